From an optimization exercise on the open Yosys and OpenROAD flow, aimed at small area; shortcuts taken in it are not production practice. Function was checked by simulation only, so behaviour that the tests miss may differ from the original. Runs are listed by start time; runs that overlapped did not see each other's results, and the first one shown may already differ from the original design. Not every run is shown, and edits may drop behaviour that the tests do not exercise. No driver is modelled on the clock port, so clocking that relies on it looks cheaper here than on a real chip.

==> flow/design.v <==
package cnn_pkg;
    localparam int unsigned K_SMALL    = 3;
    localparam int unsigned K_LARGE    = 5;
    localparam int unsigned STRIDE_ONE = 1;
    localparam int unsigned STRIDE_TWO = 2;
    function automatic logic is_legal_k(input int unsigned k);
        is_legal_k = (k == K_SMALL) || (k == K_LARGE);
    endfunction
    function automatic logic is_legal_stride(input int unsigned s);
        is_legal_stride = (s == STRIDE_ONE) || (s == STRIDE_TWO);
    endfunction
    function automatic int unsigned slot_index(input int unsigned row,
                                               input int unsigned col,
                                               input int unsigned k);
        slot_index = row * k + col;
    endfunction
    function automatic int unsigned last_aligned(input int unsigned dim,
                                                 input int unsigned k,
                                                 input int unsigned s);
        last_aligned = (k - 1) + ((dim - k) / s) * s;
    endfunction
endpackage
module row_delay #(
    parameter int unsigned DEPTH = 34,
    parameter int unsigned WIDTH = 32
) (
    input  logic             clk,
    input  logic             en,
    input  logic [WIDTH-1:0] din,
    output logic [WIDTH-1:0] dout
);
    logic [WIDTH-1:0] mem [DEPTH];
    always_ff @(posedge clk) begin
        if (en) begin
            mem[0] <= din;
            for (int unsigned i = 1; i < DEPTH; i++) begin
                mem[i] <= mem[i-1];
            end
        end
    end
    assign dout = mem[DEPTH-1];
endmodule
module window_gen_kxk #(
    parameter int unsigned DATA_WIDTH = 32,
    parameter int unsigned IMG_WIDTH  = 34,
    parameter int unsigned IMG_HEIGHT = 34,
    parameter int unsigned K          = 5,
    parameter int unsigned STRIDE     = 2
) (
    input  logic                      clk,
    input  logic                      resetn,
    input  logic                      data_valid_in,
    input  logic [DATA_WIDTH-1:0]     data_in,
    output logic [K*K*DATA_WIDTH-1:0] window_out,
    output logic                      valid_out,
    output logic                      frame_done
);
    localparam int unsigned CW = $clog2(IMG_WIDTH);
    localparam int unsigned RW = $clog2(IMG_HEIGHT);
    localparam logic [CW-1:0] COL_MAX     = CW'(IMG_WIDTH - 1);
    localparam logic [CW-1:0] COL_FIRST   = CW'(K - 1);
    localparam logic [CW-1:0] COL_LAST_AL = CW'(cnn_pkg::last_aligned(IMG_WIDTH, K, STRIDE));
    localparam logic [RW-1:0] ROW_MAX     = RW'(IMG_HEIGHT - 1);
    localparam logic [RW-1:0] ROW_FIRST   = RW'(K - 1);
    localparam logic [RW-1:0] ROW_LAST_AL = RW'(cnn_pkg::last_aligned(IMG_HEIGHT, K, STRIDE));
    localparam logic          PH_MAX      = 1'(STRIDE - 1);
    if (!cnn_pkg::is_legal_k(K)) begin : g_bad_k
        $error("window_gen_kxk: K must be 3 or 5");
    end
    if (!cnn_pkg::is_legal_stride(STRIDE)) begin : g_bad_stride
        $error("window_gen_kxk: STRIDE must be 1 or 2");
    end
    if (IMG_WIDTH < K) begin : g_bad_width
        $error("window_gen_kxk: IMG_WIDTH must be at least K");
    end
    if (IMG_HEIGHT < K) begin : g_bad_height
        $error("window_gen_kxk: IMG_HEIGHT must be at least K");
    end
    function automatic logic ph_step(input logic ph);
        ph_step = (ph == PH_MAX) ? 1'b0 : ph + 1'b1;
    endfunction
    logic                      accept;
    logic                      emit;
    logic                      frame_end;
    logic [CW-1:0]             col;
    logic [RW-1:0]             row;
    logic                      col_ph;
    logic                      row_ph;
    logic [DATA_WIDTH-1:0]     dly_in  [K-1];
    logic [DATA_WIDTH-1:0]     dly_out [K-1];
    logic [DATA_WIDTH-1:0]     row_in  [K];
    logic [DATA_WIDTH-1:0]     taps     [K][K];
    logic [DATA_WIDTH-1:0]     tap_next [K][K];
    logic [K*K*DATA_WIDTH-1:0] win_flat;
    logic                      valid_q;
    logic                      frame_done_q;
    logic [K*K*DATA_WIDTH-1:0] window_q;
    assign accept = data_valid_in;
    for (genvar i = 0; i < K - 1; i++) begin : g_row_delay
        if (i == 0) begin : g_head
            assign dly_in[i] = data_in;
        end else begin : g_link
            assign dly_in[i] = dly_out[i-1];
        end
        row_delay #(
            .DEPTH (IMG_WIDTH),
            .WIDTH (DATA_WIDTH)
        ) u_row_delay (
            .clk  (clk),
            .en   (accept),
            .din  (dly_in[i]),
            .dout (dly_out[i])
        );
    end
    for (genvar j = 0; j < K; j++) begin : g_row_in
        if (j == K - 1) begin : g_live
            assign row_in[j] = data_in;
        end else begin : g_delayed
            assign row_in[j] = dly_out[K-2-j];
        end
    end
    always_ff @(posedge clk or negedge resetn) begin
        if (!resetn) begin
            col    <= '0;
            row    <= '0;
            col_ph <= 1'b0;
            row_ph <= 1'b0;
        end else if (accept) begin
            if (col == COL_MAX) begin
                col    <= '0;
                col_ph <= 1'b0;
                if (row == ROW_MAX) begin
                    row    <= '0;
                    row_ph <= 1'b0;
                end else begin
                    row    <= row + 1'b1;
                    row_ph <= (row >= ROW_FIRST) ? ph_step(row_ph) : 1'b0;
                end
            end else begin
                col    <= col + 1'b1;
                col_ph <= (col >= COL_FIRST) ? ph_step(col_ph) : 1'b0;
            end
        end
    end
    assign emit = accept && (row >= ROW_FIRST) && (col >= COL_FIRST)
                  && (col_ph == 1'b0) && (row_ph == 1'b0);
    assign frame_end = emit && (row == ROW_LAST_AL) && (col == COL_LAST_AL);
    always_comb begin
        for (int unsigned j = 0; j < K; j++) begin
            for (int unsigned c = 0; c < K - 1; c++) begin
                tap_next[j][c] = taps[j][c+1];
            end
            tap_next[j][K-1] = row_in[j];
        end
    end
    always_comb begin
        win_flat = '0;
        for (int unsigned j = 0; j < K; j++) begin
            for (int unsigned c = 0; c < K; c++) begin
                win_flat[cnn_pkg::slot_index(j, c, K)*DATA_WIDTH +: DATA_WIDTH] = tap_next[j][c];
            end
        end
    end
    always_ff @(posedge clk or negedge resetn) begin
        if (!resetn) begin
            for (int unsigned j = 0; j < K; j++) begin
                for (int unsigned c = 0; c < K; c++) begin
                    taps[j][c] <= '0;
                end
            end
        end else if (accept) begin
            for (int unsigned j = 0; j < K; j++) begin
                for (int unsigned c = 0; c < K; c++) begin
                    taps[j][c] <= tap_next[j][c];
                end
            end
        end
    end
    always_ff @(posedge clk or negedge resetn) begin
        if (!resetn) begin
            valid_q      <= 1'b0;
            frame_done_q <= 1'b0;
            window_q     <= '0;
        end else begin
            valid_q      <= emit;
            frame_done_q <= frame_end;
            if (emit) begin
                window_q <= win_flat;
            end
        end
    end
    assign valid_out  = valid_q;
    assign frame_done = frame_done_q;
    assign window_out = window_q;
endmodule
==> flow/run.sh <==
#!/bin/bash
# synth_recipe.tcl (not shown) runs the flow's synth.tcl, then flattens the netlist and writes it again
# the make line also repeats each setting of config.mk as NAME=value (left out here)
make -C /OpenROAD-flow-scripts/flow DESIGN_CONFIG=/design/flow/config.mk WORK_HOME=/design/flow/orfs CLKGATE_MAP_FILE= SYNTH_SCRIPT=/design/flow/synth_recipe.tcl finish
==> flow/config.mk <==
export PLATFORM = sky130hd
export DESIGN_NAME = window_gen_kxk
export DESIGN_NICKNAME = window_gen_kxk
export VERILOG_FILES = /design/flow/design.v
export SDC_FILE = /design/flow/constraint.sdc
export NUM_CORES = 4
export LEC_CHECK = 0
export CAP_MARGIN = 20
export CORE_MARGIN = 2
export CORE_UTILIZATION = 40
export PLACE_DENSITY = 0.6
export SLEW_MARGIN = 20
==> flow/constraint.sdc <==
create_clock -name core_clock -period 3.0 [get_ports {clk}]
set_input_delay 0.6000 -clock core_clock [delete_from_list [all_inputs] [get_ports {clk}]]
set_output_delay 0.6000 -clock core_clock [all_outputs]
set_load 0.01 [all_outputs]
==> results.py, run 1 <==
metrics = {
    "floorplan": {
        "core_um2": 460500,
        "die_y_um": 684.5,
        "start_util": 0.4022,
        "dieArea_um2": 468500,
        "ioPinCount": 837,
        "fp.dieW_um": 684.5,
        "fp-row-count": 249,
    },
    "setup_path": {
        "timing.critical_path.slowest_cell_delay_ns": 0.81,
        "setup.worst_path.end_class": "output port",
        "startpoint_type": "flip-flop",
        "path_buf_inv": 1,
        "cp_top_family": "buffers and inverters",
        "crit_cells": 1,
        "crit_arrival_ns": 2.17,
        "crit_slowest_cell": "clkdlybuf4s50_1",
        "worst_r2r_path_depth": 5,
        "worst-endpoint-required_ns": 2.40,
        "critical_path.max_fanout": 2,
        "path_cells": "clkdlybuf4s50_1",
        "crit_type": "flip-flop to output port",
    },
    "sta": {
        "setup_viol": 0,
        "setup-tns-final_ns": 0,
        "fmax_ghz": 0.3609,
        "fin_skew_ns": 0.04210,
        "hold_violations": 0,
        "fin_ws_ns": 0.2288,
        "slew_violations": 0,
        "fin_crit_sh": 0.9237,
        "tightest_slew_ns": 1.211,
        "period_needed_ns": 2.771,
        "slew_headroom": 0.1929,
        "rsz0062_at_grt": "false",
    },
    "placed_design": {
        "preCtsSetupSlack_ns": 0.1335,
        "dpl_cell_area_um2": 202100,
        "port_buffers": 836,
        "dp_hpwl_mm": 175.2,
        "place_congestion": 0.8064,
    },
    "logic_synthesis": {
        "synth_ff_type": "edfxtp_1",
        "synth_top_area_cell": "edfxtp_1",
        "syn_nets": 7511,
        "synth_common_cells": "edfxtp_1 (4352), dfrtp_1 (1456), mux2_2 (843)",
        "synth_edf_count": 4352,
        "synth_most_common_cell": "edfxtp_1",
        "syn_inst": 7470,
        "yosysWarnings": 12,
        "yosysSeqAreaShare": 0.9024,
        "netlist_top_cells_area": "edfxtp_1 (71%), dfrtp_1 (20%), mux2_2 (5.1%)",
        "synthArstFlopShare": 0.2507,
        "synth_cell_types": 38,
        "ys_ff_latch": 5808,
        "syn-cell-area_um2": 185200,
        "yosysTopAreaCellShare": 0.7056,
        "avgSynthCellArea_um2": 24.79,
    },
    "clocking": {
        "htreeDepth": 6,
        "clk_transition_reported_paths_ns": 0.06,
        "numClockSinks": 5808,
        "cts_root_buf": "clkbuf_16",
        "numCtsBuffers": 588,
        "cts_tree": "built",
        "clk_path_buf_depth": 4,
        "cts_setup_buffers": 0,
        "clock_latency_ns": 1.01,
    },
    "routing": {
        "drc": 0,
        "num_vias": 71890,
        "vias_per_cell": 4.624,
        "postRouteAntennaNets": 0,
        "avgRoutedWirePerCell_um": 19.27,
        "drt-total-wl_mm": 299.6,
        "dr.pass1.iters": 7,
        "drt-initial-drc-count": 5449,
    },
    "worst_hold_path": {
        "min_path_cells": 1,
        "worstHoldPathType": "input port to flip-flop",
    },
    "cells_and_area": {
        "fin_nets": 8955,
        "seq_area_um2": 167100,
        "fin_util": 0.4801,
        "fill_cells": 37050,
        "syn2layout_area_growth_pct": 19.36,
        "drive_gt1_frac": 0.1954,
        "final_area_um2": 221100,
        "multi_input_area_um2": 16620,
    },
    "global_route": {
        "antenna_found_initial": 15,
        "grt_pass1_vias": 74580,
        "globalRouteOverflowTotal": 0,
        "grt.total_usage": 0.1242,
        "grt_pass1_wl_mm": 458.8,
        "grt_max_degree": 200,
    },
    "flow_run": {
        "maxCapViolCount": 0,
    },
    "outcome": {
        "outcome": "finished clean",
    },
}
[registers in the layout (all words and copies together), names as in the netlist]
name,flops
g_row_delay.u_row_delay.mem,4352
window_q,800
taps,640
col,6
row,6
col_ph,1
frame_done_q,1
row_ph,1
valid_q,1
[per-stage QoR]
| stage | hold slack (ns) | cells |
|---|---|---|
| finish | 0.2137 | 15550 |
| CTS | 0.09937 | 15540 |
| global route | 0.1567 | 15540 |
| floorplan | 0.3044 | 7470 |
| global placement | 0.4001 | 14470 |
| detailed placement | 0.4045 | 14470 |
[area by class of cell]
cell class | count | share of cell area
well taps | 6149 | 0.03480
flip-flops and latches | 5808 | 0.7560
clock buffers | 818 | 0.07365
inverters | 6 | 0.0001358
clock inverters | 247 | 0.01173
repair buffers | 1015 | 0.04839
multi-input cells | 1495 | 0.07519
diodes | 9 | 0.0001019
[final timing paths]
| kind | to | startpoint | slack, ns |
|---|---|---|---|
| setup / recovery | window_out[476] | window_q[476] | 0.23 |
| hold reg to reg | g_row_delay[3].u_row_delay.mem[8][16] | g_row_delay[3].u_row_delay.mem[7][16] | 0.38 |
| min in group asynchronous | taps[22][24] | resetn | 0.31 |
| setup reg to reg | window_q[769] | row[3] | 0.37 |
| max in group asynchronous | window_q[327] | resetn | 1.64 |
| hold / removal | g_row_delay[0].u_row_delay.mem[0][5] | data_in[5] | 0.21 |
[kinds of logic (layout without fill, tap and decap cells)]
family,count (synthesis),after routing,share of synthesized area
flip-flops,5808,5808,0.9024
multiplexers,1443,1443,0.08774
buffers and inverters,167,2086,0.007918
AND/OR/NAND/NOR,27,27,0.0008377
AO/OA/AOI/OAI,15,15,0.0005608
adder cells (fa/ha/maj),6,6,0.0004053
XOR/XNOR,4,4,0.0001892
other,0,9,0
[repair_timing]
item,in CTS,in global routing
setup endpoints to repair,3,0
hold buffers,2,0
gates resized for setup,3,0
endpoints found under the hold margin,267,0
[layout by cell type, fill, tap and decap left out, types with 9 or more instances in the layout]
master,count
buf_12,76
buf_4,102
bufinv_16,30
clkbuf_1,172
clkbuf_16,599
clkbuf_8,47
clkdlybuf4s50_1,830
clkinv_1,84
clkinv_16,12
clkinv_2,66
clkinv_8,16
dfrtp_1,1456
diode_2,9
edfxtp_1,4352
inv_16,9
inv_6,17
mux2_1,600
mux2_2,843
[per-layer routing]
metal  wire [um]  GRT usage
met5          10          0
met4        8108    0.03996
met3       17470    0.03090
met2      138200     0.1907
met1      135800     0.1750
Power of run 1 is not shown: the default activity estimate is doubtful for this run.
==> inputs of run 2 (changes only) <==
==> flow/design.v (replaced) <==
package cnn_pkg;
    localparam int unsigned K_SMALL    = 3;
    localparam int unsigned K_LARGE    = 5;
    localparam int unsigned STRIDE_ONE = 1;
    localparam int unsigned STRIDE_TWO = 2;
    function automatic logic is_legal_k(input int unsigned k);
        is_legal_k = (k == K_SMALL) || (k == K_LARGE);
    endfunction
    function automatic logic is_legal_stride(input int unsigned s);
        is_legal_stride = (s == STRIDE_ONE) || (s == STRIDE_TWO);
    endfunction
    function automatic int unsigned slot_index(input int unsigned row,
                                               input int unsigned col,
                                               input int unsigned k);
        slot_index = row * k + col;
    endfunction
    function automatic int unsigned last_aligned(input int unsigned dim,
                                                 input int unsigned k,
                                                 input int unsigned s);
        last_aligned = (k - 1) + ((dim - k) / s) * s;
    endfunction
endpackage
module row_delay #(
    parameter int unsigned DEPTH = 137,
    parameter int unsigned WIDTH = 32
) (
    input  logic                   clk,
    input  logic                   en,
    input  logic [WIDTH-1:0]       din,
    output logic [DEPTH*WIDTH-1:0] q
);
    logic [WIDTH-1:0] mem [DEPTH];
    always_ff @(posedge clk) begin
        if (en) begin
            mem[0] <= din;
            for (int unsigned i = 1; i < DEPTH; i++) begin
                mem[i] <= mem[i-1];
            end
        end
    end
    for (genvar i = 0; i < DEPTH; i++) begin : g_q
        assign q[i*WIDTH +: WIDTH] = mem[i];
    end
endmodule
module window_gen_kxk #(
    parameter int unsigned DATA_WIDTH = 32,
    parameter int unsigned IMG_WIDTH  = 34,
    parameter int unsigned IMG_HEIGHT = 34,
    parameter int unsigned K          = 5,
    parameter int unsigned STRIDE     = 2
) (
    input  logic                      clk,
    input  logic                      resetn,
    input  logic                      data_valid_in,
    input  logic [DATA_WIDTH-1:0]     data_in,
    output logic [K*K*DATA_WIDTH-1:0] window_out,
    output logic                      valid_out,
    output logic                      frame_done
);
    localparam int unsigned CW = $clog2(IMG_WIDTH);
    localparam int unsigned RW = $clog2(IMG_HEIGHT);
    localparam int unsigned LAST_COL = cnn_pkg::last_aligned(IMG_WIDTH, K, STRIDE);
    localparam int unsigned LAST_ROW = cnn_pkg::last_aligned(IMG_HEIGHT, K, STRIDE);
    localparam int unsigned LINE     = LAST_COL + 1;
    localparam int unsigned DEPTH    = (K - 1) * LINE + K;
    localparam logic [CW-1:0] COL_MAX     = CW'(IMG_WIDTH - 1);
    localparam logic [CW-1:0] COL_FIRST   = CW'(K - 1);
    localparam logic [CW-1:0] COL_LAST_AL = CW'(LAST_COL);
    localparam logic [RW-1:0] ROW_MAX     = RW'(IMG_HEIGHT - 1);
    localparam logic [RW-1:0] ROW_FIRST   = RW'(K - 1);
    localparam logic [RW-1:0] ROW_LAST_AL = RW'(LAST_ROW);
    if (!cnn_pkg::is_legal_k(K)) begin : g_bad_k
        $error("window_gen_kxk: K must be 3 or 5");
    end
    if (!cnn_pkg::is_legal_stride(STRIDE)) begin : g_bad_stride
        $error("window_gen_kxk: STRIDE must be 1 or 2");
    end
    if (IMG_WIDTH < K) begin : g_bad_width
        $error("window_gen_kxk: IMG_WIDTH must be at least K");
    end
    if (IMG_HEIGHT < K) begin : g_bad_height
        $error("window_gen_kxk: IMG_HEIGHT must be at least K");
    end
    logic                      accept;
    logic                      shift;
    logic                      emit;
    logic                      frame_end;
    logic [CW-1:0]             col;
    logic [RW-1:0]             row;
    logic                      col_al;
    logic                      row_al;
    logic [DEPTH*DATA_WIDTH-1:0] chain;
    logic                      valid_q;
    logic                      frame_done_q;
    assign accept = data_valid_in;
    assign shift  = accept && (col <= COL_LAST_AL);
    row_delay #(
        .DEPTH (DEPTH),
        .WIDTH (DATA_WIDTH)
    ) u_chain (
        .clk (clk),
        .en  (shift),
        .din (data_in),
        .q   (chain)
    );
    always_ff @(posedge clk or negedge resetn) begin
        if (!resetn) begin
            col <= '0;
            row <= '0;
        end else if (accept) begin
            if (col == COL_MAX) begin
                col <= '0;
                row <= (row == ROW_MAX) ? '0 : row + 1'b1;
            end else begin
                col <= col + 1'b1;
            end
        end
    end
    assign col_al = (col >= COL_FIRST) && (((col - COL_FIRST) % STRIDE) == 0);
    assign row_al = (row >= ROW_FIRST) && (((row - ROW_FIRST) % STRIDE) == 0);
    assign emit      = accept && col_al && row_al && (col <= COL_LAST_AL) && (row <= ROW_LAST_AL);
    assign frame_end = emit && (row == ROW_LAST_AL) && (col == COL_LAST_AL);
    for (genvar j = 0; j < K; j++) begin : g_win_row
        for (genvar i = 0; i < K; i++) begin : g_win_col
            assign window_out[cnn_pkg::slot_index(j, i, K)*DATA_WIDTH +: DATA_WIDTH] =
                chain[((K-1-j)*LINE + (K-1-i))*DATA_WIDTH +: DATA_WIDTH];
        end
    end
    always_ff @(posedge clk or negedge resetn) begin
        if (!resetn) begin
            valid_q      <= 1'b0;
            frame_done_q <= 1'b0;
        end else begin
            valid_q      <= emit;
            frame_done_q <= frame_end;
        end
    end
    assign valid_out  = valid_q;
    assign frame_done = frame_done_q;
endmodule
==> run 2 against run 1 <==
Effect of this change:
- fmax rose by 3.1%
- first-iteration DRC count fell by 26%
- cell area fell by 26%
- cell count fell by 30%
- clock skew rose by 0.023 ns
- global-route usage fell by 2.9 points
- worst hold slack got worse by 0.11 ns
- die area fell by 25%
- sequential cell count fell by 1410
- synthesized area fell by 25%
- setup slack improved by 0.083 ns
- register-to-register slack barely moved
- largest cell class unchanged
==> results.py, run 2 <==
metrics = {
    "outcome": {
        "outcome": "finished clean",
    },
    "placed_design": {
        "dp_hpwl_mm": 91.87,
        "port_buffers": 836,
        "place_congestion": 0.7223,
        "dpl_cell_area_um2": 148900,
    },
    "logic_synthesis": {
        "synth_top_area_cell": "edfxtp_1",
        "ys_ff_latch": 4398,
        "synth_compound_area_frac": 0.0004881,
        "synth_cell_types": 27,
        "synth_comb_area_leader": "buffers and inverters",
        "yosysSeqAreaShare": 0.9535,
        "synth_common_cells": "edfxtp_1 (4384), buf_4 (800), dfrtp_1 (14)",
        "yosysWarnings": 3,
        "synthMuxAreaShare": 0.0002621,
        "synth_simple_gate_area_frac": 0.001374,
        "avgSynthCellArea_um2": 26.32,
        "yosysTopAreaCellShare": 0.9510,
        "synth_xor_area_frac": 0.0002531,
        "synth_most_common_cell": "edfxtp_1",
        "synth_edf_count": 4384,
        "syn_inst": 5260,
        "syn_nets": 5301,
        "synthArstFlopShare": 0.003183,
        "synth_ff_type": "edfxtp_1",
        "syn-cell-area_um2": 138400,
        "yosys.area_share.adder": 0.0005423,
        "netlist_top_cells_area": "edfxtp_1 (95%), buf_4 (4.3%), dfrtp_1 (0.25%)",
    },
    "worst_hold_path": {
        "worstHoldPathType": "input port to async pin",
    },
    "clocking": {
        "cts_setup_buffers": 0,
        "hold_buffers": 0,
        "clk_transition_reported_paths_ns": 0.06,
        "htreeDepth": 5,
        "numCtsBuffers": 428,
        "clk_path_buf_depth": 4,
        "cts_root_buf": "clkbuf_16",
        "clock_latency_ns": 0.92,
        "cts_resized": 0,
        "cts_tree": "built",
        "numClockSinks": 4398,
    },
    "global_route": {
        "grt_pass1_vias": 46740,
        "grt.total_usage": 0.09504,
        "antenna_found_initial": 6,
        "grt_pass1_wl_mm": 267.9,
        "use_met1": 0.1367,
        "grt_max_degree": 98,
        "use_met2": 0.1347,
        "globalRouteOverflowTotal": 0,
        "use_met3": 0.02760,
        "busiest_layer": "met1",
    },
    "setup_path": {
        "path_cells": "clkdlybuf4s50_1",
        "cp-startpoint": "u_chain.mem[33][10]",
        "crit_path_end": "window_out[618]",
        "path_buf_inv": 1,
        "setup.worst_path.end_class": "output port",
        "startpoint_type": "flip-flop",
        "critical_path.max_fanout": 2,
        "timing.critical_path.slowest_cell_delay_ns": 0.61,
        "crit_cells": 1,
        "cp_top_family": "buffers and inverters",
        "timing.rr.start": "col[3]",
        "worst-endpoint-required_ns": 2.40,
        "crit_arrival_ns": 2.09,
        "r2r_slack_ns": 0.36,
        "worst_r2r_path_depth": 6,
        "crit_type": "flip-flop to output port",
        "crit_slowest_cell": "clkdlybuf4s50_1",
        "reg2reg_to": "u_chain.mem[19][29]",
    },
    "routing": {
        "num_vias": 46470,
        "drc": 0,
        "postRouteAntennaNets": 0,
        "drt-initial-drc-count": 4016,
        "dr.pass1.iters": 4,
        "vias_per_cell": 4.286,
        "drt-total-wl_mm": 174.4,
        "avgRoutedWirePerCell_um": 16.08,
    },
    "sta": {
        "fmax_ghz": 0.3721,
        "period_needed_ns": 2.688,
        "rsz0062_at_grt": "false",
        "slew_headroom": 0.5305,
        "fin_crit_sh": 0.8959,
        "hold_violations": 0,
        "setup-tns-final_ns": 0,
        "slew_violations": 0,
        "fin_skew_ns": 0.06493,
        "tightest_slew_ns": 0.7020,
        "setup_viol": 0,
    },
    "cells_and_area": {
        "fin_nets": 5951,
        "final_area_um2": 162600,
        "fin_util": 0.4707,
        "reg_top3": "u_chain.mem (4384), col (6), row (6)",
        "syn2layout_area_growth_pct": 17.44,
        "mostFrequentLayoutCell": "edfxtp_1",
        "top_register": "u_chain.mem",
        "drive_gt1_frac": 0.1239,
        "fill_cells": 27650,
        "largest_reg_flops": 4384,
        "mostFrequentLayoutCells": "edfxtp_1 (4384), clkdlybuf4s50_1 (836), clkbuf_16 (429)",
    },
    "floorplan": {
        "core_um2": 345400,
        "die_y_um": 592.3,
        "ioPinCount": 837,
        "fp-row-count": 216,
        "dieArea_um2": 350800,
        "start_util": 0.4008,
        "fp.dieW_um": 592.3,
    },
    "flow_run": {
        "maxCapViolCount": 0,
    },
}
==> run 2: cell count changes after synthesis, moves of 6 or more <==
cell      previous run  this run
dfrtp_1           1456        14
mux2_2             843         1
clkbuf_1            70         2
mux2_1             600         0
buf_8               61         0
buf_1                6         0
buf_4               13       800
buf_12               6         0
edfxtp_1          4352      4384
==> run 2: logic make-up after synthesis <==
family,after synthesis
adder cells (fa/ha/maj),6
flip-flops,4398
AND/OR/NAND/NOR,32
multiplexers,3
buffers and inverters,806
AO/OA/AOI/OAI,11
XOR/XNOR,4
==> run 2: how the worst min path moves through the flow <==
stage                                    start                   end  slack [ns]  cells after the start
after CTS                               resetn                row[5]       0.004                      1
after global routing                    resetn                row[5]        0.05                      1
after detailed placement  u_chain.mem[105][16]  u_chain.mem[106][16]        0.40                      0
final                                   resetn                row[5]        0.10                      1
after global placement     u_chain.mem[20][11]   u_chain.mem[21][11]        0.40                      0
after floorplan                         resetn                col[0]        0.30                      0
==> run 2: worst reg2reg max path, cell delays in order, from the launching register on <==
cell,delay (ns)
dfrtp_1,0.47
nor3_1,0.36
nand2_1,0.18
a21boi_4,0.34
buf_12,0.27
buf_12,0.31
buf_12,0.32
==> run 2: metrics by stage <==
step	hold WS, ns	setup WS (ns)	instances
finish	0.1018	0.3122	10840
global route	0.05367	0.1576	10840
CTS	0.003921	0.07142	10840
detailed placement	0.4045	0.1988	10060
global placement	0.4003	0.2175	10060
floorplan	0.3044	-73.49	5260
==> run 2: metal layers <==
metal	routed length (um)	share of wire
met4	6518	0.037
met2	74780	0.43
met1	81130	0.47
met5	0	0
met3	11960	0.069
==> run 2: cell type report <==
cell class,count,area (um^2),area share
Sequential cell,4398,132000,0.8119
Clock buffer,519,11070,0.06811
Timing Repair Buffer,1022,10750,0.06614
Tap cell,4578,5728,0.03523
Clock inverter,265,2585,0.01590
Multi-Input combinational cell,56,415.4,0.002555
Inverter,4,15.01,0.00009236
Antenna cell,1,2.502,0.00001539
Power of run 2 is not shown: the default activity estimate is doubtful for this run.
==> inputs of run 3 (changes only) <==
--- a/flow/config.mk
+++ b/flow/config.mk
@@ -7,6 +7,7 @@
 export LEC_CHECK = 0
 export CAP_MARGIN = 20
 export CORE_MARGIN = 2
-export CORE_UTILIZATION = 40
-export PLACE_DENSITY = 0.6
+export CORE_UTILIZATION = 70
+export CTS_BUF_LIST = sky130_fd_sc_hd__clkbuf_4 sky130_fd_sc_hd__clkbuf_8
+export PLACE_DENSITY = 0.8
 export SLEW_MARGIN = 20
==> run 3 against run 2 <==
Effect of this change:
- still clean
- sequential cell count unchanged
- sequential share of layout area is 1.9 points higher
- global-route usage up 10 points
- clock skew rose by 0.0031 ns
- first-iteration DRC count shrank 7.1%
- wire length grew 13%
- clock-buffer cell count grew 331
- utilization is 34 points higher
- synthesized area unchanged
- highest routed layer unchanged
==> results.py, run 3 <==
metrics = {
    "routing": {
        "avgRoutedWirePerCell_um": 21.30,
        "drt-total-wl_mm": 197.5,
        "vias_per_cell": 5.204,
        "dr.pass1.iters": 5,
        "num_vias": 48270,
        "postRouteAntennaNets": 0,
        "drc": 0,
        "drt-initial-drc-count": 3731,
    },
    "logic_synthesis": {
        "avgSynthCellArea_um2": 26.32,
        "yosysWarnings": 3,
        "synth_common_cells": "edfxtp_1 (4384), buf_4 (800), dfrtp_1 (14)",
        "netlist_top_cells_area": "edfxtp_1 (95%), buf_4 (4.3%), dfrtp_1 (0.25%)",
        "syn-cell-area_um2": 138400,
        "ys_ff_latch": 4398,
        "synth_ff_type": "edfxtp_1",
        "syn_nets": 5301,
        "yosysSeqAreaShare": 0.9535,
        "syn_inst": 5260,
        "yosysTopAreaCellShare": 0.9510,
        "synth_top_area_cell": "edfxtp_1",
        "synth_cell_types": 27,
        "synth_edf_count": 4384,
        "synthArstFlopShare": 0.003183,
        "synth_most_common_cell": "edfxtp_1",
    },
    "sta": {
        "hold_violations": 0,
        "setup_viol": 0,
        "fin_skew_ns": 0.06808,
        "rsz0062_at_grt": "false",
        "tightest_slew_ns": 1.038,
        "slew_violations": 0,
        "fmax_ghz": 0.3520,
        "slew_headroom": 0.3081,
        "fin_crit_sh": 0.9469,
        "setup-tns-final_ns": 0,
        "period_needed_ns": 2.841,
    },
    "flow_run": {
        "maxCapViolCount": 0,
    },
    "setup_path": {
        "critical_path.max_fanout": 2,
        "path_cells": "clkdlybuf4s50_1",
        "setup.worst_path.end_class": "output port",
        "cp_top_family": "buffers and inverters",
        "worst-endpoint-required_ns": 2.40,
        "timing.critical_path.slowest_cell_delay_ns": 0.68,
        "crit_slowest_cell": "clkdlybuf4s50_1",
        "crit_type": "flip-flop to output port",
        "path_buf_inv": 1,
        "startpoint_type": "flip-flop",
        "crit_arrival_ns": 2.24,
    },
    "cells_and_area": {
        "fin_nets": 6191,
        "reg_top3": "u_chain.mem (4384), col (6), row (6)",
        "largest_reg_flops": 4384,
        "mostFrequentLayoutCell": "edfxtp_1",
        "mostFrequentLayoutCells": "edfxtp_1 (4384), clkdlybuf4s50_1 (836), clkbuf_8 (674)",
        "top_register": "u_chain.mem",
        "syn2layout_area_growth_pct": 14.80,
        "drive_gt1_frac": 0.1712,
        "fin_util": 0.8066,
    },
    "global_route": {
        "antenna_found_initial": 5,
        "grt.total_usage": 0.1967,
        "grt_pass1_wl_mm": 297.2,
        "globalRouteOverflowTotal": 0,
        "grt_pass1_vias": 50490,
        "grt_max_degree": 184,
    },
    "clocking": {
        "numCtsBuffers": 652,
        "cts_tree": "built",
        "clk_transition_reported_paths_ns": 0.06,
        "htreeDepth": 6,
        "cts_resized": 0,
        "cts_root_buf": "clkbuf_8",
        "clock_latency_ns": 1.10,
        "numClockSinks": 4398,
        "clk_path_buf_depth": 4,
    },
    "floorplan": {
        "dieArea_um2": 201300,
        "start_util": 0.7026,
        "ioPinCount": 837,
        "fp-row-count": 163,
        "die_y_um": 448.7,
        "fp.dieW_um": 448.7,
        "core_um2": 197000,
    },
    "placed_design": {
        "place_congestion": 0.7575,
        "dp_hpwl_mm": 100.3,
        "port_buffers": 836,
    },
    "worst_hold_path": {
        "worstHoldPathType": "input port to flip-flop",
    },
    "outcome": {
        "outcome": "finished clean",
    },
}
==> run 3: cell counts after synthesis <==
No cell type changed its count.
==> run 3: metal layers <==
metal | GRT usage | vias up | wire (um)
li1 | - | 21830 | -
met1 | 0.2555 | 24550 | 78900
met2 | 0.3246 | 1503 | 101400
met3 | 0.05298 | 386 | 11930
met4 | 0.07418 | 0 | 5308
met5 | 0 | - | 0
==> run 3: worst paths after layout <==
check	startpoint	endpoint	slack, ns	depth (start not counted)
hold reg to reg	u_chain.mem[129][9]	u_chain.mem[130][9]	0.38	0
hold / removal	data_valid_in	col[0]	0.36	4
min in group asynchronous	resetn	col[3]	0.49	2
setup / recovery	u_chain.mem[33][28]	window_out[636]	0.16	1
setup reg to reg	col[3]	u_chain.mem[113][4]	0.27	6
max in group asynchronous	resetn	row[1]	2.07	2
==> run 3: cell families (layout without fill, tap and decap cells) <==
| group | after synthesis | in the layout | share of synthesized area |
|---|---|---|---|
| DFF | 4398 | 4398 | 0.9535 |
| buffers and inverters | 806 | 2180 | 0.04355 |
| and+or+nand+nor | 32 | 32 | 0.001374 |
| AOI/OAI and AO/OA | 11 | 11 | 0.0004881 |
| adders and majority gates | 6 | 6 | 0.0005423 |
| xor gates and xnor gates | 4 | 4 | 0.0002531 |
| muxes | 3 | 3 | 0.0002621 |
| other | 0 | 1 | 0 |
==> run 3: area by class of cell <==
class,instances,area (um^2)
clock buffer,850,10600
timing repair buffer,1038,10890
inverter,4,15.01
fill,8046,38100
multi-input combinational,56,415.4
antenna,1,2.502
clock inverter,288,1693
tap,2640,3303
sequential,4398,132000
==> run 3: per-stage QoR <==
step | cell area (um^2) | setup slack (ns) | hold WS [ns] | instances
after floorplan | 138500 | -73.49 | 0.3044 | 5260
after global placement | 146300 | 0.2282 | 0.4002 | 8099
after detailed placement | 146300 | 0.1800 | 0.4045 | 8099
after CTS | 158900 | 0.009057 | 0.2215 | 9274
after global routing | 158900 | 0.06475 | 0.3170 | 9275
final | 158900 | 0.1592 | 0.3602 | 9275
==> run 3: what timing repair did <==
| action | 4_1_cts | 5_1_grt |
|---|---|---|
| endpoints found under the setup margin | 4 | 0 |
| hold endpoints to repair | 46 | 0 |
| setup buffers | 4 | 0 |
| hold buffers | 33 | 0 |
Power of run 3 is not shown: the default activity estimate is doubtful for this run.
==> inputs of run 4 (changes only) <==
--- a/flow/design.v
+++ b/flow/design.v
@@ -21,7 +21,7 @@
     endfunction
 endpackage
 module row_delay #(
-    parameter int unsigned DEPTH = 137,
+    parameter int unsigned DEPTH = 136,
     parameter int unsigned WIDTH = 32
 ) (
     input  logic                   clk,
@@ -62,7 +62,7 @@
     localparam int unsigned LAST_COL = cnn_pkg::last_aligned(IMG_WIDTH, K, STRIDE);
     localparam int unsigned LAST_ROW = cnn_pkg::last_aligned(IMG_HEIGHT, K, STRIDE);
     localparam int unsigned LINE     = LAST_COL + 1;
-    localparam int unsigned DEPTH    = (K - 1) * LINE + K;
+    localparam int unsigned DEPTH    = (K - 1) * LINE + K - 1;
     localparam logic [CW-1:0] COL_MAX     = CW'(IMG_WIDTH - 1);
     localparam logic [CW-1:0] COL_FIRST   = CW'(K - 1);
     localparam logic [CW-1:0] COL_LAST_AL = CW'(LAST_COL);
@@ -83,6 +83,8 @@
     end
     logic                      accept;
     logic                      shift;
+    logic                      shift_q;
+    logic [DATA_WIDTH-1:0]     pix_q;
     logic                      emit;
     logic                      frame_end;
     logic [CW-1:0]             col;
@@ -94,13 +96,23 @@
     logic                      frame_done_q;
     assign accept = data_valid_in;
     assign shift  = accept && (col <= COL_LAST_AL);
+    always_ff @(posedge clk) begin
+        pix_q <= data_in;
+    end
+    always_ff @(posedge clk or negedge resetn) begin
+        if (!resetn) begin
+            shift_q <= 1'b0;
+        end else begin
+            shift_q <= shift;
+        end
+    end
     row_delay #(
         .DEPTH (DEPTH),
         .WIDTH (DATA_WIDTH)
     ) u_chain (
         .clk (clk),
-        .en  (shift),
-        .din (data_in),
+        .en  (shift_q),
+        .din (pix_q),
         .q   (chain)
     );
     always_ff @(posedge clk or negedge resetn) begin
@@ -122,8 +134,12 @@
     assign frame_end = emit && (row == ROW_LAST_AL) && (col == COL_LAST_AL);
     for (genvar j = 0; j < K; j++) begin : g_win_row
         for (genvar i = 0; i < K; i++) begin : g_win_col
-            assign window_out[cnn_pkg::slot_index(j, i, K)*DATA_WIDTH +: DATA_WIDTH] =
-                chain[((K-1-j)*LINE + (K-1-i))*DATA_WIDTH +: DATA_WIDTH];
+            if (j == K - 1 && i == K - 1) begin : g_newest
+                assign window_out[cnn_pkg::slot_index(j, i, K)*DATA_WIDTH +: DATA_WIDTH] = pix_q;
+            end else begin : g_chain
+                assign window_out[cnn_pkg::slot_index(j, i, K)*DATA_WIDTH +: DATA_WIDTH] =
+                    chain[((K-1-j)*LINE + (K-1-i) - 1)*DATA_WIDTH +: DATA_WIDTH];
+            end
         end
     end
     always_ff @(posedge clk or negedge resetn) begin
==> flow/flow/run.sh (new file) <==
#!/bin/bash
# The standard ORFS layout, with two changes to how it is made:
#  - ports are buffered with the smallest plain buffer (buf_1) rather than
#    the resizer's default pick;
#  - clock tree synthesis uses small clock buffers and no dummy loads.
# Everything else (synthesis, floorplan, placement, routing) is standard.sh.
set -euo pipefail
bash standard.sh \
  "BUFFER_PORTS_ARGS=-buffer_cell sky130_fd_sc_hd__buf_1" \
  "CTS_ARGS=-sink_clustering_enable -repair_clock_nets -dont_use_dummy_load -buf_list {sky130_fd_sc_hd__clkbuf_4 sky130_fd_sc_hd__clkbuf_8}" \
  finish > standard_make.log 2>&1
==> flow/standard.sh (new file) <==
#!/bin/bash
# synth_recipe.tcl (not shown) runs the flow's synth.tcl, then flattens the netlist and writes it again
# the make line also repeats each setting of config.mk as NAME=value (left out here)
make -C /OpenROAD-flow-scripts/flow DESIGN_CONFIG=/design/flow/config.mk WORK_HOME=/design/flow/orfs CLKGATE_MAP_FILE= SYNTH_SCRIPT=/design/flow/synth_recipe.tcl "${@:-finish}"
removed: flow/run.sh
==> run 4 against run 3 <==
Effect of this change:
- still clean
- fmax rose by 15%
- clock-buffer cell count fell by 205
- critical path depth did not move
- highest routed layer unchanged
==> results.py, run 4 <==
metrics = {
    "logic_synthesis": {
        "avgSynthCellArea_um2": 26.37,
        "yosysTopAreaCellShare": 0.9478,
        "netlist_top_cells_area": "edfxtp_1 (95%), buf_4 (4.2%), dfxtp_1 (0.46%)",
        "synth_top_area_cell": "edfxtp_1",
        "synth_cell_types": 31,
        "syn_nets": 5269,
        "synth_compound_area_frac": 0.0004446,
        "syn_inst": 5228,
        "synth_simple_gate_area_frac": 0.001470,
        "synthMuxAreaShare": 0.0001452,
        "synth_comb_area_leader": "buffers and inverters",
        "synth_xor_area_frac": 0.0002541,
        "ys_ff_latch": 4399,
        "synth_ff_type": "edfxtp_1",
        "synth_most_common_cell": "edfxtp_1",
        "synth_common_cells": "edfxtp_1 (4352), buf_4 (768), dfxtp_1 (32)",
        "syn-cell-area_um2": 137900,
        "yosysSeqAreaShare": 0.9551,
        "yosys.area_share.adder": 0.0005444,
        "synth_edf_count": 4352,
        "yosysWarnings": 3,
        "synthArstFlopShare": 0.003410,
    },
    "sta": {
        "fin_crit_sh": 0.8221,
        "tightest_slew_ns": 0.8013,
        "fmax_ghz": 0.4055,
        "fin_skew_ns": 0.07199,
        "setup-tns-final_ns": 0,
        "hold_violations": 0,
        "slew_violations": 0,
        "rsz0062_at_grt": "false",
        "slew_headroom": 0.4658,
        "period_needed_ns": 2.466,
        "setup_viol": 0,
    },
    "setup_path": {
        "timing.critical_path.slowest_cell_delay_ns": 0.62,
        "crit_arrival_ns": 1.87,
        "crit_type": "flip-flop to output port",
        "cp_top_family": "flip-flops",
        "critical_path.max_fanout": 2,
        "path_cells": "buf_1",
        "path_buf_inv": 1,
        "crit_slowest_cell": "edfxtp_1",
        "startpoint_type": "flip-flop",
        "setup.worst_path.end_class": "output port",
        "worst-endpoint-required_ns": 2.40,
    },
    "clocking": {
        "numClockSinks": 4399,
        "cts_root_buf": "clkbuf_8",
        "clk_path_buf_depth": 4,
        "cts_tree": "built",
        "cts_setup_buffers": 0,
        "numCtsBuffers": 645,
        "htreeDepth": 6,
        "clk_transition_reported_paths_ns": 0.06,
        "cts_resized": 0,
        "clock_latency_ns": 1.06,
        "hold_buffers": 34,
    },
    "global_route": {
        "grt_pass1_vias": 48820,
        "grt_max_degree": 107,
        "antenna_found_initial": 2,
        "grt_pass1_wl_mm": 282.5,
        "globalRouteOverflowTotal": 0,
        "grt.total_usage": 0.1883,
    },
    "cells_and_area": {
        "drive_gt1_frac": 0.1276,
        "mostFrequentLayoutCells": "edfxtp_1 (4352), buf_1 (836), clkbuf_8 (645)",
        "fin_nets": 6142,
        "largest_reg_flops": 4352,
        "reg_top3": "u_chain.mem (4352), pix_q (32)",
        "fill_cells": 8455,
        "top_register": "u_chain.mem",
        "syn2layout_area_growth_pct": 8.490,
        "mostFrequentLayoutCell": "edfxtp_1",
    },
    "floorplan": {
        "fp-row-count": 162,
        "dieArea_um2": 200500,
        "fp.dieW_um": 447.8,
        "die_y_um": 447.8,
        "core_um2": 195400,
        "ioPinCount": 837,
        "start_util": 0.7057,
    },
    "worst_hold_path": {
        "worstHoldPathType": "input port to flip-flop",
    },
    "routing": {
        "dr.pass1.iters": 6,
        "dr_wl_met3_mm": 11.44,
        "drt-total-wl_mm": 189.7,
        "drt-initial-drc-count": 3781,
        "drc": 0,
        "postRouteAntennaNets": 0,
        "met1_length_mm": 76.63,
        "met2WireLength_mm": 96.74,
        "top_layer": "met4",
        "avgRoutedWirePerCell_um": 21.75,
        "num_vias": 47270,
        "vias_per_cell": 5.417,
    },
    "outcome": {
        "outcome": "finished clean",
    },
    "placed_design": {
        "place_congestion": 0.7619,
        "port_buffers": 836,
        "dp_hpwl_mm": 97.63,
    },
    "flow_run": {
        "maxCapViolCount": 0,
    },
}
[run 4: changes by cell type in the layout (fill, tap and decap cells not counted), moves of 15 or more]
cell             before   now
buf_1                 0   836
buf_4                95    55
bufinv_16            15     0
clkbuf_4            176     0
clkbuf_8            674   645
clkdlybuf4s50_1     836     0
clkinv_1            178     0
clkinv_2             67     0
clkinvlp_4           15     0
dfxtp_1               0    32
edfxtp_1           4384  4352
[run 4: final timing paths]
kind / start / to / slack, ns / cells after the start
max in group asynchronous: resetn / shift_q / 2.13 / 2
min in group asynchronous: resetn / col[2] / 0.24 / 2
max: u_chain.mem[67][15] / window_out[399] / 0.53 / 1
max reg2reg: shift_q / u_chain.mem[99][7] / 0.98 / 2
min reg2reg: u_chain.mem[29][26] / u_chain.mem[30][26] / 0.35 / 0
min: data_in[26] / pix_q[26] / 0.19 / 2
[run 4: area by class of cell]
| class | instances | area, um^2 | area share |
|---|---|---|---|
| Sequential cell | 4399 | 131700 | 0.8804 |
| Clock buffer | 645 | 8877 | 0.05934 |
| Timing Repair Buffer | 996 | 5313 | 0.03551 |
| Tap cell | 2624 | 3283 | 0.02195 |
| Multi-Input combinational cell | 55 | 394.1 | 0.002635 |
| Inverter | 4 | 15.01 | 0.0001004 |
| Antenna cell | 2 | 5.005 | 0.00003346 |
[run 4: cells by family (layout without fill, tap and decap cells)]
group / Yosys count / after routing
AO/OA/AOI/OAI: 10 / 10
XOR/XNOR: 4 / 4
adder cells (fa/ha/maj): 6 / 6
buffers and inverters: 774 / 1645
flip-flops: 4399 / 4399
multiplexers: 2 / 2
other: 0 / 2
AND/OR/NAND/NOR: 33 / 33
[run 4: metrics by stage]
stage	util	worst slack, ns	cell area [um^2]	std cells	hold slack [ns]
after floorplan	-	-27.02	137900	5228	0.3044
after global placement	0.7184	0.9714	140400	8044	0.4002
after detailed placement	0.7184	0.9200	140400	8044	0.4045
after CTS	0.7656	0.3064	149600	8723	0.07522
after global routing	0.7656	0.4043	149600	8724	0.1135
final	0.7656	0.5336	149600	8725	0.1946
[run 4: per-layer routing]
metal | up-vias | track usage
met4 | 0 | 0.06803
met2 | 1649 | 0.3075
met3 | 368 | 0.04714
met5 | - | 0
met1 | 24100 | 0.2518
li1 | 21150 | -
Power of run 4 is not shown: the default activity estimate is doubtful for this run.
==> inputs of run 5 (changes only) <==
==> flow/flow/run.sh (replaced) <==
#!/bin/bash
# The standard ORFS layout, with two changes to how it is made:
#  - ports are buffered with the smallest plain buffer (buf_1) rather than
#    the resizer's default pick;
#  - clock tree synthesis clusters up to 24 flip-flops on each clkbuf_16
#    leaf buffer and adds no dummy loads.
# Everything else (synthesis, floorplan, placement, routing) is standard.sh.
set -euo pipefail
bash standard.sh \
  "BUFFER_PORTS_ARGS=-buffer_cell sky130_fd_sc_hd__buf_1" \
  "CTS_ARGS=-sink_clustering_enable -repair_clock_nets -dont_use_dummy_load -sink_buffer_max_cap_derate 0.5 -sink_clustering_size 24 -sink_clustering_max_diameter 100 -buf_list {sky130_fd_sc_hd__clkbuf_16}" \
  finish > standard_make.log 2>&1
==> run 5 against run 4 <==
Effect of this change:
- synthesized cell count stayed put
- critical path depth is the same
- largest cell class unchanged
- sequential share of layout area increased by 2.3 points
- non-clock buffer count decreased by 1
- via count is 2.3% lower
- clock-buffer cell count shrank 443
==> results.py, run 5 <==
metrics = {
    "global_route": {
        "grt_pass1_vias": 47210,
        "grt_pass1_wl_mm": 304.3,
        "grt.total_usage": 0.2069,
        "globalRouteOverflowTotal": 0,
        "grt_max_degree": 107,
        "antenna_found_initial": 5,
    },
    "sta": {
        "period_needed_ns": 2.297,
        "setup-tns-final_ns": 0,
        "slew_violations": 0,
        "slew_headroom": 0.4702,
        "setup_viol": 0,
        "fin_crit_sh": 0.7657,
        "hold_violations": 0,
        "rsz0062_at_grt": "false",
        "tightest_slew_ns": 0.7947,
        "fin_skew_ns": 0.07951,
        "fmax_ghz": 0.4353,
    },
    "clocking": {
        "cts_resized": 0,
        "clk_transition_reported_paths_ns": 0.09,
        "htreeDepth": 4,
        "clock_latency_ns": 0.86,
        "cts_setup_buffers": 0,
        "cts_tree": "built",
        "numClockSinks": 4399,
        "clk_path_buf_depth": 3,
        "numCtsBuffers": 202,
        "cts_root_buf": "clkbuf_16",
    },
    "cells_and_area": {
        "mostFrequentLayoutCells": "edfxtp_1 (4352), buf_1 (836), clkbuf_16 (202)",
        "largest_reg_flops": 4352,
        "fill_cells": 9498,
        "drive_gt1_frac": 0.05924,
        "reg_top3": "u_chain.mem (4352), pix_q (32)",
        "final_area_um2": 145800,
        "top_register": "u_chain.mem",
        "fin_util": 0.7460,
        "fin_nets": 5698,
        "mostFrequentLayoutCell": "edfxtp_1",
        "syn2layout_area_growth_pct": 5.708,
    },
    "floorplan": {
        "ioPinCount": 837,
        "fp-row-count": 162,
        "dieArea_um2": 200500,
        "die_y_um": 447.8,
        "start_util": 0.7057,
        "core_um2": 195400,
        "fp.dieW_um": 447.8,
    },
    "worst_hold_path": {
        "worstHoldPathType": "input port to flip-flop",
    },
    "routing": {
        "drt-initial-drc-count": 4537,
        "postRouteAntennaNets": 0,
        "num_vias": 46170,
        "drc": 0,
        "drt-total-wl_mm": 208.5,
        "dr.pass1.iters": 6,
        "vias_per_cell": 5.576,
        "avgRoutedWirePerCell_um": 25.18,
    },
    "placed_design": {
        "place_congestion": 0.7619,
        "dp_hpwl_mm": 97.63,
        "dpl_cell_area_um2": 140400,
        "port_buffers": 836,
    },
    "logic_synthesis": {
        "synthArstFlopShare": 0.003410,
        "netlist_top_cells_area": "edfxtp_1 (95%), buf_4 (4.2%), dfxtp_1 (0.46%)",
        "avgSynthCellArea_um2": 26.37,
        "syn_nets": 5269,
        "yosysSeqAreaShare": 0.9551,
        "synth_edf_count": 4352,
        "ys_ff_latch": 4399,
        "yosysTopAreaCellShare": 0.9478,
        "syn-cell-area_um2": 137900,
        "synth_most_common_cell": "edfxtp_1",
        "synth_common_cells": "edfxtp_1 (4352), buf_4 (768), dfxtp_1 (32)",
        "synth_top_area_cell": "edfxtp_1",
        "syn_inst": 5228,
        "yosysWarnings": 3,
        "synth_cell_types": 31,
        "synth_ff_type": "edfxtp_1",
    },
    "setup_path": {
        "path_cells": "buf_1",
        "worst-endpoint-required_ns": 2.40,
        "path_buf_inv": 1,
        "crit_type": "flip-flop to output port",
        "crit_slowest_cell": "edfxtp_1",
        "startpoint_type": "flip-flop",
        "setup.worst_path.end_class": "output port",
        "critical_path.max_fanout": 2,
        "timing.critical_path.slowest_cell_delay_ns": 0.61,
        "cp_top_family": "flip-flops",
        "crit_arrival_ns": 1.70,
    },
    "outcome": {
        "outcome": "finished clean",
    },
    "flow_run": {
        "maxCapViolCount": 0,
    },
}
[run 5: cell types whose count changed in the layout (fill, tap and decap cells not counted)]
cell,change
clkbuf_16,+202
diode_2,-1
dlygate4sd3_1,-1
clkbuf_8,-645
[run 5: final cells by class]
type	instances	area (um^2)	share of cell area
Multi-Input combinational cell	55	394.1	0.002704
Clock buffer	202	5055	0.03468
Antenna cell	1	2.502	0.00001717
Timing Repair Buffer	995	5303	0.03638
Tap cell	2624	3283	0.02252
Inverter	4	15.01	0.0001030
Sequential cell	4399	131700	0.9036
[run 5: cells by family (layout without fill, tap and decap cells)]
kind of cell,after synthesis,after routing,share of synthesized area
XOR/XNOR,4,4,0.0002541
AO/OA/AOI/OAI,10,10,0.0004446
multiplexers,2,2,0.0001452
buffers and inverters,774,1201,0.04200
other,0,1,0
AND/OR/NAND/NOR,33,33,0.001470
flip-flops,4399,4399,0.9551
adder cells (fa/ha/maj),6,6,0.0005444
[run 5: metrics by stage]
step | setup slack [ns] | hold WS (ns) | std cells
2_1_floorplan | -27.02 | 0.3044 | 5228
3_3_place_gp | 0.9714 | 0.4002 | 8044
3_5_place_dp | 0.9200 | 0.4045 | 8044
4_1_cts | 0.4981 | 0.1032 | 8279
5_1_grt | 0.5922 | 0.1634 | 8280
6_report | 0.7029 | 0.1880 | 8280
[run 5: repair_timing]
action                                  CTS  global route
endpoints found under the hold margin    47             0
hold buffers                             33             0
endpoints found under the setup margin    0             0
[run 5: routing by layer]
metal / up-vias / GRT usage / wire, um
met5: - / 0 / 0
met4: 0 / 0.04719 / 4089
met3: 287 / 0.03288 / 9677
met2: 1404 / 0.3706 / 113800
met1: 24190 / 0.2709 / 80940
li1: 20290 / - / -
[run 5: path summary, 6_finish.rpt]
| kind | startpoint | depth (start not counted) | end | slack (ns) |
|---|---|---|---|---|
| max | u_chain.mem[67][15] | 1 | window_out[399] | 0.70 |
| min | data_valid_in | 3 | col[1] | 0.19 |
| max reg2reg | shift_q | 2 | u_chain.mem[133][12] | 0.97 |
| min reg2reg | u_chain.mem[26][20] | 0 | u_chain.mem[27][20] | 0.36 |
| max in group asynchronous | resetn | 2 | shift_q | 1.94 |
| min in group asynchronous | resetn | 2 | row[0] | 0.43 |
Power of run 5 is not shown: the default activity estimate is doubtful for this run.
==> inputs of run 6 (changes only) <==
--- a/flow/config.mk
+++ b/flow/config.mk
@@ -7,7 +7,6 @@
 export LEC_CHECK = 0
 export CAP_MARGIN = 20
 export CORE_MARGIN = 2
-export CORE_UTILIZATION = 70
-export CTS_BUF_LIST = sky130_fd_sc_hd__clkbuf_4 sky130_fd_sc_hd__clkbuf_8
-export PLACE_DENSITY = 0.8
+export CORE_UTILIZATION = 85
+export PLACE_DENSITY = 0.92
 export SLEW_MARGIN = 20
==> run 6 against run 5 <==
Effect of this change:
- the run now fails in 3_5_place_dp
- synthesized cell count unchanged
- synthesized area stayed put
==> results.py, run 6 <==
metrics = {
    "floorplan": {
        "ioPinCount": 837,
        "die_y_um": 406.8,
        "fp-row-count": 147,
        "start_util": 0.8578,
        "fp.dieW_um": 406.8,
    },
    "logic_synthesis": {
        "synth_most_common_cell": "edfxtp_1",
        "netlist_top_cells_area": "edfxtp_1 (95%), buf_4 (4.2%), dfxtp_1 (0.46%)",
        "yosysTopAreaCellShare": 0.9478,
        "yosysWarnings": 3,
        "syn_nets": 5269,
        "synth_common_cells": "edfxtp_1 (4352), buf_4 (768), dfxtp_1 (32)",
        "synthArstFlopShare": 0.003410,
        "synth_cell_types": 31,
        "syn-cell-area_um2": 137900,
        "synth_top_area_cell": "edfxtp_1",
        "syn_inst": 5228,
        "yosysSeqAreaShare": 0.9551,
        "ys_ff_latch": 4399,
        "synth_edf_count": 4352,
        "avgSynthCellArea_um2": 26.37,
        "synth_ff_type": "edfxtp_1",
    },
    "outcome": {
        "outcome": "did not finish",
        "stop_stage": "3_5_place_dp",
        "tool.error": "Error: detail_place.tcl, 38 bad optional access",
    },
    "placed_design": {
        "place_congestion": 0.7934,
        "port_buffers": 836,
    },
}
-- run 6: cell counts after synthesis --
Identical to the previous run, type by type.
-- run 6: through the flow --
| stage | hold slack (ns) | instance area, um^2 | setup slack [ns] | std cells |
|---|---|---|---|---|
| after global placement | 0.4001 | 139700 | 0.9690 | 7590 |
| after floorplan | 0.3044 | 137900 | -27.02 | 5228 |
-- run 6: worst max path at each step --
stage                     start                   to  slack, ns  depth (start not counted)
after floorplan         shift_q    u_chain.mem[0][0]     -27.02                          0
after global placement  shift_q  u_chain.mem[99][12]       0.97                          2
-- run 6: cell families after synthesis --
kind of cell | share of synthesized area
AND/OR/NAND/NOR | 0.001470
XOR/XNOR | 0.0002541
buffers and inverters | 0.04200
adder cells (fa/ha/maj) | 0.0005444
AO/OA/AOI/OAI | 0.0004446
multiplexers | 0.0001452
flip-flops | 0.9551
==> inputs of run 7 (changes only) <==
==> flow/config.mk (replaced) <==
export PLATFORM = sky130hd
export DESIGN_NAME = window_gen_kxk
export DESIGN_NICKNAME = window_gen_kxk
export VERILOG_FILES = /design/flow/design.v
export SDC_FILE = /design/flow/constraint.sdc
export NUM_CORES = 4
export LEC_CHECK = 0
export CAP_MARGIN = 5
export CORE_MARGIN = 2
export CORE_UTILIZATION = 70
export PLACE_DENSITY = 0.8
export SLEW_MARGIN = 5
==> run 7 against run 6 <==
Effect of this change:
- now clean on timing, DRC and antenna
- synthesized area is the same
- synthesized cell count is the same
==> results.py, run 7 <==
metrics = {
    "logic_synthesis": {
        "yosysTopAreaCellShare": 0.9478,
        "synth_comb_area_leader": "buffers and inverters",
        "syn_nets": 5269,
        "synth_edf_count": 4352,
        "synthMuxAreaShare": 0.0001452,
        "yosysWarnings": 3,
        "synth_cell_types": 31,
        "synth_common_cells": "edfxtp_1 (4352), buf_4 (768), dfxtp_1 (32)",
        "synth_simple_gate_area_frac": 0.001470,
        "synth_most_common_cell": "edfxtp_1",
        "syn_inst": 5228,
        "yosysSeqAreaShare": 0.9551,
        "synth_top_area_cell": "edfxtp_1",
        "synth_compound_area_frac": 0.0004446,
        "synth_ff_type": "edfxtp_1",
        "avgSynthCellArea_um2": 26.37,
        "netlist_top_cells_area": "edfxtp_1 (95%), buf_4 (4.2%), dfxtp_1 (0.46%)",
        "synth_xor_area_frac": 0.0002541,
        "synthArstFlopShare": 0.003410,
        "syn-cell-area_um2": 137900,
        "ys_ff_latch": 4399,
        "yosys.area_share.adder": 0.0005444,
    },
    "sta": {
        "fin_ws_ns": 0.7029,
        "fmax_ghz": 0.4353,
        "tightest_slew_ns": 0.7947,
        "whs_ns": 0.1880,
        "slew_headroom": 0.4702,
        "period_needed_ns": 2.297,
        "fin_crit_sh": 0.7657,
        "fin_skew_ns": 0.07951,
        "hold_violations": 0,
        "slew_violations": 0,
        "setup_viol": 0,
        "rsz0062_at_grt": "false",
        "setup-tns-final_ns": 0,
    },
    "global_route": {
        "grt.total_usage": 0.2069,
        "grt_max_degree": 107,
        "grt_pass1_vias": 47210,
        "use_met2": 0.3706,
        "use_met3": 0.03288,
        "grt_pass1_wl_mm": 304.3,
        "antenna_found_initial": 5,
        "busiest_layer": "met2",
        "globalRouteOverflowTotal": 0,
        "use_met1": 0.2709,
    },
    "cells_and_area": {
        "mostFrequentLayoutCell": "edfxtp_1",
        "fin_cells": 8280,
        "syn2layout_area_growth_pct": 5.708,
        "mostFrequentLayoutCells": "edfxtp_1 (4352), buf_1 (836), clkbuf_16 (202)",
        "fill_cells": 9498,
        "reg_top3": "u_chain.mem (4352), pix_q (32)",
        "top_register": "u_chain.mem",
        "drive_gt1_frac": 0.05924,
        "fin_nets": 5698,
        "largest_reg_flops": 4352,
    },
    "setup_path": {
        "path_cells": "buf_1",
        "r2r_slack_ns": 0.97,
        "crit_slowest_cell": "edfxtp_1",
        "path_buf_inv": 1,
        "worst-endpoint-required_ns": 2.40,
        "cp-startpoint": "u_chain.mem[67][15]",
        "timing.critical_path.slowest_cell_delay_ns": 0.61,
        "worst_r2r_path_depth": 2,
        "reg2reg_to": "u_chain.mem[133][12]",
        "crit_path_end": "window_out[399]",
        "crit_type": "flip-flop to output port",
        "timing.rr.start": "shift_q",
        "critical_path.max_fanout": 2,
        "startpoint_type": "flip-flop",
        "cp_top_family": "flip-flops",
        "crit_cells": 1,
        "crit_arrival_ns": 1.70,
        "setup.worst_path.end_class": "output port",
    },
    "clocking": {
        "htreeDepth": 4,
        "clk_path_buf_depth": 3,
        "clk_transition_reported_paths_ns": 0.09,
        "numCtsBuffers": 202,
        "cts_resized": 0,
        "numClockSinks": 4399,
        "clock_latency_ns": 0.86,
        "cts_tree": "built",
        "cts_root_buf": "clkbuf_16",
    },
    "worst_hold_path": {
        "worstHoldPathType": "input port to flip-flop",
    },
    "outcome": {
        "outcome": "finished clean",
    },
    "routing": {
        "avgRoutedWirePerCell_um": 25.18,
        "dr.pass1.iters": 6,
        "num_vias": 46170,
        "drt-initial-drc-count": 4537,
        "drt-total-wl_mm": 208.5,
        "drc": 0,
        "postRouteAntennaNets": 0,
        "vias_per_cell": 5.576,
    },
    "placed_design": {
        "placedCellCount": 8044,
        "place_congestion": 0.7619,
        "port_buffers": 836,
        "dp_hpwl_mm": 97.63,
        "preCtsSetupSlack_ns": 0.9200,
    },
    "flow_run": {
        "maxCapViolCount": 0,
    },
    "floorplan": {
        "ioPinCount": 837,
        "core_um2": 195400,
        "start_util": 0.7057,
        "die_y_um": 447.8,
        "fp.dieW_um": 447.8,
        "fp-row-count": 162,
        "dieArea_um2": 200500,
    },
}
run 7: cell counts after synthesis:
Identical to the previous run, type by type.
run 7: how the worst min path moves through the flow:
stage	cells after the start	to	slack (ns)	startpoint
3_3_place_gp	0	u_chain.mem[52][18]	0.40	u_chain.mem[51][18]
6_report	3	col[1]	0.19	data_valid_in
2_1_floorplan	0	col[0]	0.30	resetn
5_1_grt	2	valid_q	0.16	data_valid_in
3_5_place_dp	0	u_chain.mem[107][24]	0.40	u_chain.mem[106][24]
4_1_cts	2	valid_q	0.10	data_valid_in
run 7: cell families (layout without fill, tap and decap cells):
kind of cell	count (synthesis)	in the layout
AOI/OAI and AO/OA	10	10
xor gates and xnor gates	4	4
adders and majority gates	6	6
buffers and inverters	774	1201
DFF	4399	4399
muxes	2	2
other	0	1
and+or+nand+nor	33	33
run 7: layout make-up:
class | instances | area (um^2) | area share
sequential | 4399 | 131700 | 0.9036
antenna | 1 | 2.502 | 0.00001717
clock buffer | 202 | 5055 | 0.03468
timing repair buffer | 995 | 5303 | 0.03638
multi-input combinational | 55 | 394.1 | 0.002704
inverter | 4 | 15.01 | 0.0001030
tap | 2624 | 3283 | 0.02252
run 7: per-stage QoR:
stage | area [um^2] | utilization
finish | 145800 | 0.7460
global route | 145800 | 0.7460
CTS | 145800 | 0.7459
detailed placement | 140400 | 0.7184
global placement | 140400 | 0.7184
floorplan | 137900 | -
run 7: per-layer routing:
layer | vias to the layer above | routed length (um) | part of all wire
met4 | 0 | 4089 | 0.020
li1 | 20290 | - | -
met5 | - | 0 | 0
met2 | 1404 | 113800 | 0.55
met1 | 24190 | 80940 | 0.39
met3 | 287 | 9677 | 0.046
run 7: timing repair:
item	4_1_cts	5_1_grt
hold buffers	33	0
hold endpoints to repair	47	0
setup buffers	0	0
run 7: worst register-to-register path, stage by stage, from the launching register on:
cell	delay, ns
dfrtp_4	0.79
buf_12	0.34
buf_4	0.56
Power of run 7 is not shown: the default activity estimate is doubtful for this run.
==> inputs of run 8 (changes only) <==
==> flow/flow/run.sh (replaced) <==
#!/bin/bash
# The standard ORFS layout, with three changes to how it is made:
#  - ports are buffered with the smallest plain buffer (buf_1) rather than
#    the resizer's default pick;
#  - before clock tree synthesis, the resizer's power recovery downsizes
#    cells with spare slack (flow/pre_cts.tcl);
#  - clock tree synthesis clusters up to 24 flip-flops on each clkbuf_16
#    leaf buffer and adds no dummy loads.
# Everything else (synthesis, floorplan, placement, routing) is standard.sh.
# ORFS writes each step's log under orfs/logs/; make's own output goes to
# standard_make.log.
set -euo pipefail
bash standard.sh \
  "BUFFER_PORTS_ARGS=-buffer_cell sky130_fd_sc_hd__buf_1" \
  "PRE_CTS_TCL=$PWD/flow/pre_cts.tcl" \
  "CTS_ARGS=-sink_clustering_enable -repair_clock_nets -dont_use_dummy_load -sink_buffer_max_cap_derate 0.5 -sink_clustering_size 24 -sink_clustering_max_diameter 100 -buf_list {sky130_fd_sc_hd__clkbuf_16}" \
  finish > standard_make.log 2>&1
==> flow/flow/pre_cts.tcl (new file) <==
# Before clock tree synthesis: downsize cells on paths with spare setup
# slack (the resizer's power recovery), which shrinks the oversized
# buffers that repair_design put on the high-fanout shift-enable net.
estimate_parasitics -placement
puts "area before power recovery: [rsz::design_area]"
repair_timing -recover_power 100 -verbose
puts "area after power recovery: [rsz::design_area]"
--- a/flow/config.mk
+++ b/flow/config.mk
@@ -5,8 +5,9 @@
 export SDC_FILE = /design/flow/constraint.sdc
 export NUM_CORES = 4
 export LEC_CHECK = 0
-export CAP_MARGIN = 5
+export CAP_MARGIN = 20
 export CORE_MARGIN = 2
 export CORE_UTILIZATION = 70
+export CTS_BUF_LIST = sky130_fd_sc_hd__clkbuf_4 sky130_fd_sc_hd__clkbuf_8
 export PLACE_DENSITY = 0.8
-export SLEW_MARGIN = 5
+export SLEW_MARGIN = 20
==> run 8 against run 7 <==
Effect of this change:
- non-clock buffer count grew 2
- clock skew increased by 0.0077 ns
- worst hold slack gained 0.0016 ns
- sequential share of layout area up 0.32 points
- clock-buffer cell count unchanged
- fmax decreased by 7.4%
- critical path depth rose by 2
- synthesized cell count unchanged
- critical endpoint is now u_chain.mem[99][27]
- highest routed layer unchanged
==> results.py, run 8 <==
metrics = {
    "outcome": {
        "outcome": "finished clean",
    },
    "logic_synthesis": {
        "syn_inst": 5228,
        "ys_ff_latch": 4399,
        "avgSynthCellArea_um2": 26.37,
        "synth_comb_area_leader": "buffers and inverters",
        "synth_compound_area_frac": 0.0004446,
        "synth_top_area_cell": "edfxtp_1",
        "yosys.area_share.adder": 0.0005444,
        "yosysTopAreaCellShare": 0.9478,
        "synth_common_cells": "edfxtp_1 (4352), buf_4 (768), dfxtp_1 (32)",
        "synth_ff_type": "edfxtp_1",
        "syn-cell-area_um2": 137900,
        "yosysSeqAreaShare": 0.9551,
        "synth_edf_count": 4352,
        "syn_nets": 5269,
        "synth_xor_area_frac": 0.0002541,
        "synth_most_common_cell": "edfxtp_1",
        "synth_simple_gate_area_frac": 0.001470,
        "yosysWarnings": 3,
        "synth_cell_types": 31,
        "netlist_top_cells_area": "edfxtp_1 (95%), buf_4 (4.2%), dfxtp_1 (0.46%)",
        "synthMuxAreaShare": 0.0001452,
        "synthArstFlopShare": 0.003410,
    },
    "clocking": {
        "clk_transition_reported_paths_ns": 0.09,
        "numCtsBuffers": 202,
        "hold_buffers": 33,
        "cts_setup_buffers": 0,
        "clock_latency_ns": 0.86,
        "numClockSinks": 4399,
        "cts_tree": "built",
        "cts_resized": 0,
    },
    "flow_run": {
        "maxCapViolCount": 0,
    },
    "setup_path": {
        "cp_top_family": "buffers and inverters",
        "worst-endpoint-required_ns": 3.44,
        "setup.worst_path.end_class": "flip-flop",
        "critical_path.max_fanout": 37,
        "timing.rr.start": "shift_q",
        "worst_r2r_path_depth": 3,
        "r2r_slack_ns": 0.52,
        "startpoint_type": "flip-flop",
        "crit_arrival_ns": 2.93,
        "crit_slowest_cell": "dfrtp_4",
        "reg2reg_to": "u_chain.mem[99][27]",
        "path_cells": "clkbuf_1, buf_12, clkbuf_2",
        "timing.critical_path.slowest_cell_delay_ns": 0.75,
        "path_buf_inv": 3,
        "crit_type": "flip-flop to flip-flop",
    },
    "cells_and_area": {
        "seq_area_um2": 131700,
        "final_area_um2": 145200,
        "fin_nets": 5700,
        "fill_cells": 9599,
        "reg_top3": "u_chain.mem (4352), pix_q (32)",
        "top_register": "u_chain.mem",
        "drive_gt1_frac": 0.05409,
        "syn2layout_area_growth_pct": 5.338,
        "multi_input_area_um2": 381.6,
        "largest_reg_flops": 4352,
        "mostFrequentLayoutCells": "edfxtp_1 (4352), buf_1 (826), clkbuf_16 (202)",
        "mostFrequentLayoutCell": "edfxtp_1",
    },
    "routing": {
        "avgRoutedWirePerCell_um": 24.90,
        "drc": 0,
        "drt-total-wl_mm": 206.2,
        "drt-initial-drc-count": 4527,
        "vias_per_cell": 5.559,
        "postRouteAntennaNets": 0,
        "num_vias": 46040,
        "dr.pass1.iters": 7,
    },
    "sta": {
        "slew_violations": 0,
        "setup-tns-final_ns": 0,
        "setup_viol": 0,
        "period_needed_ns": 2.480,
        "tightest_slew_ns": 1.087,
        "fin_skew_ns": 0.08721,
        "rsz0062_at_grt": "false",
        "slew_headroom": 0.2754,
        "fmax_ghz": 0.4031,
        "hold_violations": 0,
        "fin_crit_sh": 0.8268,
    },
    "global_route": {
        "antenna_found_initial": 3,
        "grt_pass1_wl_mm": 300.8,
        "grt_max_degree": 107,
        "globalRouteOverflowTotal": 0,
        "grt.total_usage": 0.2040,
        "grt_pass1_vias": 47010,
    },
    "worst_hold_path": {
        "min_path_cells": 2,
        "hold_end": "valid_q",
        "hp-start": "data_valid_in",
        "worstHoldPathType": "input port to flip-flop",
    },
    "floorplan": {
        "dieArea_um2": 200500,
        "core_um2": 195400,
        "fp.dieW_um": 447.8,
        "die_y_um": 447.8,
        "start_util": 0.7057,
        "fp-row-count": 162,
        "ioPinCount": 837,
    },
    "placed_design": {
        "dp_hpwl_mm": 97.63,
        "port_buffers": 836,
        "dpl_cell_area_um2": 140400,
        "place_congestion": 0.7619,
    },
}
## run 8: changes by cell type in the layout (fill, tap and decap cells not counted), sizes merged
cell,change
buf,-76
clkbuf,+78
## run 8: logic make-up (layout without fill, tap and decap cells)
logic type               count (synthesis)  count (layout)
adder cells (fa/ha/maj)                  6               6
other                                    0               1
buffers and inverters                  774            1203
flip-flops                            4399            4399
AO/OA/AOI/OAI                           10              10
AND/OR/NAND/NOR                         33              33
XOR/XNOR                                 4               4
multiplexers                             2               2
## run 8: worst register-to-register path, stage by stage (launching register included)
cell and delay [ns]:
dfrtp_4 0.75, clkbuf_1 0.49, buf_12 0.31, clkbuf_2 0.57
## run 8: worst max path at each step
stage | from | to | slack, ns | cells past startpoint
floorplan | shift_q | u_chain.mem[0][0] | -27.02 | 0
global placement | shift_q | u_chain.mem[33][3] | 0.97 | 3
detailed placement | shift_q | u_chain.mem[133][19] | 0.92 | 2
CTS | shift_q | u_chain.mem[25][19] | 0.47 | 3
global route | shift_q | u_chain.mem[91][23] | 0.36 | 3
finish | shift_q | u_chain.mem[99][27] | 0.52 | 3
## run 8: layer usage
metal / GRT usage / up-vias / wire length, um
met1: 0.2675 / 24030 / 80280
met4: 0.04810 / 0 / 4486
met3: 0.03281 / 294 / 9726
li1: - / 20280 / -
met2: 0.3640 / 1434 / 111700
met5: 0 / - / 0
## run 8: metrics by stage
stage,setup WS (ns),cells,util,hold slack [ns]
2_1_floorplan,-27.02,5228,-,0.3044
3_5_place_dp,0.9200,8044,0.7184,0.4045
6_report,0.5195,8282,0.7433,0.1896
4_1_cts,0.4655,8279,0.7430,0.08444
3_3_place_gp,0.9714,8044,0.7184,0.4002
5_1_grt,0.3641,8282,0.7433,0.1355
## run 8: layout make-up
| type | count | area share |
|---|---|---|
| sequential | 4399 | 0.9068 |
| inverter | 4 | 0.0001034 |
| antenna | 1 | 0.00001723 |
| multi-input combinational | 55 | 0.002627 |
| tap | 2624 | 0.02260 |
| clock buffer | 202 | 0.03480 |
| timing repair buffer | 997 | 0.03308 |
Power of run 8 is not shown: the default activity estimate is doubtful for this run.
==> inputs of run 9 (changes only) <==
==> flow/flow/run.sh (replaced) <==
#!/bin/bash
# The standard ORFS layout, with three changes to how it is made:
#  - ports are buffered with the smallest plain buffer (buf_1) rather than
#    the resizer's default pick;
#  - before clock tree synthesis, the resizer's power recovery downsizes
#    cells with spare slack (flow/pre_cts.tcl);
#  - clock tree synthesis clusters up to 20 flip-flops on each clkbuf_16
#    leaf buffer and adds no dummy loads.
# Everything else (synthesis, floorplan, placement, routing) is standard.sh.
# ORFS writes each step's log under orfs/logs/; make's own output goes to
# standard_make.log.
set -euo pipefail
bash standard.sh \
  "BUFFER_PORTS_ARGS=-buffer_cell sky130_fd_sc_hd__buf_1" \
  "PRE_CTS_TCL=$PWD/flow/pre_cts.tcl" \
  "CTS_ARGS=-sink_clustering_enable -repair_clock_nets -dont_use_dummy_load -sink_buffer_max_cap_derate 0.5 -sink_clustering_size 20 -sink_clustering_max_diameter 100 -buf_list {sky130_fd_sc_hd__clkbuf_16}" \
  finish > standard_make.log 2>&1
==> run 9 against run 8 <==
Effect of this change:
- register-to-register slack hardly changed
- critical path depth stayed put
- die area stayed put
- non-clock buffer count is 2 higher
- critical endpoint is now u_chain.mem[92][23]
- utilization is 0.49 points higher
- synthesized area stayed put
- synthesized cell count stayed put
- via count is 0.87% higher
==> results.py, run 9 <==
metrics = {
    "routing": {
        "num_vias": 46440,
        "vias_per_cell": 5.581,
        "postRouteAntennaNets": 0,
        "drt-total-wl_mm": 213.9,
        "avgRoutedWirePerCell_um": 25.70,
        "dr.pass1.iters": 5,
        "drc": 0,
        "drt-initial-drc-count": 4489,
    },
    "placed_design": {
        "place_congestion": 0.7619,
        "dpl_cell_area_um2": 140400,
        "port_buffers": 836,
        "dp_hpwl_mm": 97.63,
    },
    "cells_and_area": {
        "fill_cells": 9412,
        "final_area_um2": 146200,
        "fin_util": 0.7482,
        "multi_input_area_um2": 381.6,
        "drive_gt1_frac": 0.06023,
        "fin_nets": 5738,
        "seq_area_um2": 131700,
        "mostFrequentLayoutCell": "edfxtp_1",
        "largest_reg_flops": 4352,
        "reg_top3": "u_chain.mem (4352), pix_q (32)",
        "top_register": "u_chain.mem",
        "mostFrequentLayoutCells": "edfxtp_1 (4352), buf_1 (826), clkbuf_16 (238)",
        "syn2layout_area_growth_pct": 6.029,
    },
    "setup_path": {
        "crit_arrival_ns": 2.96,
        "path_cells": "clkbuf_1, buf_12, clkbuf_2",
        "crit_type": "flip-flop to flip-flop",
        "startpoint_type": "flip-flop",
        "worst-endpoint-required_ns": 3.47,
        "critical_path.max_fanout": 37,
        "timing.critical_path.slowest_cell_delay_ns": 0.76,
        "crit_slowest_cell": "dfrtp_4",
        "setup.worst_path.end_class": "flip-flop",
    },
    "sta": {
        "fmax_ghz": 0.4013,
        "tightest_slew_ns": 1.075,
        "rsz0062_at_grt": "false",
        "setup-tns-final_ns": 0,
        "period_needed_ns": 2.492,
        "fin_crit_sh": 0.8305,
        "setup_viol": 0,
        "slew_headroom": 0.2836,
        "hold_violations": 0,
        "slew_violations": 0,
        "fin_skew_ns": 0.08787,
    },
    "logic_synthesis": {
        "syn-cell-area_um2": 137900,
        "synth_edf_count": 4352,
        "synth_top_area_cell": "edfxtp_1",
        "syn_inst": 5228,
        "avgSynthCellArea_um2": 26.37,
        "ys_ff_latch": 4399,
        "synth_common_cells": "edfxtp_1 (4352), buf_4 (768), dfxtp_1 (32)",
        "synth_ff_type": "edfxtp_1",
        "netlist_top_cells_area": "edfxtp_1 (95%), buf_4 (4.2%), dfxtp_1 (0.46%)",
        "synthArstFlopShare": 0.003410,
        "synth_cell_types": 31,
        "yosysTopAreaCellShare": 0.9478,
        "synth_most_common_cell": "edfxtp_1",
        "yosysWarnings": 3,
        "syn_nets": 5269,
        "yosysSeqAreaShare": 0.9551,
    },
    "clocking": {
        "cts_tree": "built",
        "cts_resized": 0,
        "clk_transition_reported_paths_ns": 0.08,
        "numCtsBuffers": 238,
        "cts_setup_buffers": 0,
        "clock_latency_ns": 0.90,
        "numClockSinks": 4399,
        "hold_buffers": 33,
    },
    "flow_run": {
        "maxCapViolCount": 0,
    },
    "global_route": {
        "globalRouteOverflowTotal": 0,
        "antenna_found_initial": 7,
        "grt_pass1_wl_mm": 311.2,
        "grt_max_degree": 107,
        "grt_pass1_vias": 47790,
        "grt.total_usage": 0.2130,
    },
    "worst_hold_path": {
        "worstHoldPathType": "input port to flip-flop",
    },
    "floorplan": {
        "core_um2": 195400,
        "die_y_um": 447.8,
        "fp-row-count": 162,
        "start_util": 0.7057,
        "dieArea_um2": 200500,
        "ioPinCount": 837,
        "fp.dieW_um": 447.8,
    },
    "outcome": {
        "outcome": "finished clean",
    },
}
## run 9: cell families after synthesis
kind of cell | synth area share
fa+ha+maj | 0.0005444
compound gates | 0.0004446
xor+xnor | 0.0002541
buf+inv | 0.04200
flops | 0.9551
simple gates | 0.001470
mux | 0.0001452
## run 9: area by class of cell
class,count,share of cell area
Antenna cell,3,0.00005135
Tap cell,2624,0.02246
Timing Repair Buffer,999,0.03318
Multi-Input combinational cell,55,0.002610
Inverter,4,0.0001027
Clock buffer,238,0.04074
Sequential cell,4399,0.9009
## run 9: through the flow
| stage | hold WS [ns] | setup WS [ns] | cells |
|---|---|---|---|
| after global placement | 0.4002 | 0.9714 | 8044 |
| after CTS | 0.03492 | 0.4295 | 8315 |
| after detailed placement | 0.4045 | 0.9200 | 8044 |
| after global routing | 0.09292 | 0.3758 | 8321 |
| final | 0.1451 | 0.5084 | 8322 |
| after floorplan | 0.3044 | -27.02 | 5228 |
## run 9: routing by layer
metal	GRT usage	vias to the layer above	part of all wire
met2	0.3761	1541	0.54
met1	0.2784	24190	0.38
met4	0.05542	4	0.024
met3	0.03759	328	0.051
met5	0	-	0.00010
li1	-	20380	-
## run 9: final timing paths
check                              startpoint             endpoint  slack [ns]  cells past startpoint
hold / removal                  data_valid_in               col[1]        0.15                      3
min in group asynchronous              resetn               col[2]        0.40                      2
setup reg to reg                      shift_q  u_chain.mem[92][23]        0.51                      3
max in group asynchronous              resetn              shift_q        1.94                      2
hold reg to reg            u_chain.mem[56][7]   u_chain.mem[57][7]        0.34                      0
setup / recovery                      shift_q  u_chain.mem[92][23]        0.51                      3
## run 9: critical path: cells and delay by family, from the launching register on
| family | cells | cell delay [ns] |
|---|---|---|
| buffers and inverters | 3 | 1.32 |
| DFF | 1 | 0.76 |
Power of run 9 is not shown: the default activity estimate is doubtful for this run.
==> inputs of run 10 (changes only) <==
==> flow/flow/run.sh (replaced) <==
#!/bin/bash
# The standard ORFS layout, with three changes to how it is made:
#  - ports are buffered with the smallest plain buffer (buf_1) rather than
#    the resizer's default pick;
#  - before clock tree synthesis, the resizer's power recovery downsizes
#    cells with spare slack (flow/pre_cts.tcl);
#  - clock tree synthesis clusters up to 28 flip-flops on each clkbuf_16
#    leaf buffer and adds no dummy loads.
# Everything else (synthesis, floorplan, placement, routing) is standard.sh.
# ORFS writes each step's log under orfs/logs/; make's own output goes to
# standard_make.log.
set -euo pipefail
bash standard.sh \
  "BUFFER_PORTS_ARGS=-buffer_cell sky130_fd_sc_hd__buf_1" \
  "PRE_CTS_TCL=$PWD/flow/pre_cts.tcl" \
  "CTS_ARGS=-sink_clustering_enable -repair_clock_nets -dont_use_dummy_load -sink_buffer_max_cap_derate 0.5 -sink_clustering_size 28 -sink_clustering_max_diameter 100 -buf_list {sky130_fd_sc_hd__clkbuf_16}" \
  finish > standard_make.log 2>&1
==> run 10 against run 9 <==
Effect of this change:
- sequential cell count unchanged
- sequential share of layout area increased by 0.97 points
- largest cell class unchanged
- still clean on timing, DRC and antenna
- register-to-register slack gained 0.02 ns
- synthesized cell count is the same
- setup slack improved by 0.017 ns
- highest routed layer unchanged
- synthesized area unchanged
- non-clock buffer count shrank 2
==> results.py, run 10 <==
metrics = {
    "setup_path": {
        "crit_type": "flip-flop to flip-flop",
        "critical_path.max_fanout": 45,
        "path_cells": "clkbuf_1, buf_12, clkbuf_2",
        "worst_r2r_path_depth": 3,
        "timing.critical_path.slowest_cell_delay_ns": 0.75,
        "crit_path_end": "u_chain.mem[73][20]",
        "r2r_slack_ns": 0.53,
        "worst-endpoint-required_ns": 3.48,
        "cp-startpoint": "shift_q",
        "crit_arrival_ns": 2.95,
        "crit_slowest_cell": "dfrtp_4",
        "reg2reg_to": "u_chain.mem[73][20]",
        "timing.rr.start": "shift_q",
        "setup.worst_path.end_class": "flip-flop",
        "startpoint_type": "flip-flop",
    },
    "logic_synthesis": {
        "yosysTopAreaCellShare": 0.9478,
        "avgSynthCellArea_um2": 26.37,
        "synthArstFlopShare": 0.003410,
        "synth_edf_count": 4352,
        "synth_comb_area_leader": "buffers and inverters",
        "syn-cell-area_um2": 137900,
        "netlist_top_cells_area": "edfxtp_1 (95%), buf_4 (4.2%), dfxtp_1 (0.46%)",
        "yosys.area_share.adder": 0.0005444,
        "yosysSeqAreaShare": 0.9551,
        "synth_xor_area_frac": 0.0002541,
        "syn_nets": 5269,
        "synth_simple_gate_area_frac": 0.001470,
        "synth_cell_types": 31,
        "synth_most_common_cell": "edfxtp_1",
        "syn_inst": 5228,
        "ys_ff_latch": 4399,
        "synth_common_cells": "edfxtp_1 (4352), buf_4 (768), dfxtp_1 (32)",
        "synth_compound_area_frac": 0.0004446,
        "synth_ff_type": "edfxtp_1",
        "synthMuxAreaShare": 0.0001452,
        "yosysWarnings": 3,
        "synth_top_area_cell": "edfxtp_1",
    },
    "cells_and_area": {
        "seq_area_um2": 131700,
        "drive_gt1_frac": 0.04971,
        "multi_input_area_um2": 381.6,
        "final_area_um2": 144600,
        "mostFrequentLayoutCell": "edfxtp_1",
        "fill_cells": 9683,
        "syn2layout_area_growth_pct": 4.905,
        "fin_nets": 5676,
        "top_register": "u_chain.mem",
        "largest_reg_flops": 4352,
        "mostFrequentLayoutCells": "edfxtp_1 (4352), buf_1 (826), clkbuf_16 (178)",
        "fin_util": 0.7403,
        "reg_top3": "u_chain.mem (4352), pix_q (32)",
    },
    "sta": {
        "period_needed_ns": 2.474,
        "fmax_ghz": 0.4041,
        "rsz0062_at_grt": "false",
        "tightest_slew_ns": 1.051,
        "fin_crit_sh": 0.8248,
        "slew_headroom": 0.2991,
        "setup-tns-final_ns": 0,
        "slew_violations": 0,
        "whs_ns": 0.1643,
        "hold_violations": 0,
        "setup_viol": 0,
        "fin_skew_ns": 0.09669,
    },
    "floorplan": {
        "dieArea_um2": 200500,
        "fp.dieW_um": 447.8,
        "core_um2": 195400,
        "fp-row-count": 162,
        "start_util": 0.7057,
        "ioPinCount": 837,
        "die_y_um": 447.8,
    },
    "clocking": {
        "numClockSinks": 4399,
        "clock_latency_ns": 0.84,
        "numCtsBuffers": 178,
        "cts_tree": "built",
        "hold_buffers": 33,
        "clk_transition_reported_paths_ns": 0.10,
        "cts_resized": 0,
        "cts_setup_buffers": 0,
    },
    "routing": {
        "met1_length_mm": 80.58,
        "drt-initial-drc-count": 4449,
        "drc": 0,
        "top_layer": "met5",
        "vias_per_cell": 5.565,
        "num_vias": 45970,
        "postRouteAntennaNets": 0,
        "met2WireLength_mm": 109.0,
        "avgRoutedWirePerCell_um": 24.54,
        "dr_wl_met3_mm": 9.080,
        "dr.pass1.iters": 5,
        "drt-total-wl_mm": 202.7,
    },
    "global_route": {
        "grt_pass1_vias": 46530,
        "grt_pass1_wl_mm": 295.0,
        "grt.total_usage": 0.1991,
        "antenna_found_initial": 5,
        "globalRouteOverflowTotal": 0,
        "grt_max_degree": 107,
    },
    "placed_design": {
        "place_congestion": 0.7619,
        "dp_hpwl_mm": 97.63,
        "dpl_cell_area_um2": 140400,
        "port_buffers": 836,
    },
    "outcome": {
        "outcome": "finished clean",
    },
    "flow_run": {
        "maxCapViolCount": 0,
    },
    "worst_hold_path": {
        "worstHoldPathType": "input port to flip-flop",
    },
}
==> run 10: cell types whose count changed in the layout (fill, tap and decap cells not counted), sizes merged <==
cell / previous run / this run
buf: 887 / 886
clkbuf: 317 / 256
==> run 10: routing by layer <==
| layer | up-vias | GRT usage |
|---|---|---|
| li1 | 20260 | - |
| met1 | 24060 | 0.2650 |
| met2 | 1375 | 0.3540 |
| met3 | 276 | 0.03030 |
| met4 | 2 | 0.04431 |
| met5 | - | 0 |
==> run 10: worst min-delay path by stage <==
stage	end	cells after the start	slack, ns	from
after floorplan	col[0]	0	0.30	resetn
after global placement	u_chain.mem[52][18]	0	0.40	u_chain.mem[51][18]
after detailed placement	u_chain.mem[107][24]	0	0.40	u_chain.mem[106][24]
after CTS	col[1]	3	0.06	data_valid_in
after global routing	col[1]	3	0.13	data_valid_in
final	col[1]	3	0.16	data_valid_in
==> run 10: cell families (layout without fill, tap and decap cells) <==
logic type / count (synthesis) / in the layout
compound gates: 10 / 10
xor+xnor: 4 / 4
fa+ha+maj: 6 / 6
buf+inv: 774 / 1179
flops: 4399 / 4399
mux: 2 / 2
other cells: 0 / 3
simple gates: 33 / 33
==> run 10: metrics by stage <==
| step | cells | worst slack, ns |
|---|---|---|
| after floorplan | 5228 | -27.02 |
| after global placement | 8044 | 0.9714 |
| after detailed placement | 8044 | 0.9200 |
| after CTS | 8255 | 0.4399 |
| after global routing | 8259 | 0.3442 |
| final | 8260 | 0.5256 |
==> run 10: layout make-up <==
cell class,instances,share of cell area
clock buffer,178,0.03079
multi-input combinational,55,0.002638
timing repair buffer,997,0.03320
tap,2624,0.02270
inverter,4,0.0001038
antenna,3,0.00005190
sequential,4399,0.9105
==> run 10: worst max-delay path, delay by kind of cell (launching register included) <==
family	cells	cell delay, ns
buffers and inverters	3	1.36
DFF	1	0.75
Power of run 10 is not shown: the default activity estimate is doubtful for this run.

==> separate check: timing with driven ports <==
How much do the figures lean on ideal ports? The routed layouts below were timed once more, with nothing changed but the port constraints.
Step 1 assumes that a clkbuf_16 drives the clock port and a buf_2 every other input.
Step 2 moves the port delays by t, midway between the first and last clock arrival at a register: inputs arrive t later, outputs are due t later. That takes back most of the time a late clock gives input paths.
Three values: ideal ports, drivers, drivers and shift; two values: the first two.
| run | shift t [ns] | setup WS [ns] | hold WS [ns] | cell pins on the clock port's net |
|---|---|---|---|---|
| run 1 | 1.101 | 0.229 / 0.107 / -0.645 | 0.214 / 0.115 / 0.385 | 1 |
| run 2 | 0.993 | 0.312 / 0.215 / 0.221 | 0.102 / 0.053 / 0.372 | 1 |
| run 3 | 1.146 | 0.159 / 0.073 / 0.184 | 0.360 / 0.296 / 0.376 | 1 |
| run 4 | 1.115 | 0.534 / 0.438 / 0.463 | 0.195 / 0.118 / 0.351 | 1 |
| run 5 | 0.909 | 0.703 / 0.615 / 0.967 | 0.188 / 0.159 / 0.357 | 1 |
| run 7 | 0.909 | 0.703 / 0.615 / 0.967 | 0.188 / 0.159 / 0.357 | 1 |
| run 8 | 0.909 | 0.520 / 0.520 / 0.520 | 0.190 / 0.162 / 0.353 | 1 |
| run 9 | 0.952 | 0.508 / 0.508 / 0.508 | 0.145 / 0.107 / 0.345 | 1 |
| run 10 | 0.893 | 0.526 / 0.526 / 0.526 | 0.164 / 0.140 / 0.326 | 1 |
With both steps, setup timing fails in run 1, where it was met with ideal ports. For run 1, which loses most, drivers alone change the setup slack by -0.122 ns; drivers and shift together by -0.874 ns.
